Source: an optimization exercise on an open RTL-to-GDS flow (aim: small area and a short achievable clock period). Production flows keep margins and buffers that such runs may drop.
At most, simulation tests tie the RTL to the original design; equivalence was not proved.
Order is by start time. A run may have started before the one above it ended, and the first run may already hold edits.
The series may have gaps, and a smaller design here may also do less where the tests do not look.
No functional check of the RTL was part of runs 2, 3, 6 and 7.
No activity file was given, so power comes from the tool's default toggle rates.

<file path="design/flow/config.mk">
export PLATFORM = sky130hd
export DESIGN_NAME = spi_ram_top
export DESIGN_NICKNAME = spi_ram_top
export VERILOG_FILES = /design/flow/design.v
export SDC_FILE = /design/flow/constraint.sdc
export NUM_CORES = 4
export LEC_CHECK = 0
export CAP_MARGIN = 20
export CORE_MARGIN = 2
export CORE_UTILIZATION = 40
export SLEW_MARGIN = 20
</file>
<file path="design/flow/constraint.sdc">
create_clock -name core_clock -period 4.0 [get_ports {clk}]
set_input_delay 0.8000 -clock core_clock [delete_from_list [all_inputs] [get_ports {clk}]]
set_output_delay 0.8000 -clock core_clock [all_outputs]
set_load 0.01 [all_outputs]
</file>
<file path="design/flow/run.sh">
#!/bin/bash
# synth_recipe.tcl (not shown) runs the flow's synth.tcl, then flattens the netlist and writes it again
# the make line also repeats each setting of config.mk as NAME=value (left out here)
make -C /OpenROAD-flow-scripts/flow DESIGN_CONFIG=/design/flow/config.mk WORK_HOME=/design/flow/orfs CLKGATE_MAP_FILE= SYNTH_SCRIPT=/design/flow/synth_recipe.tcl finish
</file>
<file path="design/flow/design.v">
package spi_ram_pkg;
    localparam int ADDR_SIZE_DEF = 8;
    localparam int MEM_DEPTH_DEF = 256;
    typedef enum logic [1:0] {
        WR_ADDR = 2'b00,
        WR_DATA = 2'b01,
        RD_ADDR = 2'b10,
        RD_DATA = 2'b11
    } RAM_OP_e;
endpackage
module spi_ram_array #(
    parameter int MEM_DEPTH = 256,
    parameter int ADDR_SIZE = 8
) (
    input  logic                 clk,
    input  logic                 rst_n,
    input  logic                 we,
    input  logic [ADDR_SIZE-1:0] waddr,
    input  logic [ADDR_SIZE-1:0] wdata,
    input  logic                 re,
    input  logic [ADDR_SIZE-1:0] raddr,
    output logic [ADDR_SIZE-1:0] rdata
);
    logic [ADDR_SIZE-1:0] r_mem [MEM_DEPTH];
    always_ff @(posedge clk) begin
        if (we) begin
            r_mem[waddr] <= wdata;
        end
    end
    always_ff @(posedge clk) begin
        if (!rst_n) begin
            rdata <= '0;
        end else if (re) begin
            rdata <= r_mem[raddr];
        end
    end
endmodule
module spi_ram #(
    parameter int MEM_DEPTH = spi_ram_pkg::MEM_DEPTH_DEF,
    parameter int ADDR_SIZE = spi_ram_pkg::ADDR_SIZE_DEF,
    parameter bit AUTO_INC  = 1'b0
) (
    input  logic                 clk,
    input  logic                 rst_n,
    input  logic [ADDR_SIZE+1:0] din,
    input  logic                 rx_valid,
    output logic [ADDR_SIZE-1:0] dout,
    output logic                 tx_valid,
    output logic                 seq_err
);
    localparam logic [ADDR_SIZE-1:0] ADDR_ONE = ADDR_SIZE'(1);
    logic [ADDR_SIZE-1:0] r_wr_addr;
    logic [ADDR_SIZE-1:0] r_rd_addr;
    logic                 r_wr_armed;
    logic                 r_rd_armed;
    logic                 r_tx_valid;
    logic                 r_seq_err;
    spi_ram_pkg::RAM_OP_e              w_op;
    logic [ADDR_SIZE-1:0] w_payload;
    logic                 w_we;
    logic                 w_re;
    logic                 w_seq_err;
    logic [ADDR_SIZE-1:0] w_rdata;
    assign w_op      = spi_ram_pkg::RAM_OP_e'(din[ADDR_SIZE+1:ADDR_SIZE]);
    assign w_payload = din[ADDR_SIZE-1:0];
    always_comb begin
        w_we      = 1'b0;
        w_re      = 1'b0;
        w_seq_err = 1'b0;
        if (rx_valid) begin
            case (w_op)
                spi_ram_pkg::WR_DATA: begin
                    w_we      = r_wr_armed;
                    w_seq_err = !r_wr_armed;
                end
                spi_ram_pkg::RD_DATA: begin
                    w_re      = r_rd_armed;
                    w_seq_err = !r_rd_armed;
                end
                default: ;
            endcase
        end
    end
    always_ff @(posedge clk) begin
        if (!rst_n) begin
            r_wr_addr  <= '0;
            r_rd_addr  <= '0;
            r_wr_armed <= 1'b0;
            r_rd_armed <= 1'b0;
            r_tx_valid <= 1'b0;
            r_seq_err  <= 1'b0;
        end else begin
            r_tx_valid <= w_re;
            r_seq_err  <= w_seq_err;
            if (rx_valid) begin
                case (w_op)
                    spi_ram_pkg::WR_ADDR: begin
                        r_wr_addr  <= w_payload;
                        r_wr_armed <= 1'b1;
                    end
                    spi_ram_pkg::WR_DATA: begin
                        if (w_we && AUTO_INC) begin
                            r_wr_addr <= r_wr_addr + ADDR_ONE;
                        end
                    end
                    spi_ram_pkg::RD_ADDR: begin
                        r_rd_addr  <= w_payload;
                        r_rd_armed <= 1'b1;
                    end
                    spi_ram_pkg::RD_DATA: begin
                        if (w_re && AUTO_INC) begin
                            r_rd_addr <= r_rd_addr + ADDR_ONE;
                        end
                    end
                    default: ;
                endcase
            end
        end
    end
    spi_ram_array #(
        .MEM_DEPTH (MEM_DEPTH),
        .ADDR_SIZE (ADDR_SIZE)
    ) u_array (
        .clk   (clk),
        .rst_n (rst_n),
        .we    (w_we),
        .waddr (r_wr_addr),
        .wdata (w_payload),
        .re    (w_re),
        .raddr (r_rd_addr),
        .rdata (w_rdata)
    );
    assign dout         = w_rdata;
    assign tx_valid     = r_tx_valid;
    assign seq_err      = r_seq_err;
endmodule
module spi_ram_top (
    input  logic       clk,
    input  logic       rst_n,
    input  logic [9:0] din,
    input  logic       rx_valid,
    output logic [7:0] dout,
    output logic       tx_valid,
    output logic       seq_err
);
    spi_ram #(
        .MEM_DEPTH (256),
        .ADDR_SIZE (8),
        .AUTO_INC  (1'b1)
    ) u_ram (
        .clk      (clk),
        .rst_n    (rst_n),
        .din      (din),
        .rx_valid (rx_valid),
        .dout     (dout),
        .tx_valid (tx_valid),
        .seq_err  (seq_err)
    );
endmodule
</file>
==> results of run 1 <==
## timing repair
action                     4_1_cts  5_1_grt
hold buffers                     0        0
setup endpoints to repair        0        1
gates resized for setup          0        1
## per-layer routing
| layer | vias up | wire, µm | GRT usage |
|---|---|---|---|
| met5 | - | 40 | 0 |
| met4 | 4 | 9060 | 0.0829 |
| met3 | 388 | 19300 | 0.0432 |
| met2 | 2104 | 106000 | 0.339 |
| met1 | 22601 | 90800 | 0.302 |
| li1 | 17323 | - | - |
## sequential cells by signal (all words and copies together), names as in the netlist
name and count:
u_ram.u_array.r_mem 2048, u_ram.r_rd_addr 8, u_ram.r_seq_err 1, u_ram.r_tx_valid 1, u_ram.r_wr_armed 1, u_ram.u_array.rdata 8, u_ram.r_wr_addr 8, u_ram.r_rd_armed 1
## per-stage QoR
stage                     cell area [µm²]  setup WS, ps
final                               94700           198
after global routing                94700           232
after CTS                           94700          31.7
after detailed placement            87900          41.6
after global placement              87900          63.6
after floorplan                     81300          1020
## layout make-up
type	instances	area, µm²	share of cell area
Clock inverter	121	1390	0.0147
Inverter	13	56.3	0.000594
Sequential cell	2076	62100	0.655
Multi-Input combinational cell	1586	17800	0.188
Clock buffer	256	5440	0.0574
Timing Repair Buffer	529	4630	0.0489
Tap cell	2672	3340	0.0353
Antenna cell	4	10.0	0.000106
## cells in the mapped netlist, types with 4 or more instances
library cell	instances	area (µm²)
a311oi_1	5	43.8
clkbuf_1	100	375
a31oi_1	21	131
nand2_1	109	409
o22a_1	4	35.0
o22ai_1	27	169
edfxtp_1	2048	61500
a22oi_1	36	270
buf_2	70	350
o221ai_1	17	149
mux4_1	11	289
buf_12	6	120
and3_1	8	50.1
and2_1	11	68.8
ha_1	5	62.6
a41oi_1	4	35.0
buf_6	23	259
a222oi_1	5	50.1
nand4_1	9	56.3
mux2_2	5	56.3
mux4_2	473	10700
mux2i_1	177	1770
a221oi_1	36	315
o211ai_1	7	52.6
nor2_1	323	1210
nor2b_1	13	81.3
a21o_1	7	52.6
nor3_1	13	65.1
a211oi_1	11	82.6
buf_4	19	143
dfxtp_1	28	561
o2111ai_1	6	52.6
nand3b_1	4	30.0
buf_8	15	225
o21ai_0	53	265
buf_1	11	41.3
nand3_1	43	215
a221o_1	7	70.1
inv_1	9	33.8
a21oi_1	80	400
a22o_1	12	105
## critical path, cell delays in order (launching register included)
cell,delay (ps)
dfxtp_4,580
buf_12,260
buf_12,180
mux4_2,540
a22o_1,250
a221oi_1,450
o22ai_1,410
nor4_2,500
a211o_1,310
a41oi_1,150
## worst paths after layout
kind                                          from                          to  cells after the start
worst max-delay path            u_ram.r_rd_addr[0]      u_ram.u_array.rdata[2]                      9
worst min-delay path                        din[2]  u_ram.u_array.r_mem[75][2]                      1
worst max register to register  u_ram.r_rd_addr[0]      u_ram.u_array.rdata[2]                      9
worst min register to register    u_ram.r_wr_armed            u_ram.r_wr_armed                      2
## kinds of logic (layout without fill, tap and decap cells)
logic type | Yosys count | after routing | synth area share
AOI/OAI and AO/OA | 370 | 370 | 0.0317
adders and majority gates | 5 | 5 | 0.000769
buffers and inverters | 258 | 919 | 0.0193
DFF | 2076 | 2076 | 0.763
muxes | 666 | 666 | 0.157
other | 0 | 4 | 0
and+or+nand+nor | 545 | 545 | 0.0280
## report_power, final
| part | switching [µW] | internal, µW |
|---|---|---|
| combinational | 1340 | 691 |
| sequential | 43.5 | 23900 |
| clock | 8270 | 11300 |
| total | 9650 | 35900 |
==> results.py, run 1 <==
metrics = {
    "yosys": {
        "syn_inst": 3920,
        "syn_nets": 3938,
        "ys_async_sr_fraction": 0,
        "ys_ff_latch": 2076,
        "seq_area_frac_synth": 0.763,
        "netlist_area_mm2": 0.0813,
        "synth_top_flop_cell": "edfxtp_1",
        "syn_avg_cell_area_um2": 20.7,
        "synth_warnings": 2,
        "yosysUniqueCellTypes": 72,
        "synth-edff-count": 2048,
    },
    "clocking": {
        "root_buffer": "clkbuf_16",
        "cts_buffers": 207,
        "clkLatencyLatePin_ps": 840,
        "htree_levels": 4,
        "clockBufferDepth": 3,
        "cts_tree": "built",
        "cts.clk_slew.worst_paths_ps": 60,
        "clkSinkCount": 2076,
        "cts_setup_buffers": 0,
    },
    "worst_setup_path": {
        "worst_setup_path_start_kind": "flop",
        "critPathArrivalTime_ps": 4500,
        "worst-r2r-setup-slack_ps": 200,
        "crit_type": "flop to flop",
        "required_ps": 4700,
        "cp-end-kind": "flop",
        "critical_path.max_fanout": 14,
    },
    "drt": {
        "viasPerCell": 5.85,
        "drt-total-wl_um": 225000,
        "avgRoutedWirePerCell_um": 31.0,
        "first_iter_violations": 5568,
        "dr.pass1.iters": 6,
        "drtAntennaViolNets": 0,
        "remaining_drc_errors": 0,
        "num_vias": 42420,
    },
    "power_and_ir_drop": {
        "p_total_uw": 45500,
        "peakVddDrop_v": 0.000436,
        "power.density_mw_per_mm2": 481,
        "leakage_uw": 0.0296,
    },
    "timing": {
        "drv_slew": 0,
        "period_share": 0.951,
        "rsz0062_at_grt": "false",
        "fmax_mhz": 263,
        "setup_viol": 0,
        "max_slew_margin": 0.299,
        "fin_skew_ps": 30.7,
        "min_period_ps": 3800,
        "tns_ps": 0,
        "hold_ws_ps": 514,
        "hold_viol": 0,
        "tightest_slew_ps": 1050,
    },
    "grt": {
        "grt_max_degree": 121,
        "grt_overflow": 0,
        "grt_pass1_vias": 42089,
        "grt_first_pass_wirelength_um": 318000,
        "grt_use_total": 0.217,
        "antenna_found_initial": 6,
    },
    "layout": {
        "fin_nets": 4431,
        "instances_no_fill": 7257,
        "final_cell_mix": "edfxtp_1 (2048), mux4_2 (473), buf_4 (461)",
        "drive_gt1_frac": 0.286,
        "utilization": 0.469,
        "final_common_cell": "edfxtp_1",
        "num-fill-cells": 16535,
        "area_growth_pct": 16.5,
    },
    "floorplan": {
        "die_area_mm2": 0.207,
        "initial_utilization": 0.402,
        "die_w_um": 455,
        "io_pins": 23,
        "die_y_um": 455,
        "row_count": 165,
        "core_mm2": 0.202,
    },
    "placement": {
        "place_hpwl_um": 142000,
        "gp_congestion": 0.932,
        "portBuffers": 22,
        "dp_cells": 6876,
    },
    "outcome": {
        "status": "timing/DRC/antenna clean",
    },
    "run": {
        "cap_violations": 0,
    },
    "min_path": {
        "min_path_type": "input port to flop",
    },
}
==> inputs of run 2 (changes only) <==
==> design/flow/design.v (replaced) <==
package spi_ram_pkg;
    localparam int ADDR_SIZE_DEF = 8;
    localparam int MEM_DEPTH_DEF = 256;
    typedef enum logic [1:0] {
        WR_ADDR = 2'b00,
        WR_DATA = 2'b01,
        RD_ADDR = 2'b10,
        RD_DATA = 2'b11
    } RAM_OP_e;
endpackage
module spi_ram_array (
    input  logic       clk,
    input  logic       rst_n,
    input  logic       we,
    input  logic [7:0] waddr,
    input  logic [7:0] wdata,
    input  logic       re,
    input  logic [7:0] raddr,
    output logic [7:0] rdata
);
    logic [15:0] w_lo, w_hi, r_lo, r_hi;
    assign w_lo = 16'd1 << waddr[3:0];
    assign w_hi = 16'd1 << waddr[7:4];
    assign r_lo = 16'd1 << raddr[3:0];
    assign r_hi = 16'd1 << raddr[7:4];
    logic [15:0] w_hi_en;
    assign w_hi_en = w_hi & {16{we}};
    logic [2047:0] r_word;
    logic [2047:0] w_sel;
    logic [127:0]  w_grp;
    for (genvar h = 0; h < 16; h++) begin : g_hi
        for (genvar l = 0; l < 16; l++) begin : g_lo
            always_ff @(posedge clk) begin
                if (w_hi_en[h] && w_lo[l]) begin
                    r_word[8*(16*h+l) +: 8] <= wdata;
                end
            end
            for (genvar b = 0; b < 8; b++) begin : g_b
                assign w_sel[256*b + 16*h + l] = r_word[8*(16*h+l) + b] & r_lo[l];
            end
        end
        for (genvar b = 0; b < 8; b++) begin : g_grp
            assign w_grp[16*b + h] = (|w_sel[256*b + 16*h +: 16]) & r_hi[h];
        end
    end
    logic [7:0] w_rd;
    for (genvar b = 0; b < 8; b++) begin : g_rd
        assign w_rd[b] = |w_grp[16*b +: 16];
    end
    always_ff @(posedge clk) begin
        if (!rst_n) begin
            rdata <= '0;
        end else if (re) begin
            rdata <= w_rd;
        end
    end
endmodule
module spi_ram (
    input  logic       clk,
    input  logic       rst_n,
    input  logic [9:0] din,
    input  logic       rx_valid,
    output logic [7:0] dout,
    output logic       tx_valid,
    output logic       seq_err
);
    logic [7:0] r_wr_addr;
    logic [7:0] r_rd_addr;
    logic       r_wr_armed;
    logic       r_rd_armed;
    logic       r_tx_valid;
    logic       r_seq_err;
    logic [1:0] w_op;
    logic [7:0] w_payload;
    logic       w_we;
    logic       w_re;
    logic       w_seq_err;
    assign w_op      = din[9:8];
    assign w_payload = din[7:0];
    assign w_we      = rx_valid && (w_op == spi_ram_pkg::WR_DATA) && r_wr_armed;
    assign w_re      = rx_valid && (w_op == spi_ram_pkg::RD_DATA) && r_rd_armed;
    assign w_seq_err = rx_valid && w_op[0] && !(w_op[1] ? r_rd_armed : r_wr_armed);
    always_ff @(posedge clk) begin
        if (!rst_n) begin
            r_wr_addr  <= '0;
            r_rd_addr  <= '0;
            r_wr_armed <= 1'b0;
            r_rd_armed <= 1'b0;
            r_tx_valid <= 1'b0;
            r_seq_err  <= 1'b0;
        end else begin
            r_tx_valid <= w_re;
            r_seq_err  <= w_seq_err;
            if (rx_valid && w_op == spi_ram_pkg::WR_ADDR) begin
                r_wr_addr  <= w_payload;
                r_wr_armed <= 1'b1;
            end else if (w_we) begin
                r_wr_addr  <= r_wr_addr + 8'd1;
            end
            if (rx_valid && w_op == spi_ram_pkg::RD_ADDR) begin
                r_rd_addr  <= w_payload;
                r_rd_armed <= 1'b1;
            end else if (w_re) begin
                r_rd_addr  <= r_rd_addr + 8'd1;
            end
        end
    end
    spi_ram_array u_array (
        .clk   (clk),
        .rst_n (rst_n),
        .we    (w_we),
        .waddr (r_wr_addr),
        .wdata (w_payload),
        .re    (w_re),
        .raddr (r_rd_addr),
        .rdata (dout)
    );
    assign tx_valid = r_tx_valid;
    assign seq_err  = r_seq_err;
endmodule
module spi_ram_top (
    input  logic       clk,
    input  logic       rst_n,
    input  logic [9:0] din,
    input  logic       rx_valid,
    output logic [7:0] dout,
    output logic       tx_valid,
    output logic       seq_err
);
    spi_ram u_ram (
        .clk      (clk),
        .rst_n    (rst_n),
        .din      (din),
        .rx_valid (rx_valid),
        .dout     (dout),
        .tx_valid (tx_valid),
        .seq_err  (seq_err)
    );
endmodule
--- a/design/flow/config.mk
+++ b/design/flow/config.mk
@@ -7,5 +7,6 @@
 export LEC_CHECK = 0
 export CAP_MARGIN = 20
 export CORE_MARGIN = 2
-export CORE_UTILIZATION = 40
+export CORE_UTILIZATION = 60
+export SETUP_SLACK_MARGIN = 2.0
 export SLEW_MARGIN = 20
==> results.py, run 2 <==
metrics = {
    "clocking": {
        "cts_tree": "built",
        "clkSinkCount": 2076,
        "root_buffer": "clkbuf_16",
        "clkLatencyLatePin_ps": 840,
        "cts_buffers": 202,
        "clockBufferDepth": 3,
        "cts.clk_slew.worst_paths_ps": 60,
        "hold_buffers": 0,
        "htree_levels": 4,
    },
    "placement": {
        "place_hpwl_um": 170000,
        "dp_slack_ps": 81.8,
        "gp_congestion": 0.991,
        "portBuffers": 22,
    },
    "layout": {
        "multi_input_area_mm2": 0.0189,
        "top_register": "u_ram.u_array.r_word",
        "layout.area.seq_mm2": 0.0621,
        "largest_reg_flops": 2048,
        "final_cell_mix": "edfxtp_1 (2048), a22oi_1 (373), nor2_4 (261)",
        "final_common_cell": "edfxtp_1",
        "num-fill-cells": 7358,
        "drive_gt1_frac": 0.324,
        "area_growth_pct": 26.6,
        "fin_nets": 5153,
    },
    "yosys": {
        "syn_nets": 4524,
        "synth_warnings": 2,
        "yosysUniqueCellTypes": 72,
        "synth_top_area_share": 0.784,
        "syn_avg_cell_area_um2": 17.4,
        "netlist_area_mm2": 0.0785,
        "synth-edff-count": 2048,
        "yosys-top-cells-count": "edfxtp_1 (2048), a22oi_1 (397), nor2_1 (322), mux2_2 (213), clkbuf_1 (167)",
        "syn_inst": 4499,
        "ys_async_sr_fraction": 0,
        "ys_ff_latch": 2076,
        "synth_top_flop_cell": "edfxtp_1",
        "seq_area_frac_synth": 0.791,
        "synth_top_area_cell": "edfxtp_1",
        "synth.most_common_cell": "edfxtp_1",
        "yosys-top-cells-area": "edfxtp_1 (78%), a22oi_1 (3.8%), mux2_2 (3.1%), nor2_1 (1.5%), a221oi_1 (1.4%)",
    },
    "min_path": {
        "min_path_type": "input port to flop",
        "min_path_cells": 1,
    },
    "grt": {
        "grt_first_pass_wirelength_um": 397000,
        "grt_overflow": 0,
        "grt_pass1_vias": 48683,
        "antenna_found_initial": 14,
        "grt_max_degree": 91,
        "grt_use_total": 0.439,
    },
    "timing": {
        "hold_viol": 0,
        "min_period_ps": 3210,
        "max_slew_margin": 0.208,
        "fmax_mhz": 311,
        "drv_slew": 0,
        "setup_viol": 0,
        "fin_skew_ps": 24.7,
        "setup_slack_ps": 785,
        "period_share": 0.804,
        "tns_ps": 0,
        "rsz0062_at_grt": "true",
        "tightest_slew_ps": 1180,
    },
    "floorplan": {
        "die_w_um": 366,
        "row_count": 132,
        "initial_utilization": 0.605,
        "die_y_um": 366,
        "io_pins": 23,
        "core_mm2": 0.130,
        "die_area_mm2": 0.134,
    },
    "worst_setup_path": {
        "critPathArrivalTime_ps": 3920,
        "crit_type": "flop to flop",
        "worst_setup_path_start_kind": "flop",
        "ff2ff_path_depth": 11,
        "critical_path.max_fanout": 7,
        "required_ps": 4710,
        "cp-end-kind": "flop",
    },
    "run": {
        "cap_violations": 0,
    },
    "drt": {
        "viasPerCell": 7.36,
        "avgRoutedWirePerCell_um": 41.7,
        "drtAntennaViolNets": 0,
        "drt-total-wl_um": 293000,
        "dr.pass1.iters": 14,
        "first_iter_violations": 10217,
        "num_vias": 51733,
        "remaining_drc_errors": 0,
    },
    "power_and_ir_drop": {
        "netSwitchingPower_uw": 9510,
        "switching_share": 0.215,
        "power.density_mw_per_mm2": 445,
        "leakage_uw": 0.0309,
        "p_seq_frac": 0.540,
        "p_int_uw": 34700,
        "combPwrFrac": 0.046,
        "peakVddDrop_v": 0.000449,
        "clockPowerShare": 0.414,
    },
    "outcome": {
        "status": "timing/DRC/antenna clean",
    },
}
## run 2: cell count changes in the layout (fill, tap and decap cells not counted), moves of 101 or more
cell	delta
mux4_2	-472
a22oi_1	+337
nor2_1	-268
nor2_4	+259
buf_4	-212
mux2_2	+207
buf_12	+183
buf_6	+177
mux2i_1	-109
a22o_1	+108
a222oi_1	+101
## run 2: logic make-up after synthesis
| logic type | count (synthesis) | synth area share |
|---|---|---|
| xor gates and xnor gates | 5 | 0.000558 |
| AOI/OAI and AO/OA | 1107 | 0.109 |
| adders and majority gates | 12 | 0.00191 |
| DFF | 2076 | 0.791 |
| muxes | 286 | 0.0401 |
| buffers and inverters | 316 | 0.0171 |
| and+or+nand+nor | 697 | 0.0403 |
## run 2: cell type report
| class | count | area share |
|---|---|---|
| Clock buffer | 278 | 0.0558 |
| Multi-Input combinational cell | 2119 | 0.190 |
| Inverter | 12 | 0.000592 |
| Timing Repair Buffer | 717 | 0.0993 |
| Sequential cell | 2076 | 0.625 |
| Tap cell | 1742 | 0.0219 |
| Clock inverter | 82 | 0.00671 |
| Antenna cell | 6 | 0.000151 |
## run 2: path summary, 6_finish.rpt
kind	start	to	slack, ps
setup / recovery	u_ram.r_rd_addr[3]	u_ram.u_array.rdata[7]	790
hold / removal	din[7]	u_ram.u_array.r_word[1511]	430
setup reg to reg	u_ram.r_rd_addr[3]	u_ram.u_array.rdata[7]	790
hold reg to reg	u_ram.r_rd_armed	u_ram.r_rd_armed	530
## run 2: power by group through the flow
stage                     combinational [µW]  clock (µW)  sequential (µW)
after floorplan                          598           0            24400
after global placement                  1670           0            24400
after detailed placement                1670           0            24400
after CTS                               1870       18200            23900
after global routing                    2010       19000            23900
final                                   2020       18300            23900
## run 2: metrics by stage
step	cell area, µm²	cells	hold WS, ps	util	power [µW]
floorplan	81200	4499	441	-	25000
global placement	84700	6210	523	0.653	26000
global route	99300	7028	439	0.766	44900
finish	99300	7032	428	0.766	44200
detailed placement	84700	6210	508	0.653	26000
CTS	98300	6987	400	0.758	44000
## run 2: worst max-delay path: stages (launching register included)
cell	delay [ps]
dfxtp_4	450
buf_6	140
buf_8	140
buf_16	150
nor2b_4	90
buf_4	200
a222oi_1	800
o21ai_1	220
a21oi_1	180
a31oi_1	230
a211oi_1	320
a32oi_1	150
## run 2: repair_timing
item	CTS	global route
setup endpoints to repair	2075	2074
cloned	32	5
setup buffers	385	34
gates resized for setup	481	133
pin swaps	242	222
## run 2: layer usage
layer	global-route usage	vias to the layer above	wire length, µm
met5	0.00980	-	305
met4	0.236	18	18800
met3	0.141	962	46700
met2	0.615	4946	124000
met1	0.616	25918	103000
li1	-	19889	-
==> inputs of run 3 (changes only) <==
==> design/flow/design.v (replaced) <==
package spi_ram_pkg;
    localparam int ADDR_SIZE_DEF = 8;
    localparam int MEM_DEPTH_DEF = 256;
    typedef enum logic [1:0] {
        WR_ADDR = 2'b00,
        WR_DATA = 2'b01,
        RD_ADDR = 2'b10,
        RD_DATA = 2'b11
    } RAM_OP_e;
endpackage
module spi_ram_aoi22 (
    input  logic a1, a2, b1, b2,
    output logic y
);
    assign y = ~((a1 & a2) | (b1 & b2));
endmodule
module spi_ram_nand4 (
    input  logic a, b, c, d,
    output logic y
);
    assign y = ~(a & b & c & d);
endmodule
module spi_ram_oai21 (
    input  logic a1, a2, b1,
    output logic y
);
    assign y = ~((a1 | a2) & b1);
endmodule
module spi_ram_nor2 (
    input  logic a, b,
    output logic y
);
    assign y = ~(a | b);
endmodule
module spi_ram_nand2 (
    input  logic a, b,
    output logic y
);
    assign y = ~(a & b);
endmodule
module spi_ram_rd_bit (
    input  logic [255:0] col,
    input  logic [15:0]  r_lo,
    input  logic [15:0]  r_hi,
    output logic         y
);
    logic [127:0] w_n;    
    logic [31:0]  w_p;    
    logic [15:0]  w_q;    
    logic [3:0]   w_r;    
    logic [1:0]   w_s;    
    for (genvar h = 0; h < 16; h++) begin : g_grp
        for (genvar k = 0; k < 8; k++) begin : g_aoi
            spi_ram_aoi22 u_aoi (
                .a1 (col[16*h + 2*k]),     .a2 (r_lo[2*k]),
                .b1 (col[16*h + 2*k + 1]), .b2 (r_lo[2*k + 1]),
                .y  (w_n[8*h + k])
            );
        end
        for (genvar j = 0; j < 2; j++) begin : g_nand
            spi_ram_nand4 u_nand (
                .a (w_n[8*h + 4*j]),     .b (w_n[8*h + 4*j + 1]),
                .c (w_n[8*h + 4*j + 2]), .d (w_n[8*h + 4*j + 3]),
                .y (w_p[2*h + j])
            );
        end
        spi_ram_oai21 u_oai (
            .a1 (w_p[2*h]), .a2 (w_p[2*h + 1]), .b1 (r_hi[h]),
            .y  (w_q[h])
        );
    end
    for (genvar j = 0; j < 4; j++) begin : g_or
        spi_ram_nand4 u_nand (
            .a (w_q[4*j]),     .b (w_q[4*j + 1]),
            .c (w_q[4*j + 2]), .d (w_q[4*j + 3]),
            .y (w_r[j])
        );
    end
    spi_ram_nor2 u_nor0 (.a (w_r[0]), .b (w_r[1]), .y (w_s[0]));
    spi_ram_nor2 u_nor1 (.a (w_r[2]), .b (w_r[3]), .y (w_s[1]));
    spi_ram_nand2 u_out (.a (w_s[0]), .b (w_s[1]), .y (y));
endmodule
module spi_ram_array (
    input  logic        clk,
    input  logic        rst_n,
    input  logic        we,
    input  logic [7:0]  waddr,
    input  logic [7:0]  wdata,
    input  logic        re,
    input  logic [15:0] r_lo,
    input  logic [15:0] r_hi,
    output logic [7:0]  rdata
);
    logic [15:0] w_lo, w_hi, w_hi_en;
    assign w_lo    = 16'd1 << waddr[3:0];
    assign w_hi    = 16'd1 << waddr[7:4];
    assign w_hi_en = w_hi & {16{we}};
    logic [2047:0] r_word;
    for (genvar a = 0; a < 256; a++) begin : g_word
        always_ff @(posedge clk) begin
            if (w_hi_en[a / 16] && w_lo[a % 16]) begin
                r_word[8*a +: 8] <= wdata;
            end
        end
    end
    logic [7:0] w_rd;
    for (genvar b = 0; b < 8; b++) begin : g_rd
        logic [255:0] w_col;
        for (genvar a = 0; a < 256; a++) begin : g_col
            assign w_col[a] = r_word[8*a + b];
        end
        spi_ram_rd_bit u_rd (
            .col  (w_col),
            .r_lo (r_lo),
            .r_hi (r_hi),
            .y    (w_rd[b])
        );
    end
    always_ff @(posedge clk) begin
        if (!rst_n) begin
            rdata <= '0;
        end else if (re) begin
            rdata <= w_rd;
        end
    end
endmodule
module spi_ram (
    input  logic       clk,
    input  logic       rst_n,
    input  logic [9:0] din,
    input  logic       rx_valid,
    output logic [7:0] dout,
    output logic       tx_valid,
    output logic       seq_err
);
    logic [7:0]  r_wr_addr;
    logic [15:0] r_rd_lo;
    logic [15:0] r_rd_hi;
    logic        r_wr_armed;
    logic        r_rd_armed;
    logic        r_tx_valid;
    logic        r_seq_err;
    logic [1:0] w_op;
    logic [7:0] w_payload;
    logic       w_we;
    logic       w_re;
    logic       w_seq_err;
    assign w_op      = din[9:8];
    assign w_payload = din[7:0];
    assign w_we      = rx_valid && (w_op == spi_ram_pkg::WR_DATA) && r_wr_armed;
    assign w_re      = rx_valid && (w_op == spi_ram_pkg::RD_DATA) && r_rd_armed;
    assign w_seq_err = rx_valid && w_op[0] && !(w_op[1] ? r_rd_armed : r_wr_armed);
    always_ff @(posedge clk) begin
        if (!rst_n) begin
            r_wr_addr  <= '0;
            r_rd_lo    <= 16'd1;
            r_rd_hi    <= 16'd1;
            r_wr_armed <= 1'b0;
            r_rd_armed <= 1'b0;
            r_tx_valid <= 1'b0;
            r_seq_err  <= 1'b0;
        end else begin
            r_tx_valid <= w_re;
            r_seq_err  <= w_seq_err;
            if (rx_valid && w_op == spi_ram_pkg::WR_ADDR) begin
                r_wr_addr  <= w_payload;
                r_wr_armed <= 1'b1;
            end else if (w_we) begin
                r_wr_addr  <= r_wr_addr + 8'd1;
            end
            if (rx_valid && w_op == spi_ram_pkg::RD_ADDR) begin
                r_rd_lo    <= 16'd1 << w_payload[3:0];
                r_rd_hi    <= 16'd1 << w_payload[7:4];
                r_rd_armed <= 1'b1;
            end else if (w_re) begin
                r_rd_lo <= {r_rd_lo[14:0], r_rd_lo[15]};
                if (r_rd_lo[15]) begin
                    r_rd_hi <= {r_rd_hi[14:0], r_rd_hi[15]};
                end
            end
        end
    end
    spi_ram_array u_array (
        .clk   (clk),
        .rst_n (rst_n),
        .we    (w_we),
        .waddr (r_wr_addr),
        .wdata (w_payload),
        .re    (w_re),
        .r_lo  (r_rd_lo),
        .r_hi  (r_rd_hi),
        .rdata (dout)
    );
    assign tx_valid = r_tx_valid;
    assign seq_err  = r_seq_err;
endmodule
module spi_ram_top (
    input  logic       clk,
    input  logic       rst_n,
    input  logic [9:0] din,
    input  logic       rx_valid,
    output logic [7:0] dout,
    output logic       tx_valid,
    output logic       seq_err
);
    spi_ram u_ram (
        .clk      (clk),
        .rst_n    (rst_n),
        .din      (din),
        .rx_valid (rx_valid),
        .dout     (dout),
        .tx_valid (tx_valid),
        .seq_err  (seq_err)
    );
endmodule
--- a/design/flow/config.mk
+++ b/design/flow/config.mk
@@ -7,6 +7,7 @@
 export LEC_CHECK = 0
 export CAP_MARGIN = 20
 export CORE_MARGIN = 2
-export CORE_UTILIZATION = 60
+export CORE_UTILIZATION = 50
 export SETUP_SLACK_MARGIN = 2.0
 export SLEW_MARGIN = 20
+export SYNTH_HIERARCHICAL = 1
==> results.py, run 3 <==
metrics = {
    "drt": {
        "drtAntennaViolNets": 0,
        "drt-total-wl_um": 253000,
        "first_iter_violations": 5964,
        "num_vias": 48244,
        "viasPerCell": 6.56,
        "remaining_drc_errors": 0,
        "dr.pass1.iters": 6,
        "avgRoutedWirePerCell_um": 34.4,
    },
    "placement": {
        "dp_cells": 6554,
        "place_hpwl_um": 137000,
        "portBuffers": 22,
        "gp_congestion": 0.897,
        "placed_area_mm2": 0.0875,
    },
    "clocking": {
        "cts.clk_slew.worst_paths_ps": 70,
        "clkLatencyLatePin_ps": 860,
        "clockBufferDepth": 3,
        "htree_levels": 4,
        "hold_buffers": 0,
        "root_buffer": "clkbuf_16",
        "cts_tree": "built",
        "clkSinkCount": 2100,
        "cts_buffers": 213,
    },
    "floorplan": {
        "row_count": 147,
        "core_mm2": 0.161,
        "die_area_mm2": 0.166,
        "die_w_um": 407,
        "die_y_um": 407,
        "io_pins": 23,
        "initial_utilization": 0.505,
    },
    "run": {
        "cap_violations": 0,
    },
    "timing": {
        "hold_viol": 0,
        "rsz0062_at_grt": "true",
        "tns_ps": 0,
        "period_share": 0.668,
        "fin_skew_ps": 40.7,
        "fmax_mhz": 375,
        "max_slew_margin": 0.334,
        "drv_slew": 0,
        "min_period_ps": 2670,
        "setup_viol": 0,
        "tightest_slew_ps": 1000,
    },
    "grt": {
        "grt_max_degree": 112,
        "grt_use_total": 0.296,
        "grt_overflow": 0,
        "grt_pass1_vias": 45951,
        "antenna_found_initial": 7,
        "grt_first_pass_wirelength_um": 350000,
    },
    "layout": {
        "top_register": "u_ram.u_array.r_word",
        "drive_gt1_frac": 0.466,
        "area_growth_pct": 26.3,
        "largest_reg_flops": 2048,
        "largestRegisters": "u_ram.u_array.r_word: 2048 flops, u_ram.r_rd_hi: 16 flops, u_ram.r_rd_lo: 16 flops",
        "utilization": 0.638,
        "fin_nets": 5031,
        "final_cell_mix": "edfxtp_1 (2048), a22oi_2 (1024), nand4_1 (292)",
        "num_antenna_cells": 0,
        "final_common_cell": "edfxtp_1",
        "fin_area_mm2": 0.103,
        "instances_no_fill": 7351,
    },
    "power_and_ir_drop": {
        "leakage_uw": 0.0329,
        "power.density_mw_per_mm2": 455,
        "peakVddDrop_v": 0.000476,
    },
    "yosys": {
        "syn_inst": 4165,
        "yosys-top-cells-count": "edfxtp_1 (2048), a22oi_2 (1024), nand4_1 (292), nor3_1 (239), o21ai_1 (130)",
        "ys_ff_latch": 2100,
        "synth_top_flop_cell": "edfxtp_1",
        "synth-edff-count": 2048,
        "netlist_area_mm2": 0.0813,
        "synth_top_area_cell": "edfxtp_1",
        "syn_avg_cell_area_um2": 19.5,
        "seq_area_frac_synth": 0.770,
        "syn_nets": 4179,
        "synth.most_common_cell": "edfxtp_1",
        "yosys-top-cells-area": "edfxtp_1 (76%), a22oi_2 (16%), nand4_1 (2.2%), nor3_1 (1.5%), dfxtp_1 (1.3%)",
        "synth_top_area_share": 0.757,
        "synth_warnings": 8,
        "ys_async_sr_fraction": 0,
        "yosysUniqueCellTypes": 53,
    },
    "worst_setup_path": {
        "critical_path.max_fanout": 8,
        "worst_setup_path_start_kind": "flop",
        "cp-end-kind": "flop",
        "crit_type": "flop to flop",
        "required_ps": 4740,
        "critPathArrivalTime_ps": 3410,
    },
    "min_path": {
        "min_path_type": "input port to flop",
    },
    "outcome": {
        "status": "timing/DRC/antenna clean",
    },
}
-- run 3: changes by cell type in the layout (fill, tap and decap cells not counted), sizes merged, moves of 87 or more --
| cell | change |
|---|---|
| a221oi | -128 |
| nor3 | +241 |
| a22oi | +628 |
| a22o | -122 |
| a222oi | -106 |
| mux2 | -217 |
| nand4 | +249 |
| nor2 | -293 |
| nand2 | -135 |
| o21ai | +87 |
-- run 3: timing repair --
| item | CTS | global route |
|---|---|---|
| hold endpoints to repair | 0 | 0 |
| setup buffers | 331 | 44 |
| pin swaps | 175 | 126 |
| gates cloned | 27 | 6 |
| setup endpoints to repair | 2088 | 1785 |
| resized for setup | 524 | 280 |
-- run 3: through the flow --
| stage | setup WS, ps | power (µW) | hold slack [ps] |
|---|---|---|---|
| 3_3_place_gp | 398 | 27200 | 529 |
| 2_1_floorplan | 1300 | 25900 | 463 |
| 5_1_grt | 1370 | 47800 | 397 |
| 3_5_place_dp | 393 | 27200 | 531 |
| 6_report | 1330 | 46700 | 400 |
| 4_1_cts | 1570 | 46800 | 382 |
-- run 3: final cells by class --
cell class,instances,area [µm²]
timing repair buffer,736,9430
sequential,2100,62700
fill,10914,58300
clock buffer,264,5570
inverter,5,31.3
tap,2160,2700
clock inverter,125,1170
multi-input combinational,1961,21100
-- run 3: final timing paths --
check / startpoint / to / cells after the start / slack (ps)
worst max-delay path: u_ram.r_rd_lo[0] / u_ram.u_array.rdata[2] / 10 / 1330
worst min-delay path: din[5] / u_ram.u_array.r_word[1397] / 1 / 400
worst max register to register: u_ram.r_rd_lo[0] / u_ram.u_array.rdata[2] / 10 / 1330
worst min register to register: u_ram.r_rd_armed / u_ram.r_rd_armed / 2 / 580
-- run 3: metal layers --
layer  GRT usage  vias up  share of wire
li1            -    19834              -
met1       0.432    25336           0.41
met2       0.446     2646           0.46
met3      0.0644      422           0.10
met4      0.0972        6          0.030
met5           0        -        0.00017
-- run 3: logic make-up after synthesis --
logic type	after synthesis	share of synthesized area
compound gates	1267	0.174
flops	2100	0.770
buf+inv	111	0.00616
fa+ha+maj	1	0.000154
simple gates	677	0.0489
mux	9	0.00111
-- run 3: Yosys stat by module (local to each module, per instance), excerpt --
module / area [µm²] / times used / flops+latches / cells inside
spi_ram_array: 63800 / 1 / 2056 / 2441
spi_ram_oai21: 5.00 / 128 / 0 / 1
spi_ram_nand4: 6.26 / 288 / 0 / 1
spi_ram_nor2: 3.75 / 16 / 0 / 1
spi_ram_nand2: 3.75 / 8 / 0 / 1
spi_ram_aoi22: 12.5 / 1024 / 0 / 1
spi_ram: 2110 / 1 / 44 / 260
-- run 3: worst max-delay path, stage by stage, from the launching register on --
cell	delay [ps]
dfxtp_4	490
buf_12	220
buf_4	150
a22oi_2	190
nand4_1	210
o21ai_1	160
nand4_1	380
nor2_2	360
nand2_1	110
mux2i_1	210
nor2b_1	70
-- run 3: power by group --
part / total (µW) / switching (µW) / internal [µW]
Combinational: 3120 / 2130 / 985
Clock: 19400 / 8450 / 10900
Sequential: 24300 / 117 / 24100
Total: 46700 / 10700 / 36000
==> inputs of run 4 (changes only) <==
--- a/design/flow/design.v
+++ b/design/flow/design.v
@@ -8,11 +8,12 @@
         RD_DATA = 2'b11
     } RAM_OP_e;
 endpackage
-module spi_ram_aoi22 (
-    input  logic a1, a2, b1, b2,
-    output logic y
-);
-    assign y = ~((a1 & a2) | (b1 & b2));
+module spi_ram_ao8 (
+    input  logic [7:0] d,
+    input  logic [7:0] s,
+    output logic       y
+);
+    assign y = |(d & s);
 endmodule
 module spi_ram_nand4 (
     input  logic a, b, c, d,
@@ -32,35 +33,28 @@
 );
     assign y = ~(a | b);
 endmodule
-module spi_ram_nand2 (
-    input  logic a, b,
-    output logic y
-);
-    assign y = ~(a & b);
+module spi_ram_a21oi (
+    input  logic a1, a2, b1,
+    output logic y
+);
+    assign y = ~((a1 & a2) | b1);
 endmodule
 module spi_ram_rd_bit (
     input  logic [255:0] col,
     input  logic [15:0]  r_lo,
     input  logic [15:0]  r_hi,
+    input  logic         clr,
     output logic         y
 );
-    logic [127:0] w_n;    
     logic [31:0]  w_p;    
     logic [15:0]  w_q;    
     logic [3:0]   w_r;    
     logic [1:0]   w_s;    
     for (genvar h = 0; h < 16; h++) begin : g_grp
-        for (genvar k = 0; k < 8; k++) begin : g_aoi
-            spi_ram_aoi22 u_aoi (
-                .a1 (col[16*h + 2*k]),     .a2 (r_lo[2*k]),
-                .b1 (col[16*h + 2*k + 1]), .b2 (r_lo[2*k + 1]),
-                .y  (w_n[8*h + k])
-            );
-        end
-        for (genvar j = 0; j < 2; j++) begin : g_nand
-            spi_ram_nand4 u_nand (
-                .a (w_n[8*h + 4*j]),     .b (w_n[8*h + 4*j + 1]),
-                .c (w_n[8*h + 4*j + 2]), .d (w_n[8*h + 4*j + 3]),
+        for (genvar j = 0; j < 2; j++) begin : g_ao
+            spi_ram_ao8 u_ao (
+                .d (col[16*h + 8*j +: 8]),
+                .s (r_lo[8*j +: 8]),
                 .y (w_p[2*h + j])
             );
         end
@@ -78,7 +72,7 @@
     end
     spi_ram_nor2 u_nor0 (.a (w_r[0]), .b (w_r[1]), .y (w_s[0]));
     spi_ram_nor2 u_nor1 (.a (w_r[2]), .b (w_r[3]), .y (w_s[1]));
-    spi_ram_nand2 u_out (.a (w_s[0]), .b (w_s[1]), .y (y));
+    spi_ram_a21oi u_out (.a1 (w_s[0]), .a2 (w_s[1]), .b1 (clr), .y (y));
 endmodule
 module spi_ram_array (
     input  logic        clk,
@@ -103,7 +97,11 @@
             end
         end
     end
+    logic       w_clr;
+    logic       w_rd_en;
     logic [7:0] w_rd;
+    assign w_clr   = !rst_n;
+    assign w_rd_en = re || w_clr;
     for (genvar b = 0; b < 8; b++) begin : g_rd
         logic [255:0] w_col;
         for (genvar a = 0; a < 256; a++) begin : g_col
@@ -113,13 +111,12 @@
             .col  (w_col),
             .r_lo (r_lo),
             .r_hi (r_hi),
+            .clr  (w_clr),
             .y    (w_rd[b])
         );
     end
     always_ff @(posedge clk) begin
-        if (!rst_n) begin
-            rdata <= '0;
-        end else if (re) begin
+        if (w_rd_en) begin
             rdata <= w_rd;
         end
     end
--- a/design/flow/config.mk
+++ b/design/flow/config.mk
@@ -8,6 +8,6 @@
 export CAP_MARGIN = 20
 export CORE_MARGIN = 2
 export CORE_UTILIZATION = 50
-export SETUP_SLACK_MARGIN = 2.0
+export SETUP_SLACK_MARGIN = 1.7
 export SLEW_MARGIN = 20
 export SYNTH_HIERARCHICAL = 1
==> results.py, run 4 <==
metrics = {
    "layout": {
        "top_register": "u_ram.u_array.r_word",
        "largest_reg_flops": 2048,
        "drive_gt1_frac": 0.227,
        "final_common_cell": "edfxtp_1",
        "largestRegisters": "u_ram.u_array.r_word: 2048 flops, u_ram.r_rd_hi: 16 flops, u_ram.r_rd_lo: 16 flops",
        "fin_nets": 4589,
        "final_cell_mix": "edfxtp_1 (2056), a22oi_1 (950), nand4_1 (292)",
        "area_growth_pct": 22.1,
    },
    "floorplan": {
        "die_area_mm2": 0.155,
        "initial_utilization": 0.502,
        "row_count": 143,
        "die_y_um": 394,
        "die_w_um": 394,
        "io_pins": 23,
        "core_mm2": 0.152,
    },
    "timing": {
        "drv_slew": 0,
        "min_period_ps": 2590,
        "setup_slack_ps": 1410,
        "tns_ps": 0,
        "fin_skew_ps": 35.7,
        "rsz0062_at_grt": "true",
        "hold_viol": 0,
        "setup_viol": 0,
        "tightest_slew_ps": 1150,
        "fmax_mhz": 386,
        "max_slew_margin": 0.234,
        "period_share": 0.647,
    },
    "grt": {
        "grt_overflow": 0,
        "antenna_found_initial": 6,
        "grt_max_degree": 119,
        "grt_pass1_vias": 43303,
        "grt_first_pass_wirelength_um": 334000,
        "grt_use_total": 0.306,
    },
    "clocking": {
        "htree_levels": 4,
        "cts_tree": "built",
        "root_buffer": "clkbuf_16",
        "cts.clk_slew.worst_paths_ps": 60,
        "hold_buffers": 0,
        "clkLatencyLatePin_ps": 830,
        "clockBufferDepth": 3,
        "clkSinkCount": 2100,
        "cts_buffers": 199,
    },
    "worst_setup_path": {
        "cp_top_family": "simple AND/OR/NAND/NOR gates",
        "worst_setup_path_start_kind": "flop",
        "critPathSlowestCell": "nand4_1",
        "critical-path-max-stage-delay_ps": 380,
        "cp-end-kind": "flop",
        "critical_path.max_fanout": 8,
        "crit_cells": 9,
        "cp.buffers_inverters": 3,
        "ff2ff_path_depth": 9,
        "crit_type": "flop to flop",
        "required_ps": 4560,
        "crit_chain": "buf_6 > buf_12 > buf_12 > a22oi_2 > nand4_1 > o21ai_2 > nand4_1 > nor2_4 > a21oi_2",
        "critPathArrivalTime_ps": 3150,
    },
    "yosys": {
        "syn_inst": 4150,
        "synth_top_area_share": 0.811,
        "yosys-top-cells-area": "edfxtp_1 (81%), a22oi_1 (10%), nand4_1 (2.4%), nor3_1 (1.6%), dfxtp_1 (1.2%)",
        "synth_top_flop_cell": "edfxtp_1",
        "yosys-top-cells-count": "edfxtp_1 (2056), a22oi_1 (1025), nand4_1 (292), nor3_1 (239), o21ai_1 (130)",
        "synth_warnings": 8,
        "seq_area_frac_synth": 0.822,
        "synth-edff-count": 2056,
        "ys_async_sr_fraction": 0,
        "synth_top_area_cell": "edfxtp_1",
        "synth.most_common_cell": "edfxtp_1",
        "netlist_area_mm2": 0.0761,
        "syn_nets": 4164,
        "syn_avg_cell_area_um2": 18.3,
        "ys_ff_latch": 2100,
        "yosysUniqueCellTypes": 53,
    },
    "drt": {
        "avgRoutedWirePerCell_um": 35.5,
        "remaining_drc_errors": 0,
        "dr.pass1.iters": 6,
        "drtAntennaViolNets": 0,
        "first_iter_violations": 7164,
        "drt-total-wl_um": 241000,
        "num_vias": 46175,
        "viasPerCell": 6.81,
    },
    "min_path": {
        "min_path_cells": 1,
        "min_path_type": "input port to flop",
    },
    "placement": {
        "place_hpwl_um": 128000,
        "dp_slack_ps": 498,
        "portBuffers": 22,
        "gp_congestion": 0.922,
    },
    "power_and_ir_drop": {
        "leakage_uw": 0.0301,
        "peakVddDrop_v": 0.000428,
        "power.density_mw_per_mm2": 491,
    },
    "run": {
        "cap_violations": 0,
    },
    "outcome": {
        "status": "timing/DRC/antenna clean",
    },
}
==> run 4: metrics by stage <==
stage	util	instances	cell area (µm²)	hold slack (ps)	power (µW)
after detailed placement	0.546	6220	82700	501	26900
after floorplan	-	4150	79200	463	25600
after global routing	0.614	6775	93000	294	46700
final	0.614	6776	93000	328	45700
after CTS	0.610	6757	92500	274	45700
after global placement	0.546	6220	82700	497	26900
==> run 4: path summary, 6_finish.rpt <==
path / end / slack, ps / startpoint
min reg2reg: u_ram.r_wr_armed / 520 / u_ram.r_wr_armed
max reg2reg: u_ram.u_array.rdata[4] / 1410 / u_ram.r_rd_lo[2]
max: u_ram.u_array.rdata[4] / 1410 / u_ram.r_rd_lo[2]
min: u_ram.u_array.r_word[377] / 330 / din[1]
==> run 4: area by class of cell <==
| cell class | instances | area (µm²) |
|---|---|---|
| repair buffers | 328 | 4570 |
| clock inverters | 138 | 1200 |
| well taps | 2030 | 2540 |
| fillers | 10648 | 58600 |
| inverters | 6 | 27.5 |
| multi-input cells | 1940 | 16700 |
| diodes | 2 | 5.00 |
| clock buffers | 232 | 5270 |
| flip-flops and latches | 2100 | 62700 |
==> run 4: power by group <==
part | total [µW] | internal [µW] | switching [µW]
Clock | 18700 | 10600 | 8090
Combinational | 2730 | 754 | 1980
Sequential | 24300 | 24200 | 119
==> run 4: Yosys stat by module, one instance, submodules excluded, a selection <==
| module | flops+latches | times used | cells | area, µm² |
|---|---|---|---|---|
| spi_ram_array | 2056 | 1 | 2426 | 63800 |
| spi_ram | 44 | 1 | 260 | 2110 |
| spi_ram_ao8 | 0 | 256 | 5 | 36.3 |
| spi_ram_a21oi | 0 | 8 | 1 | 8.76 |
| spi_ram_nand4 | 0 | 32 | 1 | 6.26 |
| spi_ram_oai21 | 0 | 128 | 1 | 5.00 |
| spi_ram_nor2 | 0 | 16 | 1 | 3.75 |
==> run 4: timing repair <==
action | CTS | global route
gates cloned | 6 | 2
endpoints found under the setup margin | 1995 | 1843
pin swaps | 116 | 69
resized for setup | 202 | 58
setup buffers | 161 | 15
==> run 4: logic make-up (layout without fill, tap and decap cells) <==
kind of cell	count (synthesis)	count (layout)	synth area share
fa+ha+maj	1	1	0.000164
mux	1	1	0.000131
simple gates	662	663	0.0512
flops	2100	2100	0.822
buf+inv	111	704	0.00657
other cells	0	2	0
compound gates	1275	1275	0.120
==> run 4: layer usage <==
layer / vias to the layer above / wire length, µm / track usage
met5: - / 0 / 0
met4: 0 / 10300 / 0.117
met3: 474 / 28800 / 0.0707
met2: 3176 / 107000 / 0.452
met1: 23528 / 94500 / 0.447
li1: 18997 / - / -
==> inputs of run 5 (changes only) <==
--- a/design/flow/config.mk
+++ b/design/flow/config.mk
@@ -8,6 +8,8 @@
 export CAP_MARGIN = 20
 export CORE_MARGIN = 2
 export CORE_UTILIZATION = 50
+export CTS_CLUSTER_DIAMETER = 120
+export CTS_CLUSTER_SIZE = 30
 export SETUP_SLACK_MARGIN = 1.7
 export SLEW_MARGIN = 20
 export SYNTH_HIERARCHICAL = 1
==> results.py, run 5 <==
metrics = {
    "grt": {
        "use_met2": 0.450,
        "antenna_found_initial": 7,
        "grt_max_degree": 119,
        "busiest_layer": "met2",
        "grt_overflow": 0,
        "grt_first_pass_wirelength_um": 330000,
        "grt_use_total": 0.303,
        "met3_usage": 0.0668,
        "grt_pass1_vias": 42007,
        "met1_usage": 0.439,
    },
    "floorplan": {
        "io_pins": 23,
        "row_count": 143,
        "die_w_um": 394,
        "die_y_um": 394,
        "core_mm2": 0.152,
        "initial_utilization": 0.502,
        "die_area_mm2": 0.155,
    },
    "layout": {
        "area_growth_pct": 15.9,
        "final_cell_mix": "edfxtp_1 (2056), a22oi_1 (949), nand4_1 (292)",
        "multi_input_area_mm2": 0.0166,
        "final_common_cell": "edfxtp_1",
        "fin_nets": 4436,
        "drive_gt1_frac": 0.187,
        "top_register": "u_ram.u_array.r_word",
        "largest_reg_flops": 2048,
        "num-fill-cells": 11078,
        "layout.area.seq_mm2": 0.0627,
        "largestRegisters": "u_ram.u_array.r_word: 2048 flops, u_ram.r_rd_hi: 16 flops, u_ram.r_rd_lo: 16 flops",
    },
    "clocking": {
        "clkLatencyLatePin_ps": 740,
        "cts_tree": "built",
        "htree_levels": 3,
        "clkSinkCount": 2100,
        "clockBufferDepth": 3,
        "cts.clk_slew.worst_paths_ps": 120,
        "root_buffer": "clkbuf_16",
        "cts_buffers": 79,
    },
    "power_and_ir_drop": {
        "power.density_mw_per_mm2": 419,
        "peakVddDrop_v": 0.000375,
        "p_total_uw": 37000,
        "leakage_uw": 0.0278,
    },
    "timing": {
        "setup_viol": 0,
        "tightest_slew_ps": 1100,
        "drv_slew": 0,
        "min_period_ps": 2610,
        "rsz0062_at_grt": "true",
        "tns_ps": 0,
        "max_slew_margin": 0.267,
        "period_share": 0.653,
        "setup_slack_ps": 1390,
        "fmax_mhz": 383,
        "fin_skew_ps": 36.6,
        "hold_viol": 0,
    },
    "yosys": {
        "synth_top_flop_cell": "edfxtp_1",
        "netlist_area_mm2": 0.0761,
        "synth.most_common_cell": "edfxtp_1",
        "syn_inst": 4150,
        "synth_top_area_share": 0.811,
        "synth_top_area_cell": "edfxtp_1",
        "seq_area_frac_synth": 0.822,
        "yosys-top-cells-count": "edfxtp_1 (2056), a22oi_1 (1025), nand4_1 (292), nor3_1 (239), o21ai_1 (130)",
        "yosysUniqueCellTypes": 53,
        "syn_nets": 4164,
        "yosys-top-cells-area": "edfxtp_1 (81%), a22oi_1 (10%), nand4_1 (2.4%), nor3_1 (1.6%), dfxtp_1 (1.2%)",
        "synth_warnings": 8,
        "synth-edff-count": 2056,
        "ys_ff_latch": 2100,
        "syn_avg_cell_area_um2": 18.3,
        "ys_async_sr_fraction": 0,
    },
    "drt": {
        "first_iter_violations": 7196,
        "drt-total-wl_um": 239000,
        "dr.pass1.iters": 8,
        "viasPerCell": 6.94,
        "drtAntennaViolNets": 0,
        "num_vias": 45028,
        "remaining_drc_errors": 0,
        "avgRoutedWirePerCell_um": 36.9,
    },
    "worst_setup_path": {
        "crit_path_start": "u_ram.r_rd_lo[5]",
        "worstReg2RegStart": "u_ram.r_rd_lo[5]",
        "required_ps": 4490,
        "worst_setup_path_start_kind": "flop",
        "crit_type": "flop to flop",
        "critical_path.max_fanout": 8,
        "critPathArrivalTime_ps": 3110,
        "cp-end-kind": "flop",
    },
    "outcome": {
        "status": "timing/DRC/antenna clean",
    },
    "placement": {
        "gp_congestion": 0.922,
        "portBuffers": 22,
        "place_hpwl_um": 128000,
        "dp_slack_ps": 498,
    },
    "min_path": {
        "hold_start": "din[1]",
        "min_path_type": "input port to flop",
    },
    "run": {
        "cap_violations": 0,
    },
}
run 5: kinds of logic (layout without fill, tap and decap cells):
| logic type | after synthesis | after routing | share of synthesized area |
|---|---|---|---|
| flops | 2100 | 2100 | 0.822 |
| compound gates | 1275 | 1275 | 0.120 |
| other cells | 0 | 4 | 0 |
| fa+ha+maj | 1 | 1 | 0.000164 |
| buf+inv | 111 | 413 | 0.00657 |
| mux | 1 | 1 | 0.000131 |
| simple gates | 662 | 663 | 0.0512 |
run 5: path summary, 6_finish.rpt:
path / endpoint / slack (ps) / depth (start not counted)
min reg2reg: u_ram.r_wr_armed / 510 / 2
max reg2reg: u_ram.u_array.rdata[0] / 1390 / 9
max: u_ram.u_array.rdata[0] / 1390 / 9
min: u_ram.u_array.r_word[361] / 420 / 1
run 5: what timing repair did:
item / in CTS / in global routing
resized for setup: 200 / 54
hold buffers: 0 / 0
endpoints found under the setup margin: 2050 / 1533
gates cloned: 9 / 4
setup buffers: 127 / 11
pin swaps: 100 / 68
hold endpoints to repair: 0 / 0
run 5: critical path, cell delays in order, from the launching register on:
cell and delay [ps]:
dfxtp_4 400, buf_12 180, buf_12 150, buf_16 130
a22oi_2 150, nand4_1 250, o21ai_2 270, nand4_1 400
nor2_2 340, a21oi_2 70
run 5: per-stage QoR:
stage	utilization	hold WS [ps]	std cells	instance area, µm²
2_1_floorplan	-	463	4150	79200
3_3_place_gp	0.546	497	6220	82700
3_5_place_dp	0.546	501	6220	82700
4_1_cts	0.580	380	6468	87800
5_1_grt	0.582	408	6483	88200
6_report	0.582	420	6487	88200
run 5: Yosys stat by module, one instance, submodules excluded, excerpt:
module	copies in the design	cells	area (µm²)
spi_ram_array	1	2426	63800
spi_ram	1	260	2110
spi_ram_a21oi	8	1	8.76
spi_ram_nand4	32	1	6.26
spi_ram_ao8	256	5	36.3
spi_ram_oai21	128	1	5.00
spi_ram_nor2	16	1	3.75
run 5: area by class of cell:
cell class / instances / share of cell area
tap: 2030 / 0.0288
timing repair buffer: 295 / 0.0472
antenna: 4 / 0.000113
inverter: 6 / 0.000312
clock buffer: 112 / 0.0243
sequential: 2100 / 0.711
multi-input combinational: 1940 / 0.189
run 5: layer usage:
metal | part of all wire | wire (µm)
met1 | 0.39 | 94100
met2 | 0.44 | 106000
met3 | 0.12 | 27900
met4 | 0.047 | 11300
met5 | 0.00012 | 28
run 5: power by group:
group,internal (µW),switching [µW]
logic,759,1990
clock network,3780,6230
registers,24100,115
total,28700,8340
==> inputs of run 6 (changes only) <==
--- a/design/flow/design.v
+++ b/design/flow/design.v
@@ -85,14 +85,19 @@
     input  logic [15:0] r_hi,
     output logic [7:0]  rdata
 );
-    logic [15:0] w_lo, w_hi, w_hi_en;
-    assign w_lo    = 16'd1 << waddr[3:0];
-    assign w_hi    = 16'd1 << waddr[7:4];
-    assign w_hi_en = w_hi & {16{we}};
+    logic [15:0]  w_lo_n, w_hi_en_n;
+    logic [255:0] w_word_en;
+    assign w_lo_n    = ~(16'd1 << waddr[3:0]);
+    assign w_hi_en_n = ~((16'd1 << waddr[7:4]) & {16{we}});
     logic [2047:0] r_word;
     for (genvar a = 0; a < 256; a++) begin : g_word
+        spi_ram_nor2 u_en (
+            .a (w_hi_en_n[a / 16]),
+            .b (w_lo_n[a % 16]),
+            .y (w_word_en[a])
+        );
         always_ff @(posedge clk) begin
-            if (w_hi_en[a / 16] && w_lo[a % 16]) begin
+            if (w_word_en[a]) begin
                 r_word[8*a +: 8] <= wdata;
             end
         end
--- a/design/flow/config.mk
+++ b/design/flow/config.mk
@@ -8,8 +8,8 @@
 export CAP_MARGIN = 20
 export CORE_MARGIN = 2
 export CORE_UTILIZATION = 50
-export CTS_CLUSTER_DIAMETER = 120
-export CTS_CLUSTER_SIZE = 30
-export SETUP_SLACK_MARGIN = 1.7
+export CTS_CLUSTER_DIAMETER = 100
+export CTS_CLUSTER_SIZE = 25
+export SETUP_SLACK_MARGIN = 1.8
 export SLEW_MARGIN = 20
 export SYNTH_HIERARCHICAL = 1
==> results.py, run 6 <==
metrics = {
    "outcome": {
        "status": "timing/DRC/antenna clean",
    },
    "grt": {
        "grt_first_pass_wirelength_um": 312000,
        "antenna_found_initial": 6,
        "grt_overflow": 0,
        "grt_pass1_vias": 40822,
        "grt_max_degree": 112,
        "grt_use_total": 0.289,
    },
    "layout": {
        "final_cell_mix": "edfxtp_1 (2056), a22oi_1 (969), nand4_1 (292)",
        "top_register": "u_ram.u_array.r_word",
        "final_common_cell": "edfxtp_1",
        "area_growth_pct": 14.5,
        "drive_gt1_frac": 0.177,
        "largest_reg_flops": 2048,
        "fin_nets": 4444,
        "num-fill-cells": 11063,
        "largestRegisters": "u_ram.u_array.r_word: 2048 flops, u_ram.r_rd_hi: 16 flops, u_ram.r_rd_lo: 16 flops",
    },
    "drt": {
        "num_vias": 43493,
        "drt-total-wl_um": 223000,
        "remaining_drc_errors": 0,
        "first_iter_violations": 7030,
        "dr.pass1.iters": 5,
        "avgRoutedWirePerCell_um": 34.4,
        "drtAntennaViolNets": 0,
        "viasPerCell": 6.70,
    },
    "power_and_ir_drop": {
        "leakage_uw": 0.0249,
        "power.density_mw_per_mm2": 436,
        "p_total_uw": 37600,
        "peakVddDrop_v": 0.000404,
    },
    "clocking": {
        "clkSinkCount": 2100,
        "cts_buffers": 93,
        "clockBufferDepth": 3,
        "root_buffer": "clkbuf_16",
        "cts_tree": "built",
        "cts.clk_slew.worst_paths_ps": 90,
        "clkLatencyLatePin_ps": 750,
        "htree_levels": 3,
    },
    "worst_setup_path": {
        "crit_type": "flop to flop",
        "cp-end-kind": "flop",
        "required_ps": 4470,
        "critical_path.max_fanout": 7,
        "crit_chain": "buf_4 > buf_12 > a22oi_2 > nand4_1 > o21ai_2 > nand4_1 > nor2_4 > a21oi_2",
        "critPathSlowestCell": "dfxtp_4",
        "crit_path_start": "u_ram.r_rd_lo[10]",
        "worst_setup_path_start_kind": "flop",
        "r2r_end": "u_ram.u_array.rdata[6]",
        "critical-path-max-stage-delay_ps": 440,
        "worstReg2RegStart": "u_ram.r_rd_lo[10]",
        "crit_top_cell": "nand4_1",
        "worst-r2r-setup-slack_ps": 1380,
        "ff2ff_path_depth": 8,
        "critPathArrivalTime_ps": 3090,
    },
    "timing": {
        "drv_slew": 0,
        "period_share": 0.656,
        "tightest_slew_ps": 846,
        "setup_viol": 0,
        "hold_viol": 0,
        "tns_ps": 0,
        "rsz0062_at_grt": "true",
        "max_slew_margin": 0.436,
        "fin_skew_ps": 37.3,
        "min_period_ps": 2620,
        "fmax_mhz": 381,
    },
    "min_path": {
        "hold_start": "din[7]",
        "min_path_type": "input port to flop",
        "min_to": "u_ram.u_array.r_word[415]",
        "min_path_cells": 1,
    },
    "placement": {
        "place_hpwl_um": 126000,
        "gp_congestion": 0.886,
        "portBuffers": 22,
    },
    "yosys": {
        "yosysUniqueCellTypes": 47,
        "synth_top_area_share": 0.820,
        "seq_area_frac_synth": 0.832,
        "syn_nets": 4097,
        "ys_ff_latch": 2100,
        "syn_inst": 4083,
        "synth_top_area_cell": "edfxtp_1",
        "synth-edff-count": 2056,
        "yosys-top-cells-count": "edfxtp_1 (2056), a22oi_1 (1025), nand4_1 (292), nor2_1 (288), o21ai_1 (130)",
        "ys_async_sr_fraction": 0,
        "synth.most_common_cell": "edfxtp_1",
        "netlist_area_mm2": 0.0753,
        "syn_avg_cell_area_um2": 18.4,
        "synth_top_flop_cell": "edfxtp_1",
        "synth_warnings": 8,
        "yosys-top-cells-area": "edfxtp_1 (82%), a22oi_1 (10%), nand4_1 (2.4%), nor2_1 (1.4%), dfxtp_1 (1.2%)",
    },
    "floorplan": {
        "die_w_um": 392,
        "row_count": 142,
        "initial_utilization": 0.503,
        "io_pins": 23,
        "core_mm2": 0.150,
        "die_area_mm2": 0.154,
        "die_y_um": 392,
    },
    "run": {
        "cap_violations": 0,
    },
}
-- run 6: cell types whose count changed after synthesis, sizes merged, moves of 6 or more --
cell / delta
and2b: +6
buf: -44
clkbuf: -40
nand2: +20
nand3: +8
nand4bb: -6
nor2: +259
nor3: -256
-- run 6: what timing repair did --
item	4_1_cts	5_1_grt
pin swaps	74	43
hold buffers	0	0
resized for setup	365	107
setup endpoints to repair	2082	1436
hold endpoints to repair	0	0
setup buffers	94	13
gates cloned	3	0
-- run 6: routing by layer --
metal  vias up  track usage  part of all wire
met1     22450        0.427              0.41
met2      2490        0.428              0.45
met3       349       0.0593              0.10
li1      18202            -                 -
met5         -            0          0.000076
met4         2        0.101             0.036
-- run 6: layout make-up --
| class | instances | area [µm²] | area share |
|---|---|---|---|
| clock inverter | 4 | 50.0 | 0.000580 |
| multi-input combinational | 1956 | 15000 | 0.174 |
| tap | 2016 | 2520 | 0.0293 |
| timing repair buffer | 273 | 3410 | 0.0395 |
| clock buffer | 134 | 2520 | 0.0293 |
| inverter | 6 | 27.5 | 0.000319 |
| sequential | 2100 | 62700 | 0.727 |
| antenna | 2 | 5.00 | 0.0000580 |
-- run 6: kinds of logic after synthesis --
kind of cell | count (synthesis) | share of synthesized area
AO/OA/AOI/OAI | 1275 | 0.121
adder cells (fa/ha/maj) | 1 | 0.000166
buffers and inverters | 27 | 0.00136
flip-flops | 2100 | 0.832
multiplexers | 1 | 0.000133
AND/OR/NAND/NOR | 679 | 0.0460
-- run 6: critical path, delay by kind of cell (launching register included) --
family,cells,cell delay [ps]
compound gates,3,580
buf+inv,2,300
simple gates,3,1000
flops,1,440
-- run 6: worst max-delay path by stage --
stage	to	cells after the start
floorplan	u_ram.u_array.r_word[120]	6
global placement	u_ram.u_array.r_word[1254]	6
detailed placement	u_ram.u_array.r_word[1168]	6
CTS	u_ram.u_array.rdata[2]	8
global route	u_ram.u_array.rdata[3]	7
finish	u_ram.u_array.rdata[6]	8
-- run 6: Yosys stat by module (local to each module, per instance), a selection --
module | times used | cell area (µm²) | flip-flops and latches | cells inside
spi_ram | 1 | 2110 | 44 | 260
spi_ram_a21oi | 8 | 8.76 | 0 | 1
spi_ram_ao8 | 256 | 36.3 | 0 | 5
spi_ram_array | 1 | 62000 | 2056 | 2103
spi_ram_nand4 | 32 | 6.26 | 0 | 1
spi_ram_nor2 | 272 | 3.75 | 0 | 1
spi_ram_oai21 | 128 | 5.00 | 0 | 1
-- run 6: report_power, final --
part,switching (µW),internal (µW)
registers,105,24100
clock network,6410,4420
logic,1810,685
total,8320,29200
-- run 6: per-stage QoR --
step | worst slack (ps) | std cells | hold slack, ps | util | instance area [µm²]
4_1_cts | 1560 | 6476 | 438 | 0.572 | 85600
5_1_grt | 1390 | 6489 | 467 | 0.576 | 86200
3_5_place_dp | 73.4 | 6241 | 498 | 0.535 | 80200
2_1_floorplan | 1330 | 4083 | 463 | - | 76100
6_report | 1380 | 6491 | 471 | 0.576 | 86200
3_3_place_gp | 86.9 | 6240 | 488 | 0.535 | 80200
==> inputs of run 7 (changes only) <==
--- a/design/flow/design.v
+++ b/design/flow/design.v
@@ -33,17 +33,19 @@
 );
     assign y = ~(a | b);
 endmodule
-module spi_ram_a21oi (
-    input  logic a1, a2, b1,
-    output logic y
-);
-    assign y = ~((a1 & a2) | b1);
+module spi_ram_rd_mux (
+    input  logic e, s0, s1, e_n, q_n,
+    output logic y
+);
+    assign y = ~((e & s0 & s1) | (e_n & q_n));
 endmodule
 module spi_ram_rd_bit (
     input  logic [255:0] col,
     input  logic [15:0]  r_lo,
     input  logic [15:0]  r_hi,
-    input  logic         clr,
+    input  logic         e,
+    input  logic         e_n,
+    input  logic         q_n,
     output logic         y
 );
     logic [31:0]  w_p;    
@@ -72,7 +74,10 @@
     end
     spi_ram_nor2 u_nor0 (.a (w_r[0]), .b (w_r[1]), .y (w_s[0]));
     spi_ram_nor2 u_nor1 (.a (w_r[2]), .b (w_r[3]), .y (w_s[1]));
-    spi_ram_a21oi u_out (.a1 (w_s[0]), .a2 (w_s[1]), .b1 (clr), .y (y));
+    spi_ram_rd_mux u_out (
+        .e (e), .s0 (w_s[0]), .s1 (w_s[1]), .e_n (e_n), .q_n (q_n),
+        .y (y)
+    );
 endmodule
 module spi_ram_array (
     input  logic        clk,
@@ -102,11 +107,12 @@
             end
         end
     end
-    logic       w_clr;
-    logic       w_rd_en;
-    logic [7:0] w_rd;
-    assign w_clr   = !rst_n;
-    assign w_rd_en = re || w_clr;
+    logic        w_e, w_e_n;
+    logic [15:0] w_hi;
+    logic [7:0]  w_d;
+    assign w_e   = re || !rst_n;
+    assign w_e_n = !w_e;
+    assign w_hi  = r_hi & {16{rst_n}};
     for (genvar b = 0; b < 8; b++) begin : g_rd
         logic [255:0] w_col;
         for (genvar a = 0; a < 256; a++) begin : g_col
@@ -115,15 +121,15 @@
         spi_ram_rd_bit u_rd (
             .col  (w_col),
             .r_lo (r_lo),
-            .r_hi (r_hi),
-            .clr  (w_clr),
-            .y    (w_rd[b])
+            .r_hi (w_hi),
+            .e    (w_e),
+            .e_n  (w_e_n),
+            .q_n  (!rdata[b]),
+            .y    (w_d[b])
         );
     end
     always_ff @(posedge clk) begin
-        if (w_rd_en) begin
-            rdata <= w_rd;
-        end
+        rdata <= w_d;
     end
 endmodule
 module spi_ram (
==> results.py, run 7 <==
metrics = {
    "outcome": {
        "status": "timing/DRC/antenna clean",
    },
    "yosys": {
        "synth_top_area_share": 0.816,
        "synth-edff-count": 2048,
        "synth_warnings": 8,
        "syn_inst": 4113,
        "seq_area_frac_synth": 0.829,
        "syn_avg_cell_area_um2": 18.3,
        "ys_ff_latch": 2100,
        "synth_top_flop_cell": "edfxtp_1",
        "yosys-top-cells-count": "edfxtp_1 (2048), a22oi_1 (1025), nand4_1 (297), nor2_1 (288), o21ai_1 (130)",
        "synth_top_area_cell": "edfxtp_1",
        "ys_async_sr_fraction": 0,
        "netlist_area_mm2": 0.0754,
        "yosysUniqueCellTypes": 46,
        "syn_nets": 4127,
        "yosys-top-cells-area": "edfxtp_1 (82%), a22oi_1 (10%), nand4_1 (2.5%), nor2_1 (1.4%), dfxtp_1 (1.4%)",
        "synth.most_common_cell": "edfxtp_1",
    },
    "timing": {
        "setup_viol": 0,
        "tightest_slew_ps": 984,
        "tns_ps": 0,
        "max_slew_margin": 0.344,
        "fin_skew_ps": 48.1,
        "fmax_mhz": 399,
        "hold_viol": 0,
        "period_share": 0.626,
        "min_period_ps": 2500,
        "rsz0062_at_grt": "true",
        "drv_slew": 0,
    },
    "power_and_ir_drop": {
        "power.density_mw_per_mm2": 433,
        "peakVddDrop_v": 0.000372,
        "p_total_uw": 37600,
        "leakage_uw": 0.0252,
    },
    "clocking": {
        "clkSinkCount": 2100,
        "hold_buffers": 0,
        "clockBufferDepth": 3,
        "cts.clk_slew.worst_paths_ps": 100,
        "cts_buffers": 94,
        "root_buffer": "clkbuf_16",
        "clkLatencyLatePin_ps": 750,
        "cts_tree": "built",
        "htree_levels": 3,
    },
    "grt": {
        "grt_first_pass_wirelength_um": 316000,
        "grt_pass1_vias": 41114,
        "grt_max_degree": 152,
        "antenna_found_initial": 5,
        "grt_use_total": 0.294,
        "grt_overflow": 0,
    },
    "min_path": {
        "min_to": "u_ram.u_array.rdata[2]",
        "min_path_type": "flop to flop",
        "hold_start": "u_ram.u_array.rdata[2]",
        "min_path_cells": 2,
    },
    "worst_setup_path": {
        "worstReg2RegStart": "u_ram.r_rd_lo[0]",
        "crit_type": "flop to flop",
        "cp-end-kind": "flop",
        "crit_cells": 8,
        "critical_path.max_fanout": 6,
        "worst-r2r-setup-slack_ps": 1500,
        "critical-path-max-stage-delay_ps": 460,
        "ff2ff_path_depth": 8,
        "cp_top_family": "simple AND/OR/NAND/NOR gates",
        "required_ps": 4620,
        "r2r_end": "u_ram.u_array.rdata[3]",
        "crit_chain": "buf_12 > buf_12 > a22oi_1 > nand4_1 > o21ai_2 > nand4_1 > nor2_4 > a32oi_1",
        "critPathSlowestCell": "nand4_1",
        "cp.buffers_inverters": 2,
        "worst_setup_path_start_kind": "flop",
        "critPathArrivalTime_ps": 3120,
    },
    "drt": {
        "drtAntennaViolNets": 0,
        "remaining_drc_errors": 0,
        "first_iter_violations": 7704,
        "avgRoutedWirePerCell_um": 35.3,
        "num_vias": 44288,
        "drt-total-wl_um": 230000,
        "viasPerCell": 6.78,
        "dr.pass1.iters": 8,
    },
    "placement": {
        "gp_congestion": 0.881,
        "portBuffers": 22,
        "place_hpwl_um": 126000,
    },
    "layout": {
        "fin_nets": 4487,
        "final_cell_mix": "edfxtp_1 (2048), a22oi_1 (945), nand4_1 (297)",
        "largest_reg_flops": 2048,
        "area_growth_pct": 15.3,
        "final_common_cell": "edfxtp_1",
        "top_register": "u_ram.u_array.r_word",
        "largestRegisters": "u_ram.u_array.r_word: 2048 flops, u_ram.r_rd_hi: 16 flops, u_ram.r_rd_lo: 16 flops",
        "utilization": 0.580,
        "drive_gt1_frac": 0.188,
        "num-fill-cells": 11012,
    },
    "floorplan": {
        "initial_utilization": 0.503,
        "row_count": 142,
        "die_w_um": 392,
        "core_mm2": 0.150,
        "die_y_um": 392,
        "io_pins": 23,
        "die_area_mm2": 0.154,
    },
    "run": {
        "cap_violations": 0,
    },
}
run 7: cell types whose count changed after synthesis, sizes merged, moves of 8 or more:
cell / delta
a32oi: +8
edfxtp: -8
inv: +9
a21oi: -8
dfxtp: +8
and2: +16
run 7: where the power goes:
part	internal (µW)	switching, µW	total (µW)
Clock	4420	6420	10800
Combinational	703	1850	2550
Sequential	24100	102	24200
Total	29300	8370	37600
run 7: worst min-delay path: cells and delay by family, from the launching register on:
kind                   cells  cell delay (ps)
AO/OA/AOI/OAI              1               50
buffers and inverters      1               60
flip-flops                 1              360
run 7: routing by layer:
metal / GRT usage / up-vias / wire length [µm] / share of wire
li1: - / 18322 / - / -
met5: 0 / - / 24 / 0.00010
met2: 0.434 / 2780 / 103000 / 0.45
met3: 0.0652 / 350 / 26000 / 0.11
met4: 0.0976 / 4 / 7740 / 0.034
met1: 0.435 / 22832 / 93800 / 0.41
run 7: what timing repair did:
item                                    4_1_cts  5_1_grt
pin swaps                                   101       60
hold endpoints to repair                      0        0
gates resized for setup                     488      103
cloned                                        6        4
endpoints found under the setup margin     2082     1323
setup buffers                               106       13
run 7: per-stage QoR:
step           hold slack, ps  instance area [µm²]  std cells  worst slack (ps)
2_1_floorplan             463                76200       4113              1160
3_3_place_gp              498                80200       6264             -72.8
3_5_place_dp              506                80200       6264              -127
4_1_cts                   496                86200       6514              1670
5_1_grt                   523                86900       6531              1540
6_report                  501                86900       6532              1500
run 7: worst max path at each step:
stage / from / slack (ps) / end
after floorplan: din[8] / 1160 / u_ram.u_array.r_word[1016]
after global placement: din[8] / -70 / u_ram.u_array.r_word[1429]
after detailed placement: din[8] / -130 / u_ram.u_array.r_word[1490]
after CTS: u_ram.r_rd_lo[2] / 1670 / u_ram.u_array.rdata[5]
after global routing: u_ram.r_rd_lo[0] / 1540 / u_ram.u_array.rdata[3]
final: u_ram.r_rd_lo[0] / 1500 / u_ram.u_array.rdata[3]
run 7: kinds of logic after synthesis:
| family | Yosys count | share of synthesized area |
|---|---|---|
| buffers and inverters | 40 | 0.00217 |
| AOI/OAI and AO/OA | 1275 | 0.121 |
| and+or+nand+nor | 696 | 0.0474 |
| adders and majority gates | 1 | 0.000166 |
| DFF | 2100 | 0.829 |
| muxes | 1 | 0.000133 |
run 7: cell type report:
type / instances / area, µm² / share of cell area
flip-flops and latches: 2100 / 62700 / 0.721
multi-input cells: 1974 / 15400 / 0.178
repair buffers: 288 / 3640 / 0.0419
clock buffers: 134 / 2520 / 0.0290
well taps: 2016 / 2520 / 0.0290
inverters: 15 / 71.3 / 0.000821
clock inverters: 4 / 41.3 / 0.000475
diodes: 1 / 2.50 / 0.0000288
run 7: per-module statistics from Yosys (local to each module, per instance), a selection:
| module | times used | area [µm²] |
|---|---|---|
| spi_ram_array | 1 | 62100 |
| spi_ram | 1 | 2110 |
| spi_ram_ao8 | 256 | 36.3 |
| spi_ram_rd_mux | 8 | 8.76 |
| spi_ram_nand4 | 32 | 6.26 |
| spi_ram_oai21 | 128 | 5.00 |
| spi_ram_nor2 | 272 | 3.75 |
==> inputs of run 8 (changes only) <==
--- a/design/flow/design.v
+++ b/design/flow/design.v
@@ -33,6 +33,18 @@
 );
     assign y = ~(a | b);
 endmodule
+module spi_ram_and4 (
+    input  logic a, b, c, d,
+    output logic y
+);
+    assign y = a & b & c & d;
+endmodule
+module spi_ram_and2 (
+    input  logic a, b,
+    output logic y
+);
+    assign y = a & b;
+endmodule
 module spi_ram_rd_mux (
     input  logic e, s0, s1, e_n, q_n,
     output logic y
@@ -50,8 +62,8 @@
 );
     logic [31:0]  w_p;    
     logic [15:0]  w_q;    
-    logic [3:0]   w_r;    
-    logic [1:0]   w_s;    
+    logic [3:0]   w_r;
+    logic [1:0]   w_s;
     for (genvar h = 0; h < 16; h++) begin : g_grp
         for (genvar j = 0; j < 2; j++) begin : g_ao
             spi_ram_ao8 u_ao (
@@ -66,14 +78,14 @@
         );
     end
     for (genvar j = 0; j < 4; j++) begin : g_or
-        spi_ram_nand4 u_nand (
+        spi_ram_and4 u_and (
             .a (w_q[4*j]),     .b (w_q[4*j + 1]),
             .c (w_q[4*j + 2]), .d (w_q[4*j + 3]),
             .y (w_r[j])
         );
     end
-    spi_ram_nor2 u_nor0 (.a (w_r[0]), .b (w_r[1]), .y (w_s[0]));
-    spi_ram_nor2 u_nor1 (.a (w_r[2]), .b (w_r[3]), .y (w_s[1]));
+    spi_ram_and2 u_and0 (.a (w_r[0]), .b (w_r[1]), .y (w_s[0]));
+    spi_ram_and2 u_and1 (.a (w_r[2]), .b (w_r[3]), .y (w_s[1]));
     spi_ram_rd_mux u_out (
         .e (e), .s0 (w_s[0]), .s1 (w_s[1]), .e_n (e_n), .q_n (q_n),
         .y (y)
==> results.py, run 8 <==
metrics = {
    "outcome": {
        "status": "timing/DRC/antenna clean",
    },
    "timing": {
        "drv_slew": 0,
        "period_share": 0.580,
        "max_slew_margin": 0.341,
        "setup_slack_ps": 1680,
        "hold_viol": 0,
        "fmax_mhz": 431,
        "fin_skew_ps": 38.6,
        "hold_ws_ps": 449,
        "tightest_slew_ps": 989,
        "min_period_ps": 2320,
        "rsz0062_at_grt": "true",
        "setup_viol": 0,
        "tns_ps": 0,
    },
    "yosys": {
        "synth_comb_area_leader": "compound AO/OA/AOI/OAI gates",
        "syn_nets": 4127,
        "synth_top_flop_cell": "edfxtp_1",
        "synth_xor_area_frac": 0,
        "synth_simple_gate_area_frac": 0.0489,
        "syn_inst": 4113,
        "syn_avg_cell_area_um2": 18.4,
        "synth_fa_ha_area_frac": 0.000166,
        "synth_top_area_cell": "edfxtp_1",
        "synthMuxAreaShare": 0.000133,
        "seq_area_frac_synth": 0.828,
        "yosys-top-cells-count": "edfxtp_1 (2048), a22oi_1 (1025), nor2_1 (272), nand4_1 (265), o21ai_1 (130)",
        "synth.most_common_cell": "edfxtp_1",
        "synth_warnings": 8,
        "ys_async_sr_fraction": 0,
        "synth_compound_area_frac": 0.120,
        "netlist_area_mm2": 0.0755,
        "synth-edff-count": 2048,
        "yosys-top-cells-area": "edfxtp_1 (81%), a22oi_1 (10%), nand4_1 (2.2%), dfxtp_1 (1.4%), nor2_1 (1.4%)",
        "synth_top_area_share": 0.814,
        "ys_ff_latch": 2100,
        "yosysUniqueCellTypes": 46,
    },
    "floorplan": {
        "die_area_mm2": 0.154,
        "die_w_um": 393,
        "core_mm2": 0.150,
        "initial_utilization": 0.504,
        "row_count": 142,
        "die_y_um": 393,
        "io_pins": 23,
    },
    "clocking": {
        "cts_tree": "built",
        "cts.clk_slew.worst_paths_ps": 110,
        "htree_levels": 3,
        "clkLatencyLatePin_ps": 760,
        "cts_buffers": 93,
        "clockBufferDepth": 3,
        "clkSinkCount": 2100,
        "root_buffer": "clkbuf_16",
    },
    "drt": {
        "drt-total-wl_um": 226000,
        "remaining_drc_errors": 0,
        "first_iter_violations": 7015,
        "avgRoutedWirePerCell_um": 34.1,
        "dr.pass1.iters": 6,
        "drtAntennaViolNets": 0,
        "num_vias": 44207,
        "viasPerCell": 6.68,
    },
    "worst_setup_path": {
        "required_ps": 4620,
        "endpoint": "u_ram.u_array.rdata[1]",
        "crit_cells": 7,
        "cp.buffers_inverters": 1,
        "worst_setup_path_start_kind": "flop",
        "cp-end-kind": "flop",
        "crit_chain": "buf_16 > a22oi_1 > nand4_1 > o21ai_1 > and4_4 > and2_2 > a32oi_1",
        "worst-r2r-setup-slack_ps": 1680,
        "worstReg2RegStart": "u_ram.r_rd_lo[13]",
        "critPathArrivalTime_ps": 2940,
        "critical-path-max-stage-delay_ps": 400,
        "critical_path.max_fanout": 41,
        "critPathSlowestCell": "dfxtp_4",
        "r2r_end": "u_ram.u_array.rdata[1]",
        "ff2ff_path_depth": 7,
        "crit_type": "flop to flop",
        "crit_path_start": "u_ram.r_rd_lo[13]",
        "cp_top_family": "simple AND/OR/NAND/NOR gates",
    },
    "placement": {
        "dp_slack_ps": 350,
        "portBuffers": 22,
        "gp_congestion": 0.883,
        "placed_area_mm2": 0.0814,
        "place_hpwl_um": 126000,
    },
    "grt": {
        "grt_max_degree": 127,
        "grt_first_pass_wirelength_um": 314000,
        "grt_pass1_vias": 41427,
        "grt_overflow": 0,
        "grt_use_total": 0.291,
        "antenna_found_initial": 8,
    },
    "layout": {
        "largestRegisters": "u_ram.u_array.r_word: 2048 flops, u_ram.r_rd_hi: 16 flops, u_ram.r_rd_lo: 16 flops",
        "num-fill-cells": 11225,
        "fin_nets": 4574,
        "layout.area.seq_mm2": 0.0626,
        "largest_reg_flops": 2048,
        "multi_input_area_mm2": 0.0147,
        "utilization": 0.577,
        "fin_area_mm2": 0.0866,
        "final_common_cell": "edfxtp_1",
        "final_cell_mix": "edfxtp_1 (2048), a22oi_1 (962), nand4_1 (265)",
        "drive_gt1_frac": 0.182,
        "top_register": "u_ram.u_array.r_word",
        "area_growth_pct": 14.6,
    },
    "power_and_ir_drop": {
        "power.density_mw_per_mm2": 435,
        "leakage_uw": 0.0255,
        "peakVddDrop_v": 0.000433,
    },
    "min_path": {
        "min_path_type": "input port to flop",
        "hold_start": "din[7]",
    },
    "run": {
        "cap_violations": 0,
    },
}
run 8: per-layer routing:
metal | track usage | vias up | wire length (µm)
li1 | - | 18457 | -
met1 | 0.426 | 22804 | 91700
met2 | 0.435 | 2604 | 102000
met3 | 0.0636 | 336 | 24600
met4 | 0.0980 | 6 | 7760
met5 | 0 | - | 44
run 8: per-module statistics from Yosys, one instance, submodules excluded, a selection:
module,copies in the design,flops+latches,area [µm²],cells inside
spi_ram_and4,32,0,8.76,1
spi_ram_array,1,2056,62100,2133
spi_ram_ao8,256,0,36.3,5
spi_ram_rd_mux,8,0,8.76,1
spi_ram_nor2,256,0,3.75,1
spi_ram_oai21,128,0,5.00,1
spi_ram_and2,16,0,6.26,1
spi_ram,1,44,2110,260
run 8: worst reg2reg max path: stages (launching register included):
cell	delay, ps
dfxtp_4	400
buf_16	220
a22oi_1	340
nand4_1	210
o21ai_1	330
and4_4	360
and2_2	230
a32oi_1	110
run 8: timing repair:
action	CTS	global route
setup buffers	80	6
pin swaps	42	49
gates resized for setup	249	120
hold buffers	0	0
endpoints found under the setup margin	1992	695
cloned	3	2
run 8: worst min path at each step:
stage / depth (start not counted) / end / slack [ps]
after floorplan: 2 / u_ram.r_wr_armed / 460
after global placement: 2 / u_ram.u_array.rdata[0] / 440
after detailed placement: 2 / u_ram.u_array.rdata[3] / 430
after CTS: 1 / u_ram.u_array.r_word[1727] / 410
after global routing: 1 / u_ram.u_array.r_word[1727] / 450
final: 1 / u_ram.u_array.r_word[1727] / 450
run 8: final cells by class:
cell class / instances / share of cell area
multi-input cells: 1973 / 0.170
repair buffers: 377 / 0.0472
diodes: 1 / 0.0000289
well taps: 2016 / 0.0291
inverters: 15 / 0.000694
clock buffers: 134 / 0.0294
clock inverters: 4 / 0.000491
flip-flops and latches: 2100 / 0.723
run 8: stage by stage:
| stage | power, µW | cells |
|---|---|---|
| 2_1_floorplan | 25500 | 4113 |
| 3_5_place_dp | 26800 | 6390 |
| 3_3_place_gp | 26800 | 6390 |
| 4_1_cts | 37700 | 6611 |
| 5_1_grt | 38600 | 6619 |
| 6_report | 37600 | 6620 |
run 8: where the power goes:
group / switching (µW) / internal [µW] / leakage [µW]
Clock: 6450 / 4450 / 0.00125
Combinational: 1790 / 712 / 0.00538
Sequential: 92.6 / 24100 / 0.0188
run 8: logic make-up after synthesis:
kind of cell             after synthesis
buffers and inverters                 40
AO/OA/AOI/OAI                       1275
flip-flops                          2100
adder cells (fa/ha/maj)                1
multiplexers                           1
AND/OR/NAND/NOR                      696
==> inputs of run 9 (changes only) <==
--- a/design/flow/design.v
+++ b/design/flow/design.v
@@ -39,6 +39,12 @@
 );
     assign y = a & b & c & d;
 endmodule
+module spi_ram_nand2 (
+    input  logic a, b,
+    output logic y
+);
+    assign y = ~(a & b);
+endmodule
 module spi_ram_and2 (
     input  logic a, b,
     output logic y
@@ -94,7 +100,8 @@
 module spi_ram_array (
     input  logic        clk,
     input  logic        rst_n,
-    input  logic        we,
+    input  logic        wr_cmd,
+    input  logic        wr_armed,
     input  logic [7:0]  waddr,
     input  logic [7:0]  wdata,
     input  logic        re,
@@ -102,10 +109,13 @@
     input  logic [15:0] r_hi,
     output logic [7:0]  rdata
 );
-    logic [15:0]  w_lo_n, w_hi_en_n;
+    logic [15:0]  w_lo_n, w_hi_arm, w_hi_en_n;
     logic [255:0] w_word_en;
-    assign w_lo_n    = ~(16'd1 << waddr[3:0]);
-    assign w_hi_en_n = ~((16'd1 << waddr[7:4]) & {16{we}});
+    assign w_lo_n   = ~(16'd1 << waddr[3:0]);
+    assign w_hi_arm = (16'd1 << waddr[7:4]) & {16{wr_armed}};
+    for (genvar h = 0; h < 16; h++) begin : g_hi_en
+        spi_ram_nand2 u_en (.a (wr_cmd), .b (w_hi_arm[h]), .y (w_hi_en_n[h]));
+    end
     logic [2047:0] r_word;
     for (genvar a = 0; a < 256; a++) begin : g_word
         spi_ram_nor2 u_en (
@@ -162,12 +172,14 @@
     logic        r_seq_err;
     logic [1:0] w_op;
     logic [7:0] w_payload;
+    logic       w_wr_cmd;
     logic       w_we;
     logic       w_re;
     logic       w_seq_err;
     assign w_op      = din[9:8];
     assign w_payload = din[7:0];
-    assign w_we      = rx_valid && (w_op == spi_ram_pkg::WR_DATA) && r_wr_armed;
+    assign w_wr_cmd  = rx_valid && (w_op == spi_ram_pkg::WR_DATA);
+    assign w_we      = w_wr_cmd && r_wr_armed;
     assign w_re      = rx_valid && (w_op == spi_ram_pkg::RD_DATA) && r_rd_armed;
     assign w_seq_err = rx_valid && w_op[0] && !(w_op[1] ? r_rd_armed : r_wr_armed);
     always_ff @(posedge clk) begin
@@ -203,7 +215,8 @@
     spi_ram_array u_array (
         .clk   (clk),
         .rst_n (rst_n),
-        .we    (w_we),
+        .wr_cmd   (w_wr_cmd),
+        .wr_armed (r_wr_armed),
         .waddr (r_wr_addr),
         .wdata (w_payload),
         .re    (w_re),
--- a/design/flow/config.mk
+++ b/design/flow/config.mk
@@ -10,6 +10,6 @@
 export CORE_UTILIZATION = 50
 export CTS_CLUSTER_DIAMETER = 100
 export CTS_CLUSTER_SIZE = 25
-export SETUP_SLACK_MARGIN = 1.8
+export SETUP_SLACK_MARGIN = 2.0
 export SLEW_MARGIN = 20
 export SYNTH_HIERARCHICAL = 1
==> results.py, run 9 <==
metrics = {
    "outcome": {
        "status": "timing/DRC/antenna clean",
    },
    "power_and_ir_drop": {
        "clockPowerShare": 0.286,
        "netSwitchingPower_uw": 8390,
        "power.density_mw_per_mm2": 428,
        "switching_share": 0.222,
        "combPwrFrac": 0.071,
        "peakVddDrop_v": 0.000362,
        "p_int_uw": 29300,
        "leakage_uw": 0.0254,
        "p_seq_frac": 0.643,
    },
    "layout": {
        "area_growth_pct": 16.5,
        "drive_gt1_frac": 0.207,
        "layout.area.seq_mm2": 0.0627,
        "largest_reg_flops": 2048,
        "largestRegisters": "u_ram.u_array.r_word: 2048 flops, u_ram.r_rd_hi: 16 flops, u_ram.r_rd_lo: 16 flops",
        "top_register": "u_ram.u_array.r_word",
        "multi_input_area_mm2": 0.0160,
        "final_common_cell": "edfxtp_1",
        "final_cell_mix": "edfxtp_1 (2048), a22oi_1 (946), nand4_1 (261)",
        "num-fill-cells": 11019,
        "fin_nets": 4570,
    },
    "clocking": {
        "cts.clk_slew.worst_paths_ps": 100,
        "clockBufferDepth": 3,
        "cts_tree": "built",
        "clkLatencyLatePin_ps": 750,
        "htree_levels": 3,
        "clkSinkCount": 2100,
        "cts_buffers": 93,
        "root_buffer": "clkbuf_16",
    },
    "drt": {
        "first_iter_violations": 6153,
        "num_vias": 44378,
        "remaining_drc_errors": 0,
        "viasPerCell": 6.72,
        "drtAntennaViolNets": 0,
        "top_layer": "met5",
        "dr.pass1.iters": 6,
        "wl_met1_um": 90300,
        "drt-total-wl_um": 223000,
        "avgRoutedWirePerCell_um": 33.8,
        "routed-wl-met2_um": 103000,
        "met3_length_um": 22700,
    },
    "placement": {
        "dp_slack_ps": 327,
        "portBuffers": 22,
        "place_hpwl_um": 123000,
        "gp_congestion": 0.879,
    },
    "yosys": {
        "ys_async_sr_fraction": 0,
        "syn_inst": 4145,
        "synth-edff-count": 2048,
        "synth_top_flop_cell": "edfxtp_1",
        "yosysUniqueCellTypes": 43,
        "yosys-top-cells-count": "edfxtp_1 (2048), a22oi_1 (1028), nor2_1 (282), nand4_1 (261), o21ai_1 (128)",
        "syn_nets": 4159,
        "ys_ff_latch": 2100,
        "synth.most_common_cell": "edfxtp_1",
        "yosys-top-cells-area": "edfxtp_1 (81%), a22oi_1 (10%), nand4_1 (2.2%), nor2_1 (1.4%), dfxtp_1 (1.4%)",
        "seq_area_frac_synth": 0.828,
        "syn_avg_cell_area_um2": 18.2,
        "synth_top_area_cell": "edfxtp_1",
        "synth_top_area_share": 0.814,
        "netlist_area_mm2": 0.0756,
        "synth_warnings": 8,
    },
    "timing": {
        "period_share": 0.567,
        "fin_skew_ps": 39.3,
        "tns_ps": 0,
        "fmax_mhz": 441,
        "setup_viol": 0,
        "hold_ws_ps": 478,
        "drv_slew": 0,
        "tightest_slew_ps": 1130,
        "setup_slack_ps": 1730,
        "max_slew_margin": 0.249,
        "rsz0062_at_grt": "true",
        "min_period_ps": 2270,
        "hold_viol": 0,
    },
    "worst_setup_path": {
        "worst_setup_path_start_kind": "flop",
        "required_ps": 4610,
        "critPathArrivalTime_ps": 2870,
        "worstReg2RegStart": "u_ram.r_rd_lo[2]",
        "cp_top_family": "simple AND/OR/NAND/NOR gates",
        "crit_type": "flop to flop",
        "cp-end-kind": "flop",
        "crit_path_start": "u_ram.r_rd_lo[2]",
        "crit_chain": "buf_12 > buf_12 > a22oi_2 > nand4_1 > o21ai_1 > and4_4 > and2_4 > a32oi_1",
        "ff2ff_path_depth": 8,
        "critical-path-max-stage-delay_ps": 420,
        "r2r_end": "u_ram.u_array.rdata[1]",
        "endpoint": "u_ram.u_array.rdata[1]",
        "critical_path.max_fanout": 9,
        "critPathSlowestCell": "dfxtp_4",
        "cp.buffers_inverters": 2,
        "worst-r2r-setup-slack_ps": 1730,
        "crit_top_cell": "buf_12",
        "crit_cells": 8,
    },
    "floorplan": {
        "io_pins": 23,
        "die_w_um": 393,
        "row_count": 142,
        "die_y_um": 393,
        "core_mm2": 0.150,
        "initial_utilization": 0.504,
        "die_area_mm2": 0.154,
    },
    "run": {
        "cap_violations": 0,
    },
    "grt": {
        "grt_pass1_vias": 41836,
        "antenna_found_initial": 8,
        "grt_overflow": 0,
        "grt_first_pass_wirelength_um": 310000,
        "grt_max_degree": 129,
        "grt_use_total": 0.284,
    },
    "min_path": {
        "min_path_type": "input port to flop",
        "hold_start": "rst_n",
    },
}
[run 9: cell count changes in the layout (fill, tap and decap cells not counted), sizes merged, moves of 4 or more]
cell	previous run	this run
nand2	31	61
a31oi	24	28
o22ai	0	4
clkbuf	136	125
o211a	9	1
nand4	265	261
o21ai	184	191
buf	373	326
o211ai	10	2
nor3	2	10
nor2	272	282
[run 9: worst register-to-register path, stage by stage (launching register included)]
cell     delay [ps]
dfxtp_4         420
buf_12          170
buf_12          150
a22oi_2         170
nand4_1         310
o21ai_1         270
and4_4          310
and2_4          220
a32oi_1         120
[run 9: Yosys stat by module, one instance, submodules excluded, a selection]
module	flip-flops and latches	times used	area, µm²	cells inside
spi_ram_array	2056	1	62000	2128
spi_ram	44	1	2150	281
spi_ram_ao8	0	256	36.3	5
spi_ram_and4	0	32	8.76	1
spi_ram_rd_mux	0	8	8.76	1
spi_ram_and2	0	16	6.26	1
spi_ram_oai21	0	128	5.00	1
spi_ram_nand2	0	16	3.75	1
spi_ram_nor2	0	256	3.75	1
[run 9: per-stage QoR]
stage / power [µW] / instance area, µm² / util / instances
global placement: 26900 / 80000 / 0.533 / 6312
detailed placement: 26900 / 80000 / 0.533 / 6312
global route: 38700 / 88100 / 0.587 / 6605
finish: 37700 / 88100 / 0.587 / 6606
CTS: 37700 / 87000 / 0.580 / 6561
floorplan: 25600 / 75800 / - / 4145
[run 9: how the worst min path moves through the flow]
| stage | slack [ps] | end | depth (start not counted) |
|---|---|---|---|
| global placement | 530 | u_ram.r_rd_hi[14] | 2 |
| finish | 480 | u_ram.r_rd_lo[14] | 3 |
| detailed placement | 520 | u_ram.u_array.rdata[5] | 2 |
| floorplan | 470 | u_ram.u_array.rdata[0] | 2 |
| CTS | 420 | u_ram.r_rd_lo[14] | 3 |
| global route | 490 | u_ram.r_rd_lo[14] | 3 |
[run 9: final cells by class]
type / instances / area share
inverter: 14 / 0.000653
timing repair buffer: 335 / 0.0488
sequential: 2100 / 0.711
multi-input combinational: 2012 / 0.182
antenna: 2 / 0.0000568
clock inverter: 4 / 0.000568
clock buffer: 123 / 0.0282
tap: 2016 / 0.0286
[run 9: power groups by stage]
| stage | sequential [µW] | clock (µW) | combinational (µW) |
|---|---|---|---|
| after floorplan | 24900 | 0 | 684 |
| after global placement | 24900 | 0 | 2000 |
| after detailed placement | 24900 | 0 | 2010 |
| after CTS | 24200 | 10900 | 2580 |
| after global routing | 24200 | 11600 | 2810 |
| final | 24200 | 10800 | 2690 |
[run 9: cell families after synthesis]
| family | Yosys count | synth area share |
|---|---|---|
| mux | 1 | 0.000132 |
| buf+inv | 39 | 0.00209 |
| simple gates | 724 | 0.0498 |
| flops | 2100 | 0.828 |
| fa+ha+maj | 1 | 0.000166 |
| xor+xnor | 3 | 0.000348 |
| compound gates | 1277 | 0.120 |
[run 9: what timing repair did]
action	CTS	global route
endpoints found under the hold margin	0	0
gates cloned	8	7
setup buffers	114	36
resized for setup	770	136
pin swaps	94	110
hold buffers	0	0
endpoints found under the setup margin	2088	1289
[run 9: layer usage]
layer  track usage  vias to the layer above
met5             0                        -
met4        0.0940                        4
met3        0.0536                      315
met2         0.431                     2529
met1         0.418                    23038
li1              -                    18492
==> inputs of run 10 (changes only) <==
--- a/design/flow/config.mk
+++ b/design/flow/config.mk
@@ -7,7 +7,7 @@
 export LEC_CHECK = 0
 export CAP_MARGIN = 20
 export CORE_MARGIN = 2
-export CORE_UTILIZATION = 50
+export CORE_UTILIZATION = 58
 export CTS_CLUSTER_DIAMETER = 100
 export CTS_CLUSTER_SIZE = 25
 export SETUP_SLACK_MARGIN = 2.0
==> results.py, run 10 <==
metrics = {
    "grt": {
        "met1_usage": 0.494,
        "met3_usage": 0.0691,
        "grt_use_total": 0.343,
        "grt_overflow": 0,
        "grt_pass1_vias": 42035,
        "use_met2": 0.523,
        "busiest_layer": "met2",
        "grt_max_degree": 135,
        "antenna_found_initial": 6,
        "grt_first_pass_wirelength_um": 317000,
    },
    "timing": {
        "fin_skew_ps": 35.2,
        "setup_viol": 0,
        "hold_viol": 0,
        "rsz0062_at_grt": "true",
        "tns_ps": 0,
        "drv_slew": 0,
        "min_period_ps": 2240,
        "fmax_mhz": 447,
        "tightest_slew_ps": 1240,
        "max_slew_margin": 0.177,
        "period_share": 0.560,
    },
    "clocking": {
        "cts_buffers": 93,
        "htree_levels": 3,
        "cts_tree": "built",
        "root_buffer": "clkbuf_16",
        "cts.clk_slew.worst_paths_ps": 110,
        "clkLatencyLatePin_ps": 750,
        "clockBufferDepth": 3,
        "clkSinkCount": 2100,
    },
    "floorplan": {
        "row_count": 132,
        "die_area_mm2": 0.133,
        "die_w_um": 365,
        "core_mm2": 0.129,
        "initial_utilization": 0.584,
        "die_y_um": 365,
        "io_pins": 23,
    },
    "min_path": {
        "min_path_cells": 3,
        "min_path_type": "input port to flop",
    },
    "drt": {
        "num_vias": 44730,
        "drt-total-wl_um": 231000,
        "remaining_drc_errors": 0,
        "avgRoutedWirePerCell_um": 36.4,
        "viasPerCell": 7.06,
        "first_iter_violations": 6618,
        "dr.pass1.iters": 6,
        "drtAntennaViolNets": 0,
    },
    "placement": {
        "place_hpwl_um": 125000,
        "placed_area_mm2": 0.0796,
        "portBuffers": 22,
        "gp_congestion": 0.906,
    },
    "yosys": {
        "syn_inst": 4145,
        "yosys-top-cells-area": "edfxtp_1 (81%), a22oi_1 (10%), nand4_1 (2.2%), nor2_1 (1.4%), dfxtp_1 (1.4%)",
        "yosys-top-cells-count": "edfxtp_1 (2048), a22oi_1 (1028), nor2_1 (282), nand4_1 (261), o21ai_1 (128)",
        "synth_top_area_cell": "edfxtp_1",
        "syn_avg_cell_area_um2": 18.2,
        "synth_top_flop_cell": "edfxtp_1",
        "seq_area_frac_synth": 0.828,
        "yosysUniqueCellTypes": 43,
        "synth-edff-count": 2048,
        "synth.most_common_cell": "edfxtp_1",
        "synth_warnings": 8,
        "synth_top_area_share": 0.814,
        "ys_async_sr_fraction": 0,
        "syn_nets": 4159,
        "netlist_area_mm2": 0.0756,
        "ys_ff_latch": 2100,
    },
    "worst_setup_path": {
        "crit_type": "flop to flop",
        "ff2ff_path_depth": 9,
        "required_ps": 4610,
        "cp-end-kind": "flop",
        "critical-path-max-stage-delay_ps": 400,
        "critPathArrivalTime_ps": 2850,
        "critical_path.max_fanout": 6,
        "critPathSlowestCell": "dfxtp_4",
        "crit_chain": "buf_12 > buf_16 > buf_6 > a22oi_2 > nand4_1 > o21ai_2 > and4_4 > and2_4 > a32oi_1",
        "worst_setup_path_start_kind": "flop",
    },
    "layout": {
        "final_common_cell": "edfxtp_1",
        "largest_reg_flops": 2048,
        "fin_area_mm2": 0.0887,
        "largestRegisters": "u_ram.u_array.r_word: 2048 flops, u_ram.r_rd_hi: 16 flops, u_ram.r_rd_lo: 16 flops",
        "num-fill-cells": 8531,
        "top_register": "u_ram.u_array.r_word",
        "final_cell_mix": "edfxtp_1 (2048), a22oi_1 (867), nand4_1 (261)",
        "area_growth_pct": 17.3,
        "drive_gt1_frac": 0.234,
        "fin_nets": 4574,
    },
    "power_and_ir_drop": {
        "peakVddDrop_v": 0.000485,
        "leakage_uw": 0.0257,
        "power.density_mw_per_mm2": 429,
    },
    "run": {
        "cap_violations": 0,
    },
    "outcome": {
        "status": "timing/DRC/antenna clean",
    },
}
run 10: metal layers:
layer	up-vias	share of wire
li1	18506	-
met1	23048	0.39
met3	477	0.10
met5	-	0.000091
met4	4	0.047
met2	2695	0.46
run 10: cell families after synthesis:
kind of cell | after synthesis | synth area share
compound gates | 1277 | 0.120
simple gates | 724 | 0.0498
fa+ha+maj | 1 | 0.000166
mux | 1 | 0.000132
buf+inv | 39 | 0.00209
flops | 2100 | 0.828
xor+xnor | 3 | 0.000348
run 10: Yosys stat by module, one instance, submodules excluded, excerpt:
| module | cell area (µm²) | flops+latches | times used | cells inside |
|---|---|---|---|---|
| spi_ram_oai21 | 5.00 | 0 | 128 | 1 |
| spi_ram_array | 62000 | 2056 | 1 | 2128 |
| spi_ram_ao8 | 36.3 | 0 | 256 | 5 |
| spi_ram_nor2 | 3.75 | 0 | 256 | 1 |
| spi_ram_nand2 | 3.75 | 0 | 16 | 1 |
| spi_ram_rd_mux | 8.76 | 0 | 8 | 1 |
| spi_ram_and2 | 6.26 | 0 | 16 | 1 |
| spi_ram | 2150 | 44 | 1 | 281 |
| spi_ram_and4 | 8.76 | 0 | 32 | 1 |
run 10: area by class of cell:
cell class | count | area, µm² | area share
timing repair buffer | 341 | 4650 | 0.0525
antenna | 2 | 5.00 | 0.0000564
clock inverter | 3 | 41.3 | 0.000466
inverter | 14 | 53.8 | 0.000607
clock buffer | 123 | 2520 | 0.0285
multi-input combinational | 2010 | 16500 | 0.187
tap | 1742 | 2180 | 0.0246
sequential | 2100 | 62700 | 0.707
run 10: repair_timing:
action                      CTS  global route
hold buffers                  0             0
hold endpoints to repair      0             0
gates cloned                 12             9
setup buffers               131            37
setup endpoints to repair  2098          1533
resized for setup           919           133
pin swaps                   171            92
run 10: worst paths after layout:
path	end	slack, ps	startpoint
worst max-delay path	u_ram.u_array.rdata[7]	1760	u_ram.r_rd_lo[10]
worst min-delay path	u_ram.r_rd_lo[14]	390	rst_n
worst max register to register	u_ram.u_array.rdata[7]	1760	u_ram.r_rd_lo[10]
worst min register to register	u_ram.u_array.rdata[2]	540	u_ram.u_array.rdata[2]
run 10: critical path, delay by kind of cell (launching register included):
| kind | cells | cell delay (ps) |
|---|---|---|
| flip-flops | 1 | 400 |
| AO/OA/AOI/OAI | 3 | 550 |
| AND/OR/NAND/NOR | 3 | 680 |
| buffers and inverters | 3 | 460 |
run 10: through the flow:
stage | hold WS, ps | cells | util | power (µW) | setup WS [ps]
after floorplan | 467 | 4145 | - | 25600 | 1550
after global placement | 521 | 6018 | 0.615 | 26900 | 194
after detailed placement | 526 | 6018 | 0.615 | 26900 | 119
after CTS | 351 | 6287 | 0.676 | 38000 | 1750
after global routing | 374 | 6334 | 0.685 | 38900 | 1780
final | 393 | 6335 | 0.685 | 38000 | 1760
run 10: where the power goes:
group	total, µW	leakage (µW)	internal, µW	switching [µW]
clock	10900	0.00124	4450	6400
sequential	24300	0.0188	24100	121
combinational	2920	0.00565	907	2010
total	38000	0.0257	29500	8540
==> inputs of run 11 (changes only) <==
--- a/design/flow/config.mk
+++ b/design/flow/config.mk
@@ -7,9 +7,10 @@
 export LEC_CHECK = 0
 export CAP_MARGIN = 20
 export CORE_MARGIN = 2
-export CORE_UTILIZATION = 58
+export CORE_UTILIZATION = 50
 export CTS_CLUSTER_DIAMETER = 100
 export CTS_CLUSTER_SIZE = 25
 export SETUP_SLACK_MARGIN = 2.0
 export SLEW_MARGIN = 20
 export SYNTH_HIERARCHICAL = 1
+export TNS_END_PERCENT = 10
==> results.py, run 11 <==
metrics = {
    "yosys": {
        "synthMuxAreaShare": 0.000132,
        "synth_top_flop_cell": "edfxtp_1",
        "synth.most_common_cell": "edfxtp_1",
        "syn_avg_cell_area_um2": 18.2,
        "synth_top_area_cell": "edfxtp_1",
        "yosys-top-cells-count": "edfxtp_1 (2048), a22oi_1 (1028), nor2_1 (282), nand4_1 (261), o21ai_1 (128)",
        "netlist_area_mm2": 0.0756,
        "synth_fa_ha_area_frac": 0.000166,
        "synth_comb_area_leader": "compound AO/OA/AOI/OAI gates",
        "ys_ff_latch": 2100,
        "synth-edff-count": 2048,
        "syn_nets": 4159,
        "ys_async_sr_fraction": 0,
        "synth_simple_gate_area_frac": 0.0498,
        "yosysUniqueCellTypes": 43,
        "synth_xor_area_frac": 0.000348,
        "synth_top_area_share": 0.814,
        "synth_compound_area_frac": 0.120,
        "yosys-top-cells-area": "edfxtp_1 (81%), a22oi_1 (10%), nand4_1 (2.2%), nor2_1 (1.4%), dfxtp_1 (1.4%)",
        "synth_warnings": 8,
        "seq_area_frac_synth": 0.828,
        "syn_inst": 4145,
    },
    "layout": {
        "final_common_cell": "edfxtp_1",
        "final_cell_mix": "edfxtp_1 (2048), a22oi_1 (916), nand4_1 (261)",
        "num-fill-cells": 11154,
        "fin_nets": 4559,
        "area_growth_pct": 15.7,
        "top_register": "u_ram.u_array.r_word",
        "drive_gt1_frac": 0.205,
        "largest_reg_flops": 2048,
        "largestRegisters": "u_ram.u_array.r_word: 2048 flops, u_ram.r_rd_hi: 16 flops, u_ram.r_rd_lo: 16 flops",
    },
    "timing": {
        "hold_viol": 0,
        "rsz0062_at_grt": "true",
        "fmax_mhz": 436,
        "period_share": 0.573,
        "max_slew_margin": 0.274,
        "drv_slew": 0,
        "hold_ws_ps": 473,
        "fin_skew_ps": 56.7,
        "setup_viol": 0,
        "min_period_ps": 2290,
        "tightest_slew_ps": 1090,
        "tns_ps": 0,
    },
    "power_and_ir_drop": {
        "switching_share": 0.224,
        "peakVddDrop_v": 0.000402,
        "p_int_uw": 29500,
        "netSwitchingPower_uw": 8510,
        "combPwrFrac": 0.071,
        "leakage_uw": 0.0254,
        "clockPowerShare": 0.291,
        "power.density_mw_per_mm2": 435,
        "p_seq_frac": 0.638,
    },
    "worst_setup_path": {
        "crit_chain": "buf_12 > buf_6 > a22oi_2 > nand4_1 > o21ai_2 > and4_4 > and2_1 > a32oi_1",
        "critPathArrivalTime_ps": 2920,
        "worstReg2RegStart": "u_ram.r_rd_lo[5]",
        "worst_setup_path_start_kind": "flop",
        "worst-r2r-setup-slack_ps": 1710,
        "r2r_end": "u_ram.u_array.rdata[5]",
        "required_ps": 4630,
        "cp_top_family": "simple AND/OR/NAND/NOR gates",
        "critical_path.max_fanout": 26,
        "ff2ff_path_depth": 8,
        "cp.buffers_inverters": 2,
        "cp-end-kind": "flop",
        "critPathSlowestCell": "dfxtp_4",
        "crit_type": "flop to flop",
        "critical-path-max-stage-delay_ps": 480,
    },
    "min_path": {
        "min_to": "u_ram.u_array.r_word[336]",
        "hold_start": "din[0]",
        "min_path_cells": 1,
        "min_path_type": "input port to flop",
    },
    "drt": {
        "drt-total-wl_um": 225000,
        "first_iter_violations": 6544,
        "dr.pass1.iters": 8,
        "viasPerCell": 6.68,
        "remaining_drc_errors": 0,
        "num_vias": 44114,
        "avgRoutedWirePerCell_um": 34.0,
        "drtAntennaViolNets": 0,
    },
    "placement": {
        "gp_congestion": 0.884,
        "place_hpwl_um": 127000,
        "portBuffers": 22,
    },
    "floorplan": {
        "die_y_um": 393,
        "die_area_mm2": 0.154,
        "row_count": 142,
        "core_mm2": 0.150,
        "die_w_um": 393,
        "initial_utilization": 0.504,
        "io_pins": 23,
    },
    "grt": {
        "grt_overflow": 0,
        "antenna_found_initial": 9,
        "grt_pass1_vias": 40677,
        "grt_first_pass_wirelength_um": 294000,
        "grt_max_degree": 117,
        "grt_use_total": 0.266,
    },
    "clocking": {
        "root_buffer": "clkbuf_16",
        "clkSinkCount": 2100,
        "clockBufferDepth": 3,
        "htree_levels": 3,
        "cts_buffers": 94,
        "cts_tree": "built",
        "clkLatencyLatePin_ps": 780,
        "cts.clk_slew.worst_paths_ps": 100,
    },
    "outcome": {
        "status": "timing/DRC/antenna clean",
    },
    "run": {
        "cap_violations": 0,
    },
}
==> run 11: cell counts after synthesis <==
No cell type changed its count.
==> run 11: cells by family after synthesis <==
logic type,Yosys count
flip-flops,2100
AO/OA/AOI/OAI,1277
AND/OR/NAND/NOR,724
buffers and inverters,39
XOR/XNOR,3
multiplexers,1
adder cells (fa/ha/maj),1
==> run 11: repair_timing <==
action | in CTS | in global routing
cloned | 1 | 8
pin swaps | 9 | 133
setup buffers | 14 | 107
hold buffers | 0 | 0
setup endpoints to repair | 2078 | 2066
hold endpoints to repair | 0 | 0
gates resized for setup | 202 | 599
==> run 11: per-layer routing <==
layer	GRT usage	routed length, µm	up-vias
li1	-	-	18476
met1	0.392	90200	22813
met2	0.415	104000	2524
met3	0.0449	23400	295
met4	0.0719	7050	6
met5	0	45	-
==> run 11: power groups by stage <==
stage	Clock (µW)	Combinational [µW]	Sequential [µW]
5_1_grt	12000	2820	24300
6_report	11100	2720	24300
3_5_place_dp	0	2060	24900
2_1_floorplan	0	682	24900
3_3_place_gp	0	2050	24900
4_1_cts	11200	2090	24400
==> run 11: worst max path at each step <==
stage / depth (start not counted) / slack [ps] / to / start
after floorplan: 5 / 1550 / u_ram.u_array.r_word[1144] / din[9]
after global placement: 6 / 240 / u_ram.u_array.r_word[1220] / din[8]
after detailed placement: 6 / 130 / u_ram.u_array.r_word[1219] / din[9]
after CTS: 1 / 1220 / dout[3] / u_ram.u_array.rdata[3]
after global routing: 8 / 1700 / u_ram.u_array.rdata[4] / u_ram.r_rd_lo[8]
final: 8 / 1710 / u_ram.u_array.rdata[5] / u_ram.r_rd_lo[5]
==> run 11: layout make-up <==
class                   count  area, µm²  area share
clock buffers             128       2560      0.0293
repair buffers            328       3920      0.0448
diodes                      6       15.0    0.000172
flip-flops and latches   2100      62600       0.717
inverters                  14       53.8    0.000615
clock inverters             7       90.1     0.00103
multi-input cells        2007      15600       0.179
well taps                2016       2520      0.0289
==> run 11: per-module statistics from Yosys, one instance, submodules excluded, excerpt <==
module          cell area, µm²  flops+latches
spi_ram_and4              8.76              0
spi_ram_and2              6.26              0
spi_ram_nor2              3.75              0
spi_ram_rd_mux            8.76              0
spi_ram_oai21             5.00              0
spi_ram_nand2             3.75              0
spi_ram                   2150             44
spi_ram_ao8               36.3              0
spi_ram_array            62000           2056
==> run 11: stage by stage <==
step / instance area [µm²] / instances / util / total power [µW] / setup WS, ps
floorplan: 75700 / 4145 / - / 25600 / 1550
global placement: 80100 / 6335 / 0.534 / 26900 / 238
detailed placement: 80100 / 6335 / 0.534 / 26900 / 130
CTS: 83600 / 6485 / 0.558 / 37600 / 1220
global route: 87400 / 6600 / 0.583 / 39000 / 1700
finish: 87400 / 6606 / 0.583 / 38000 / 1710
==> inputs of run 12 (changes only) <==
--- a/design/flow/design.v
+++ b/design/flow/design.v
@@ -39,12 +39,6 @@
 );
     assign y = a & b & c & d;
 endmodule
-module spi_ram_nand2 (
-    input  logic a, b,
-    output logic y
-);
-    assign y = ~(a & b);
-endmodule
 module spi_ram_and2 (
     input  logic a, b,
     output logic y
@@ -100,8 +94,7 @@
 module spi_ram_array (
     input  logic        clk,
     input  logic        rst_n,
-    input  logic        wr_cmd,
-    input  logic        wr_armed,
+    input  logic        we,
     input  logic [7:0]  waddr,
     input  logic [7:0]  wdata,
     input  logic        re,
@@ -109,13 +102,10 @@
     input  logic [15:0] r_hi,
     output logic [7:0]  rdata
 );
-    logic [15:0]  w_lo_n, w_hi_arm, w_hi_en_n;
+    logic [15:0]  w_lo_n, w_hi_en_n;
     logic [255:0] w_word_en;
-    assign w_lo_n   = ~(16'd1 << waddr[3:0]);
-    assign w_hi_arm = (16'd1 << waddr[7:4]) & {16{wr_armed}};
-    for (genvar h = 0; h < 16; h++) begin : g_hi_en
-        spi_ram_nand2 u_en (.a (wr_cmd), .b (w_hi_arm[h]), .y (w_hi_en_n[h]));
-    end
+    assign w_lo_n    = ~(16'd1 << waddr[3:0]);
+    assign w_hi_en_n = ~((16'd1 << waddr[7:4]) & {16{we}});
     logic [2047:0] r_word;
     for (genvar a = 0; a < 256; a++) begin : g_word
         spi_ram_nor2 u_en (
@@ -172,14 +162,12 @@
     logic        r_seq_err;
     logic [1:0] w_op;
     logic [7:0] w_payload;
-    logic       w_wr_cmd;
     logic       w_we;
     logic       w_re;
     logic       w_seq_err;
     assign w_op      = din[9:8];
     assign w_payload = din[7:0];
-    assign w_wr_cmd  = rx_valid && (w_op == spi_ram_pkg::WR_DATA);
-    assign w_we      = w_wr_cmd && r_wr_armed;
+    assign w_we      = rx_valid && (w_op == spi_ram_pkg::WR_DATA) && r_wr_armed;
     assign w_re      = rx_valid && (w_op == spi_ram_pkg::RD_DATA) && r_rd_armed;
     assign w_seq_err = rx_valid && w_op[0] && !(w_op[1] ? r_rd_armed : r_wr_armed);
     always_ff @(posedge clk) begin
@@ -215,8 +203,7 @@
     spi_ram_array u_array (
         .clk   (clk),
         .rst_n (rst_n),
-        .wr_cmd   (w_wr_cmd),
-        .wr_armed (r_wr_armed),
+        .we    (w_we),
         .waddr (r_wr_addr),
         .wdata (w_payload),
         .re    (w_re),
--- a/design/flow/config.mk
+++ b/design/flow/config.mk
@@ -13,4 +13,3 @@
 export SETUP_SLACK_MARGIN = 2.0
 export SLEW_MARGIN = 20
 export SYNTH_HIERARCHICAL = 1
-export TNS_END_PERCENT = 10
==> results.py, run 12 <==
metrics = {
    "placement": {
        "portBuffers": 22,
        "place_hpwl_um": 126000,
        "gp_congestion": 0.883,
    },
    "min_path": {
        "min_path_type": "input port to flop",
        "min_to": "u_ram.u_array.r_word[1727]",
        "min_path_cells": 1,
        "hold_start": "din[7]",
    },
    "layout": {
        "final_cell_mix": "edfxtp_1 (2048), a22oi_1 (925), nand4_1 (265)",
        "area_growth_pct": 17.5,
        "layout.area.seq_mm2": 0.0626,
        "top_register": "u_ram.u_array.r_word",
        "fin_nets": 4648,
        "largest_reg_flops": 2048,
        "utilization": 0.592,
        "num-fill-cells": 10986,
        "multi_input_area_mm2": 0.0155,
        "final_common_cell": "edfxtp_1",
        "largestRegisters": "u_ram.u_array.r_word: 2048 flops, u_ram.r_rd_hi: 16 flops, u_ram.r_rd_lo: 16 flops",
        "drive_gt1_frac": 0.218,
    },
    "worst_setup_path": {
        "worstReg2RegStart": "u_ram.r_rd_lo[2]",
        "r2r_end": "u_ram.u_array.rdata[1]",
        "critical-path-max-stage-delay_ps": 380,
        "ff2ff_path_depth": 8,
        "cp-end-kind": "flop",
        "worst_setup_path_start_kind": "flop",
        "crit_chain": "buf_12 > buf_6 > a22oi_2 > nand4_1 > o21ai_2 > and4_4 > and2_4 > a32oi_1",
        "required_ps": 4630,
        "critPathArrivalTime_ps": 2850,
        "critPathSlowestCell": "dfxtp_4",
        "crit_type": "flop to flop",
        "critical_path.max_fanout": 4,
        "worst-r2r-setup-slack_ps": 1780,
    },
    "yosys": {
        "ys_async_sr_fraction": 0,
        "seq_area_frac_synth": 0.828,
        "synth_top_flop_cell": "edfxtp_1",
        "yosysUniqueCellTypes": 46,
        "synth_top_area_share": 0.814,
        "synth_comb_area_leader": "compound AO/OA/AOI/OAI gates",
        "syn_inst": 4113,
        "yosys-top-cells-area": "edfxtp_1 (81%), a22oi_1 (10%), nand4_1 (2.2%), dfxtp_1 (1.4%), nor2_1 (1.4%)",
        "yosys-top-cells-count": "edfxtp_1 (2048), a22oi_1 (1025), nor2_1 (272), nand4_1 (265), o21ai_1 (130)",
        "synthMuxAreaShare": 0.000133,
        "synth_top_area_cell": "edfxtp_1",
        "synth_warnings": 8,
        "synth-edff-count": 2048,
        "synth_fa_ha_area_frac": 0.000166,
        "synth_xor_area_frac": 0,
        "syn_nets": 4127,
        "syn_avg_cell_area_um2": 18.4,
        "synth.most_common_cell": "edfxtp_1",
        "synth_compound_area_frac": 0.120,
        "ys_ff_latch": 2100,
        "synth_simple_gate_area_frac": 0.0489,
        "netlist_area_mm2": 0.0755,
    },
    "clocking": {
        "clockBufferDepth": 3,
        "clkSinkCount": 2100,
        "clkLatencyLatePin_ps": 760,
        "cts_tree": "built",
        "cts_buffers": 93,
        "hold_buffers": 0,
        "root_buffer": "clkbuf_16",
        "cts.clk_slew.worst_paths_ps": 110,
        "htree_levels": 3,
    },
    "floorplan": {
        "die_y_um": 393,
        "core_mm2": 0.150,
        "die_area_mm2": 0.154,
        "initial_utilization": 0.504,
        "io_pins": 23,
        "row_count": 142,
        "die_w_um": 393,
    },
    "timing": {
        "drv_slew": 0,
        "rsz0062_at_grt": "true",
        "fmax_mhz": 450,
        "setup_viol": 0,
        "hold_viol": 0,
        "max_slew_margin": 0.316,
        "tns_ps": 0,
        "tightest_slew_ps": 1030,
        "min_period_ps": 2220,
        "period_share": 0.555,
        "fin_skew_ps": 44.0,
    },
    "power_and_ir_drop": {
        "peakVddDrop_v": 0.000446,
        "power.density_mw_per_mm2": 425,
        "leakage_uw": 0.0262,
    },
    "drt": {
        "dr.pass1.iters": 6,
        "drtAntennaViolNets": 0,
        "num_vias": 44817,
        "viasPerCell": 6.69,
        "drt-total-wl_um": 231000,
        "remaining_drc_errors": 0,
        "first_iter_violations": 7675,
        "avgRoutedWirePerCell_um": 34.5,
    },
    "grt": {
        "grt_use_total": 0.294,
        "grt_overflow": 0,
        "grt_first_pass_wirelength_um": 317000,
        "antenna_found_initial": 9,
        "grt_max_degree": 127,
        "grt_pass1_vias": 41814,
    },
    "run": {
        "cap_violations": 0,
    },
    "outcome": {
        "status": "timing/DRC/antenna clean",
    },
}
-- run 12: cell types whose count changed after synthesis, moves of 4 or more --
| cell | previous run | this run |
|---|---|---|
| o211a_1 | 1 | 9 |
| nor2_1 | 282 | 272 |
| o22ai_1 | 4 | 0 |
| a31oi_1 | 28 | 24 |
| nand2_1 | 55 | 30 |
| o21ai_0 | 63 | 54 |
| nand4_1 | 261 | 265 |
| o211ai_1 | 2 | 10 |
| nor3_1 | 9 | 2 |
-- run 12: area by class of cell --
type,count,area share
diodes,3,0.0000846
clock buffers,134,0.0287
inverters,15,0.000677
clock inverters,4,0.000479
well taps,2016,0.0284
multi-input cells,1974,0.174
flip-flops and latches,2100,0.706
repair buffers,450,0.0615
-- run 12: critical path: cells and delay by family, from the launching register on --
family | cells | cell delay [ps]
compound gates | 3 | 630
buf+inv | 2 | 300
flops | 1 | 380
simple gates | 3 | 750
-- run 12: what timing repair did --
action	in CTS	in global routing
setup endpoints to repair	2086	1769
resized for setup	482	229
cloned	11	6
setup buffers	109	39
pin swaps	76	112
-- run 12: report_power, final --
| group | switching (µW) | total [µW] | internal (µW) | leakage (µW) |
|---|---|---|---|---|
| clock | 6430 | 10900 | 4450 | 0.00125 |
| sequential | 90.0 | 24200 | 24100 | 0.0188 |
| combinational | 1850 | 2620 | 771 | 0.00608 |
-- run 12: cells by family (layout without fill, tap and decap cells) --
group                      Yosys count  after routing
and+or+nand+nor                    696            697
muxes                                1              1
buffers and inverters               40            603
AOI/OAI and AO/OA                 1275           1275
DFF                               2100           2100
other                                0              3
adders and majority gates            1              1
-- run 12: worst max-delay path by stage --
| stage | startpoint | end | depth (start not counted) |
|---|---|---|---|
| after floorplan | din[8] | u_ram.u_array.r_word[1016] | 6 |
| after global placement | din[9] | u_ram.u_array.r_word[208] | 8 |
| after detailed placement | din[9] | u_ram.u_array.r_word[494] | 8 |
| after CTS | u_ram.r_rd_lo[2] | u_ram.u_array.rdata[1] | 7 |
| after global routing | u_ram.r_wr_armed | u_ram.u_array.r_word[397] | 10 |
| final | u_ram.r_rd_lo[2] | u_ram.u_array.rdata[1] | 8 |
-- run 12: per-layer routing --
layer / wire length (µm) / GRT usage / share of wire / vias up
met3: 25900 / 0.0625 / 0.11 / 379
met5: 41 / 0 / 0.00018 / -
met4: 8160 / 0.101 / 0.035 / 6
met1: 92500 / 0.429 / 0.40 / 23054
li1: - / - / - / 18640
met2: 105000 / 0.440 / 0.45 / 2738
-- run 12: through the flow --
stage / setup WS [ps] / instances / power [µW] / hold WS (ps) / area, µm²
after floorplan: 1160 / 4113 / 25500 / 463 / 76300
after global placement: 411 / 6390 / 26800 / 436 / 81400
after detailed placement: 350 / 6390 / 26800 / 434 / 81400
after CTS: 1840 / 6648 / 37700 / 411 / 87200
after global routing: 1790 / 6693 / 38700 / 449 / 88700
final: 1780 / 6696 / 37700 / 447 / 88800
-- run 12: Yosys stat by module (local to each module, per instance), a selection --
| module | cells | flip-flops and latches |
|---|---|---|
| spi_ram_array | 2133 | 2056 |
| spi_ram | 260 | 44 |
| spi_ram_ao8 | 5 | 0 |
| spi_ram_and4 | 1 | 0 |
| spi_ram_rd_mux | 1 | 0 |
| spi_ram_and2 | 1 | 0 |
| spi_ram_oai21 | 1 | 0 |
| spi_ram_nor2 | 1 | 0 |
==> inputs of run 13 (changes only) <==
--- a/design/flow/design.v
+++ b/design/flow/design.v
@@ -39,6 +39,12 @@
 );
     assign y = a & b & c & d;
 endmodule
+module spi_ram_nand2 (
+    input  logic a, b,
+    output logic y
+);
+    assign y = ~(a & b);
+endmodule
 module spi_ram_and2 (
     input  logic a, b,
     output logic y
@@ -94,7 +100,8 @@
 module spi_ram_array (
     input  logic        clk,
     input  logic        rst_n,
-    input  logic        we,
+    input  logic        wr_cmd,
+    input  logic        wr_armed,
     input  logic [7:0]  waddr,
     input  logic [7:0]  wdata,
     input  logic        re,
@@ -102,10 +109,13 @@
     input  logic [15:0] r_hi,
     output logic [7:0]  rdata
 );
-    logic [15:0]  w_lo_n, w_hi_en_n;
+    logic [15:0]  w_lo_n, w_hi_arm, w_hi_en_n;
     logic [255:0] w_word_en;
-    assign w_lo_n    = ~(16'd1 << waddr[3:0]);
-    assign w_hi_en_n = ~((16'd1 << waddr[7:4]) & {16{we}});
+    assign w_lo_n   = ~(16'd1 << waddr[3:0]);
+    assign w_hi_arm = (16'd1 << waddr[7:4]) & {16{wr_armed}};
+    for (genvar h = 0; h < 16; h++) begin : g_hi_en
+        spi_ram_nand2 u_en (.a (wr_cmd), .b (w_hi_arm[h]), .y (w_hi_en_n[h]));
+    end
     logic [2047:0] r_word;
     for (genvar a = 0; a < 256; a++) begin : g_word
         spi_ram_nor2 u_en (
@@ -162,12 +172,14 @@
     logic        r_seq_err;
     logic [1:0] w_op;
     logic [7:0] w_payload;
+    logic       w_wr_cmd;
     logic       w_we;
     logic       w_re;
     logic       w_seq_err;
     assign w_op      = din[9:8];
     assign w_payload = din[7:0];
-    assign w_we      = rx_valid && (w_op == spi_ram_pkg::WR_DATA) && r_wr_armed;
+    assign w_wr_cmd  = rx_valid && (w_op == spi_ram_pkg::WR_DATA);
+    assign w_we      = w_wr_cmd && r_wr_armed;
     assign w_re      = rx_valid && (w_op == spi_ram_pkg::RD_DATA) && r_rd_armed;
     assign w_seq_err = rx_valid && w_op[0] && !(w_op[1] ? r_rd_armed : r_wr_armed);
     always_ff @(posedge clk) begin
@@ -203,7 +215,8 @@
     spi_ram_array u_array (
         .clk   (clk),
         .rst_n (rst_n),
-        .we    (w_we),
+        .wr_cmd   (w_wr_cmd),
+        .wr_armed (r_wr_armed),
         .waddr (r_wr_addr),
         .wdata (w_payload),
         .re    (w_re),
--- a/design/flow/config.mk
+++ b/design/flow/config.mk
@@ -7,9 +7,10 @@
 export LEC_CHECK = 0
 export CAP_MARGIN = 20
 export CORE_MARGIN = 2
-export CORE_UTILIZATION = 50
+export CORE_UTILIZATION = 58
 export CTS_CLUSTER_DIAMETER = 100
 export CTS_CLUSTER_SIZE = 25
 export SETUP_SLACK_MARGIN = 2.0
 export SLEW_MARGIN = 20
 export SYNTH_HIERARCHICAL = 1
+export TNS_END_PERCENT = 10
==> results.py, run 13 <==
metrics = {
    "outcome": {
        "status": "timing/DRC/antenna clean",
    },
    "yosys": {
        "netlist_area_mm2": 0.0756,
        "syn_inst": 4145,
        "synth_top_area_cell": "edfxtp_1",
        "synth_top_flop_cell": "edfxtp_1",
        "syn_avg_cell_area_um2": 18.2,
        "synth_warnings": 8,
        "ys_ff_latch": 2100,
        "synth-edff-count": 2048,
        "yosys-top-cells-count": "edfxtp_1 (2048), a22oi_1 (1028), nor2_1 (282), nand4_1 (261), o21ai_1 (128)",
        "yosysUniqueCellTypes": 43,
        "seq_area_frac_synth": 0.828,
        "syn_nets": 4159,
        "ys_async_sr_fraction": 0,
        "synth_top_area_share": 0.814,
        "synth.most_common_cell": "edfxtp_1",
        "yosys-top-cells-area": "edfxtp_1 (81%), a22oi_1 (10%), nand4_1 (2.2%), nor2_1 (1.4%), dfxtp_1 (1.4%)",
    },
    "power_and_ir_drop": {
        "p_int_uw": 29400,
        "combPwrFrac": 0.074,
        "power.density_mw_per_mm2": 435,
        "p_seq_frac": 0.642,
        "clockPowerShare": 0.284,
        "leakage_uw": 0.0251,
        "netSwitchingPower_uw": 8400,
        "switching_share": 0.223,
        "peakVddDrop_v": 0.000412,
    },
    "timing": {
        "drv_slew": 0,
        "min_period_ps": 2240,
        "fin_skew_ps": 22.0,
        "max_slew_margin": 0.363,
        "rsz0062_at_grt": "true",
        "tns_ps": 0,
        "setup_slack_ps": 1760,
        "setup_viol": 0,
        "tightest_slew_ps": 955,
        "hold_viol": 0,
        "period_share": 0.560,
        "fmax_mhz": 446,
    },
    "layout": {
        "largest_reg_flops": 2048,
        "drive_gt1_frac": 0.211,
        "layout.area.seq_mm2": 0.0627,
        "utilization": 0.671,
        "fin_area_mm2": 0.0869,
        "num_antenna_cells": 0,
        "instances_no_fill": 6265,
        "final_cell_mix": "edfxtp_1 (2048), a22oi_1 (873), nand4_1 (261)",
        "num-fill-cells": 8702,
        "largestRegisters": "u_ram.u_array.r_word: 2048 flops, u_ram.r_rd_hi: 16 flops, u_ram.r_rd_lo: 16 flops",
        "top_register": "u_ram.u_array.r_word",
        "area_growth_pct": 15.0,
        "multi_input_area_mm2": 0.0158,
        "final_common_cell": "edfxtp_1",
        "fin_nets": 4499,
    },
    "grt": {
        "antenna_found_initial": 7,
        "grt_max_degree": 135,
        "grt_use_total": 0.334,
        "grt_first_pass_wirelength_um": 310000,
        "grt_overflow": 0,
        "grt_pass1_vias": 41108,
    },
    "drt": {
        "avgRoutedWirePerCell_um": 36.5,
        "remaining_drc_errors": 0,
        "dr.pass1.iters": 7,
        "num_vias": 44581,
        "drtAntennaViolNets": 0,
        "viasPerCell": 7.12,
        "drt-total-wl_um": 228000,
        "first_iter_violations": 7494,
    },
    "clocking": {
        "cts.clk_slew.worst_paths_ps": 110,
        "root_buffer": "clkbuf_16",
        "htree_levels": 3,
        "hold_buffers": 0,
        "cts_buffers": 93,
        "clockBufferDepth": 3,
        "clkSinkCount": 2100,
        "cts_tree": "built",
        "clkLatencyLatePin_ps": 740,
    },
    "placement": {
        "portBuffers": 22,
        "placed_area_mm2": 0.0794,
        "dp_slack_ps": 185,
        "gp_congestion": 0.895,
        "place_hpwl_um": 126000,
        "dp_cells": 6012,
    },
    "worst_setup_path": {
        "critical-path-max-stage-delay_ps": 380,
        "critical_path.max_fanout": 16,
        "critPathArrivalTime_ps": 2850,
        "cp-end-kind": "flop",
        "required_ps": 4610,
        "crit_chain": "buf_4 > buf_12 > a22oi_1 > nand4_1 > o21ai_2 > and4_4 > and2_4 > a32oi_1",
        "cp.buffers_inverters": 2,
        "worst_setup_path_start_kind": "flop",
        "cp_top_family": "simple AND/OR/NAND/NOR gates",
        "crit_type": "flop to flop",
        "critPathSlowestCell": "dfxtp_4",
    },
    "floorplan": {
        "die_w_um": 365,
        "initial_utilization": 0.584,
        "die_area_mm2": 0.133,
        "die_y_um": 365,
        "row_count": 132,
        "core_mm2": 0.129,
        "io_pins": 23,
    },
    "min_path": {
        "min_path_type": "input port to flop",
    },
    "run": {
        "cap_violations": 0,
    },
}
==> run 13: modules after synthesis (local to each module, per instance), a selection <==
module	cell area, µm²	flip-flops and latches
spi_ram_rd_mux	8.76	0
spi_ram_nor2	3.75	0
spi_ram_and2	6.26	0
spi_ram_ao8	36.3	0
spi_ram_nand2	3.75	0
spi_ram_array	62000	2056
spi_ram	2150	44
spi_ram_oai21	5.00	0
spi_ram_and4	8.76	0
==> run 13: routing by layer <==
metal  wire (µm)  track usage
met1       92200        0.497
met2      103000        0.501
met3       24100       0.0642
met4        8470        0.111
met5         175      0.00763
==> run 13: repair_timing <==
item                        CTS  global route
gates cloned                  2            13
setup endpoints to repair  2088          1881
setup buffers                88            16
resized for setup           457           438
pin swaps                    36           109
==> run 13: cells by family after synthesis <==
| logic type | after synthesis | synth area share |
|---|---|---|
| XOR/XNOR | 3 | 0.000348 |
| multiplexers | 1 | 0.000132 |
| flip-flops | 2100 | 0.828 |
| buffers and inverters | 39 | 0.00209 |
| adder cells (fa/ha/maj) | 1 | 0.000166 |
| AND/OR/NAND/NOR | 724 | 0.0498 |
| AO/OA/AOI/OAI | 1277 | 0.120 |
==> run 13: worst paths after layout <==
check / from / endpoint / slack (ps) / depth (start not counted)
worst min register to register: u_ram.u_array.rdata[4] / u_ram.u_array.rdata[4] / 520 / 2
worst max-delay path: u_ram.r_rd_lo[11] / u_ram.u_array.rdata[6] / 1760 / 8
worst max register to register: u_ram.r_rd_lo[11] / u_ram.u_array.rdata[6] / 1760 / 8
worst min-delay path: din[5] / u_ram.u_array.r_word[1685] / 460 / 1
==> run 13: power groups by stage <==
stage | sequential (µW) | clock, µW | combinational [µW]
after floorplan | 24900 | 0 | 682
after global placement | 24900 | 0 | 2020
after detailed placement | 24900 | 0 | 2040
after CTS | 24200 | 10800 | 2480
after global routing | 24200 | 11600 | 2860
final | 24200 | 10700 | 2780
==> run 13: final cells by class <==
| class | count | area share |
|---|---|---|
| clock inverter | 1 | 0.000101 |
| inverter | 14 | 0.000662 |
| tap | 1742 | 0.0251 |
| sequential | 2100 | 0.721 |
| multi-input combinational | 2006 | 0.182 |
| timing repair buffer | 270 | 0.0426 |
| clock buffer | 132 | 0.0290 |
==> run 13: per-stage QoR <==
| step | power [µW] | hold WS, ps |
|---|---|---|
| 5_1_grt | 38700 | 468 |
| 4_1_cts | 37600 | 470 |
| 3_3_place_gp | 26900 | 538 |
| 3_5_place_dp | 26900 | 540 |
| 6_report | 37800 | 461 |
| 2_1_floorplan | 25600 | 467 |

## afterwards: timing with drivers on the ports
In the flow no input, the clock included, has a driving cell. The finished layouts below were timed again as built, in two steps.
Step 1: set_driving_cell puts a clkbuf_16 on clk and a buf_2 on each other input, an assumption about the parent block.
Step 2, shift: input delay + t, output delay - t, t = (earliest + latest rising clock arrival at the registers) / 2. This alone moves slack from input paths to output paths.
Three values: ideal ports, drivers, drivers and shift; two values: the first two.
run	t, ns	setup WS [ns]	pins driven straight from the clock port
run 1	0.914	0.198 / 0.198 / 0.198	1
run 2	0.913	0.785 / 0.785 / 0.697	1
run 3	0.924	1.330 / 1.330 / 0.896	1
run 4	0.905	1.410 / 1.410 / 0.929	1
run 5	0.809	1.387 / 1.387 / 1.080	1
run 6	0.820	1.376 / 1.376 / 0.910	1
run 7	0.818	1.496 / 1.496 / 0.808	1
run 8	0.821	1.679 / 1.679 / 0.902	1
run 9	0.820	1.731 / 1.731 / 0.974	1
run 10	0.812	1.761 / 1.761 / 0.987	1
run 11	0.832	1.707 / 1.707 / 1.001	1
run 12	0.824	1.779 / 1.779 / 1.013	1
run 13	0.804	1.758 / 1.758 / 1.047	1
After both steps setup and hold are still met in every run listed. For run 8, which loses most, drivers alone change the setup slack by 0.000 ns; drivers and shift together by -0.777 ns.
